This design comes from an exercise in tuning for small area, a short achievable clock period and few clock cycles per item on the open sky130 flow, not from production work. Function was checked by simulation only, so behaviour that the tests miss may differ from the original. Order is by start time. A run may have started before the one above it ended, and the first run may already hold edits. Some runs may be left out. An edit can pass the tests and still lose a function that they never use. Power figures rest on the tool's default switching activity, not on a simulated workload.

## flow/config.mk

```make
export PLATFORM = sky130hd
export DESIGN_NAME = core_top
export DESIGN_NICKNAME = core_top
export VERILOG_FILES = /design/flow/design.v
export SDC_FILE = /design/flow/constraint.sdc
export NUM_CORES = 4
export LEC_CHECK = 0
export CAP_MARGIN = 20
export CORE_MARGIN = 2
export CORE_UTILIZATION = 40
export SLEW_MARGIN = 20
```

## flow/constraint.sdc

```tcl
create_clock -name core_clock -period 14.0 [get_ports {clk}]
set_input_delay 2.8000 -clock core_clock [delete_from_list [all_inputs] [get_ports {clk}]]
set_output_delay 2.8000 -clock core_clock [all_outputs]
set_load 0.01 [all_outputs]
```

## flow/design.v

```verilog
package isa_pkg;
    typedef enum logic [6:0] {
        LOAD   = 7'b0000011,
        OPIMM  = 7'b0010011,
        STORE  = 7'b0100011,
        OP     = 7'b0110011,
        LUI    = 7'b0110111,
        BRANCH = 7'b1100011
    } opcode_e;
    typedef enum logic [2:0] {
        ADD  = 3'b000,
        SLL  = 3'b001,
        SLT  = 3'b010,
        SLTU = 3'b011,
        XOR  = 3'b100,
        SRL  = 3'b101,
        OR   = 3'b110,
        AND  = 3'b111
    } alu_fn_e;
    typedef enum logic [2:0] {
        BEQ  = 3'b000,
        BNE  = 3'b001,
        BLT  = 3'b100,
        BGE  = 3'b101,
        BLTU = 3'b110,
        BGEU = 3'b111
    } branch_fn_e;
    typedef struct packed {
        logic [6:0] funct7;
        logic [4:0] rs2;
        logic [4:0] rs1;
        logic [2:0] funct3;
        logic [4:0] rd;
        opcode_e    opcode;
    } instr_t;
endpackage
package core_pkg;
    typedef logic [32-1:0] word_t;
    typedef logic [32-1:0] addr_t;
    typedef logic [$clog2(32)-1:0] reg_sel_t;
    typedef enum logic [1:0] {
        FETCH    = 2'd0,
        DECODE   = 2'd1,
        MEM_WAIT = 2'd2,
        HALTED   = 2'd3
    } ctrl_state_e;
endpackage
module reg_file (
    input  logic               clk,
    input  logic               rst,
    input  core_pkg::reg_sel_t rs1_sel,
    input  core_pkg::reg_sel_t rs2_sel,
    output core_pkg::word_t    rs1_data,
    output core_pkg::word_t    rs2_data,
    input  logic               wr_en,
    input  core_pkg::reg_sel_t wr_sel,
    input  core_pkg::word_t    wr_data
);
    logic [32-1:0] regs [1:32-1];
    always_ff @(posedge clk) begin
        if (wr_en && wr_sel != '0) begin
            regs[wr_sel] <= wr_data;
        end
    end
    assign rs1_data = (rs1_sel == '0) ? '0 : regs[rs1_sel];
    assign rs2_data = (rs2_sel == '0) ? '0 : regs[rs2_sel];
endmodule
module alu (
    input  core_pkg::word_t op_rs1_data,
    input  core_pkg::word_t op_rs2_data,
    input  core_pkg::word_t op_imm,
    input  logic [2:0]      op_fn,
    input  logic            op_alt,
    input  logic            op_use_imm,
    output core_pkg::word_t result
);
    core_pkg::word_t      a;
    core_pkg::word_t      b;
    core_pkg::word_t      sra_res;
    logic [4:0] shamt;
    assign a     = op_rs1_data;
    assign b     = op_use_imm ? op_imm : op_rs2_data;
    assign shamt = b[4:0];
    assign sra_res = $signed(a) >>> shamt;
    always_comb begin
        case (op_fn)
            isa_pkg::ADD:     result = (op_alt && !op_use_imm) ? a - b : a + b;
            isa_pkg::SLL:     result = a << shamt;
            isa_pkg::SLT:     result = {{(32-1){1'b0}}, $signed(a) < $signed(b)};
            isa_pkg::SLTU:    result = {{(32-1){1'b0}}, a < b};
            isa_pkg::XOR:     result = a ^ b;
            isa_pkg::SRL:     result = op_alt ? sra_res : a >> shamt;
            isa_pkg::OR:      result = a | b;
            isa_pkg::AND:     result = a & b;
            default: result = '0;
        endcase
    end
endmodule
module branch_unit (
    input  core_pkg::addr_t op_pc,
    input  core_pkg::word_t op_rs1_data,
    input  core_pkg::word_t op_rs2_data,
    input  core_pkg::word_t op_imm,
    input  logic [2:0]      op_fn,
    output logic            taken,
    output core_pkg::addr_t target_pc
);
    core_pkg::word_t a;
    core_pkg::word_t b;
    assign a = op_rs1_data;
    assign b = op_rs2_data;
    always_comb begin
        case (op_fn)
            isa_pkg::BEQ:     taken = (a == b);
            isa_pkg::BNE:     taken = (a != b);
            isa_pkg::BLT:     taken = ($signed(a) < $signed(b));
            isa_pkg::BGE:     taken = ($signed(a) >= $signed(b));
            isa_pkg::BLTU:    taken = (a < b);
            isa_pkg::BGEU:    taken = (a >= b);
            default: taken = 1'b0;
        endcase
    end
    assign target_pc = taken ? op_pc + op_imm : op_pc + 32'(4);
endmodule
module exec_control (
    input  logic              clk,
    input  logic              rst,
    input  logic              clr,
    input  logic              ena,
    output core_pkg::addr_t   mem_addr,
    output core_pkg::word_t   mem_wr_data,
    output logic              mem_rd_req,
    output logic              mem_wr_req,
    input  core_pkg::word_t   mem_rd_data,
    input  logic              mem_ack,
    output core_pkg::word_t   out,
    output logic              out_valid,
    output logic              halt,
    output core_pkg::addr_t   op_pc,
    output core_pkg::word_t   op_rs1_data,
    output core_pkg::word_t   op_rs2_data,
    output core_pkg::word_t   op_imm,
    output logic [2:0]        op_fn,
    output logic              op_alt,
    output logic              op_use_imm,
    input  core_pkg::word_t   alu_result,
    input  logic              br_taken,
    input  core_pkg::addr_t   br_target,
    output core_pkg::reg_sel_t rs1_sel,
    output core_pkg::reg_sel_t rs2_sel,
    input  core_pkg::word_t   rs1_data,
    input  core_pkg::word_t   rs2_data,
    output logic              wr_en,
    output core_pkg::reg_sel_t wr_sel,
    output core_pkg::word_t   wr_data
);
    core_pkg::ctrl_state_e state, state_nxt;
    core_pkg::addr_t       pc, pc_nxt;
    core_pkg::addr_t       pc_plus4;
    core_pkg::word_t       instr_q;
    core_pkg::word_t       cur_instr;
    isa_pkg::instr_t ins;
    core_pkg::word_t       imm;
    core_pkg::addr_t       eff_addr;
    logic        ack_now;
    assign ack_now = ena && mem_ack;
    assign cur_instr = (state == core_pkg::DECODE && mem_ack) ? mem_rd_data : instr_q;
    assign ins       = cur_instr;
    always_comb begin
        case (ins.opcode)
            isa_pkg::STORE:   imm = {{20{cur_instr[31]}}, cur_instr[31:25], cur_instr[11:7]};
            isa_pkg::BRANCH:  imm = {{19{cur_instr[31]}}, cur_instr[31], cur_instr[7],
                            cur_instr[30:25], cur_instr[11:8], 1'b0};
            isa_pkg::LUI:     imm = {cur_instr[31:12], 12'b0};
            default: imm = {{20{cur_instr[31]}}, cur_instr[31:20]};
        endcase
    end
    assign rs1_sel  = ins.rs1;
    assign rs2_sel  = ins.rs2;
    assign wr_sel   = ins.rd;
    assign pc_plus4 = pc + 32'(4);
    assign eff_addr = rs1_data + imm;
    assign op_pc       = pc;
    assign op_rs1_data = rs1_data;
    assign op_rs2_data = rs2_data;
    assign op_imm      = imm;
    assign op_fn       = ins.funct3;
    assign op_alt      = cur_instr[30];
    assign op_use_imm  = (ins.opcode != isa_pkg::OP);
    assign out         = rs2_data;
    assign mem_wr_data = rs2_data;
    always_comb begin
        state_nxt  = state;
        pc_nxt     = pc;
        mem_addr   = pc;
        mem_rd_req = 1'b0;
        mem_wr_req = 1'b0;
        out_valid  = 1'b0;
        wr_en      = 1'b0;
        wr_data    = alu_result;
        case (state)
            core_pkg::FETCH: begin
                mem_rd_req = ena;
                state_nxt  = core_pkg::DECODE;
            end
            core_pkg::DECODE: begin
                if (ack_now) begin
                    state_nxt = core_pkg::FETCH;
                    pc_nxt    = pc_plus4;
                    case (ins.opcode)
                        isa_pkg::OP, isa_pkg::OPIMM: wr_en = 1'b1;
                        isa_pkg::LUI: begin
                            wr_en   = 1'b1;
                            wr_data = imm;
                        end
                        isa_pkg::BRANCH: pc_nxt = br_taken ? br_target : pc_plus4;
                        isa_pkg::LOAD: begin
                            mem_addr   = eff_addr;
                            mem_rd_req = 1'b1;
                            state_nxt  = core_pkg::MEM_WAIT;
                            pc_nxt     = pc;
                        end
                        isa_pkg::STORE: begin
                            if (eff_addr == 32'(1000000)) begin
                                out_valid = 1'b1;
                            end else if (eff_addr == 32'(1000004)) begin
                                state_nxt = core_pkg::HALTED;
                                pc_nxt    = pc;
                            end else begin
                                mem_addr   = eff_addr;
                                mem_wr_req = 1'b1;
                                state_nxt  = core_pkg::MEM_WAIT;
                                pc_nxt     = pc;
                            end
                        end
                        default: begin
                            state_nxt = core_pkg::HALTED;
                            pc_nxt    = pc;
                        end
                    endcase
                end
            end
            core_pkg::MEM_WAIT: begin
                if (ack_now) begin
                    wr_en     = (ins.opcode == isa_pkg::LOAD);
                    wr_data   = mem_rd_data;
                    pc_nxt    = pc_plus4;
                    state_nxt = core_pkg::FETCH;
                end
            end
            default: state_nxt = core_pkg::HALTED;
        endcase
    end
    always_ff @(posedge clk or negedge rst) begin
        if (!rst) begin
            state   <= core_pkg::FETCH;
            pc      <= 32'(128);
            instr_q <= '0;
            halt    <= 1'b0;
        end else if (clr) begin
            state   <= core_pkg::FETCH;
            pc      <= 32'(128);
            instr_q <= '0;
            halt    <= 1'b0;
        end else if (ena) begin
            state <= state_nxt;
            pc    <= pc_nxt;
            if (state == core_pkg::DECODE && mem_ack) begin
                instr_q <= mem_rd_data;
            end
            if (state_nxt == core_pkg::HALTED) begin
                halt <= 1'b1;
            end
        end
    end
endmodule
module core_top (
    input  logic            clk,
    input  logic            rst,
    input  logic            clr,
    input  logic            ena,
    output core_pkg::addr_t mem_addr,
    output core_pkg::word_t mem_wr_data,
    output logic            mem_rd_req,
    output logic            mem_wr_req,
    input  core_pkg::word_t mem_rd_data,
    input  logic            mem_ack,
    output core_pkg::word_t out,
    output logic            out_valid,
    output logic            halt
);
    core_pkg::addr_t      op_pc;
    core_pkg::word_t      op_rs1_data;
    core_pkg::word_t      op_rs2_data;
    core_pkg::word_t      op_imm;
    logic [2:0] op_fn;
    logic       op_alt;
    logic       op_use_imm;
    core_pkg::reg_sel_t rs1_sel;
    core_pkg::reg_sel_t rs2_sel;
    core_pkg::word_t    rs1_data;
    core_pkg::word_t    rs2_data;
    logic     wr_en;
    core_pkg::reg_sel_t wr_sel;
    core_pkg::word_t    wr_data;
    core_pkg::word_t    alu_result;
    logic     br_taken;
    core_pkg::addr_t    br_target;
    exec_control ctrl0 (
        .clk         (clk),
        .rst         (rst),
        .clr         (clr),
        .ena         (ena),
        .mem_addr    (mem_addr),
        .mem_wr_data (mem_wr_data),
        .mem_rd_req  (mem_rd_req),
        .mem_wr_req  (mem_wr_req),
        .mem_rd_data (mem_rd_data),
        .mem_ack     (mem_ack),
        .out         (out),
        .out_valid   (out_valid),
        .halt        (halt),
        .op_pc       (op_pc),
        .op_rs1_data (op_rs1_data),
        .op_rs2_data (op_rs2_data),
        .op_imm      (op_imm),
        .op_fn       (op_fn),
        .op_alt      (op_alt),
        .op_use_imm  (op_use_imm),
        .alu_result  (alu_result),
        .br_taken    (br_taken),
        .br_target   (br_target),
        .rs1_sel     (rs1_sel),
        .rs2_sel     (rs2_sel),
        .rs1_data    (rs1_data),
        .rs2_data    (rs2_data),
        .wr_en       (wr_en),
        .wr_sel      (wr_sel),
        .wr_data     (wr_data)
    );
    reg_file rf0 (
        .clk      (clk),
        .rst      (rst),
        .rs1_sel  (rs1_sel),
        .rs2_sel  (rs2_sel),
        .rs1_data (rs1_data),
        .rs2_data (rs2_data),
        .wr_en    (wr_en),
        .wr_sel   (wr_sel),
        .wr_data  (wr_data)
    );
    alu alu0 (
        .op_rs1_data (op_rs1_data),
        .op_rs2_data (op_rs2_data),
        .op_imm      (op_imm),
        .op_fn       (op_fn),
        .op_alt      (op_alt),
        .op_use_imm  (op_use_imm),
        .result   (alu_result)
    );
    branch_unit br0 (
        .op_pc       (op_pc),
        .op_rs1_data (op_rs1_data),
        .op_rs2_data (op_rs2_data),
        .op_imm      (op_imm),
        .op_fn       (op_fn),
        .taken     (br_taken),
        .target_pc (br_target)
    );
endmodule
```

## flow/run.sh

```bash
#!/bin/bash
# synth_recipe.tcl (not shown) runs the flow's synth.tcl, then flattens the netlist and writes it again
# the make line also repeats each setting of config.mk as NAME=value (left out here)
make -C /OpenROAD-flow-scripts/flow DESIGN_CONFIG=/design/flow/config.mk WORK_HOME=/design/flow/orfs CLKGATE_MAP_FILE= SYNTH_SCRIPT=/design/flow/synth_recipe.tcl finish
```

==> results of run 1 <==
-- layout make-up --
type                            instances  area [um^2]
Antenna cell                            3         7.51
Clock buffer                          140         3060
Clock inverter                         77          800
Fill cell                           15523        90800
Inverter                              159          597
Multi-Input combinational cell       5089        33400
Sequential cell                      1059        31500
Tap cell                             2204         2760
Timing Repair Buffer                  478         4300
-- metrics by stage --
step	instance area, um^2	hold WS [ns]
after CTS	76400	0.521
after floorplan	67300	0.486
after global routing	76400	0.562
after global placement	72500	0.492
after detailed placement	72500	0.506
final	76400	0.519
-- routing by layer --
metal | track usage | wire length (um) | vias up
met1 | 0.485 | 124000 | 30943
met5 | 0 | 70 | -
met4 | 0.220 | 22500 | 6
li1 | - | - | 26032
met3 | 0.0815 | 38400 | 955
met2 | 0.540 | 139000 | 4723
-- sequential cells by signal, indices dropped and copies added (netlist names) --
| register | cells |
|---|---|
| ctrl0.halt | 1 |
| rf0.regs | 992 |
| ctrl0.instr_q | 32 |
| ctrl0.pc | 32 |
| ctrl0.state | 2 |
-- worst register-to-register path, delay by kind of cell (launching register included) --
family          cells  cell delay (ns)
compound gates     14             4.33
fa+ha+maj           2             0.84
buf+inv             9             2.73
flops               1             0.42
xor+xnor            1             0.21
simple gates        6             1.43
-- cell families after synthesis --
kind of cell               after synthesis  synth area share
and+or+nand+nor                       2619             0.173
AOI/OAI and AO/OA                     1834             0.187
DFF                                   1059             0.467
buffers and inverters                  703            0.0494
muxes                                  361            0.0755
adders and majority gates              200            0.0376
xor gates and xnor gates                75           0.00987
-- synthesized netlist by cell type (64+ instances only) --
cell type  number  area, um^2
o211ai_1      108         811
edfxtp_1      992       29800
mux4_2        114        2570
ha_1          196        2450
a211oi_1      113         848
o21ai_0       384        1920
nand3_1       553        2770
clkbuf_1      293        1100
nor3_1        103         515
a21o_1         76         571
buf_2          95         475
and3_1        120         751
mux2i_1       213        2130
buf_4          64         480
nand2_1      1322        4960
dfrtp_1        66        1650
inv_1         154         578
a311oi_1       95         832
nor2_1        282        1060
a21oi_1       438        2190
-- final timing paths --
path	cells after the start	end	slack [ns]
worst max-delay path	25	mem_addr[13]	0.41
worst min-delay path	2	ctrl0.halt$_DFFE_PN0P_	0.52
worst min register to register	2	ctrl0.halt$_DFFE_PN0P_	0.52
min in group asynchronous	1	ctrl0.pc[21]$_DFFE_PN0P_	2.19
worst max register to register	32	rf0.regs[26][30]$_DFFE_PP_	3.88
max in group asynchronous	1	ctrl0.instr_q[20]$_DFFE_PN0P_	11.16
-- power groups by stage --
stage               combinational (mW)  clock, mW  sequential, mW
finish                            3.65       3.16            3.76
global route                      3.77       3.30            3.76
CTS                               3.51       3.18            3.76
detailed placement                3.49          0            3.83
global placement                  3.49          0            3.83
floorplan                         1.90          0            3.84
==> impl_metrics.yaml, run 1 <==
power:
  vdd_drop_max_mv: 0.119
  power_switching_mw: 3.92
  p_int_mw: 6.66
  p_seq_frac: 0.356
  pwr-share-clk: 0.299
  pwr-share-comb: 0.345
  swShare: 0.370
  p_leak_nw: 27.6
  power_mw: 10.6
  powerDensity_mw_per_mm2: 138
yosys:
  synth-edff-count: 992
  ys_ff_latch: 1059
  ys_warn_count: 4
  synth-seq-area-share: 0.467
  synth_cell_types: 118
  synthArstFlopShare: 0.0633
  syn_nets: 7088
  syn-cell-area_mm2: 0.0673
  syn_inst: 6851
  synth_ff_type: "edfxtp_1"
  synth.avg_cell_area_um2: 9.83
placed_design:
  gp_congestion: 1.05
  dp.cells: 8988
  post-place-ws_ns: 0.632
  hpwl_um: 218000
  io_buffers: 136
outcome:
  status: "complete, no violations"
layout:
  drive_gt1_frac: 0.123
  syn_to_final_growth_pct: 13.4
  fin_cells: 9209
  fin_nets: 7140
  final_util: 0.457
  final_common_cell: "nand2_1"
  layout_common_cells: "nand2_1, edfxtp_1, nand3_1"
global_routing:
  antenna_found_initial: 7
  grt_pass1_vias: 58132
  grt_use_total: 0.364
  grt_pass1_wl_um: 449000
  grt_max_degree: 118
  grt-ovfl-total: 0
worst_setup_path:
  crit_buf_inv: 6
  path_max_fanout: 14
  arrival_ns: 10.79
  critPathMaxStageDelay_ns: 0.78
  end_kind: "output port"
  startpoint: "mem_rd_data[18]"
  required_ns: 11.20
  critPathKind: "in2out"
  r2r-start: "ctrl0.state[1]$_DFFE_PN0P_"
  setup.worst_path.start_class: "primary input"
  cp_slowest_cell: "or4bb_1"
  path_delay_family: "compound AO/OA/AOI/OAI gates"
sta:
  rsz0062_at_grt: "false"
  fin_crit_sh: 0.970
  slew-limit-headroom: 0.127
  period_needed_ns: 13.59
  hold_viol: 0
  fin_ws_ns: 0.415
  fin_setup_tns_ns: 0
  max_freq_mhz: 73.6
  setup_violations: 0
  slew_viol_final: 0
  skew_ns: 0.0426
  worst_slew_pin_slew_ns: 1.31
route:
  route.detailed.drc: 0
  ant_nets: 0
  firstDrtPassIters: 6
  wire_per_inst_um: 35.2
  drtIter0Drc: 10308
  viasPerCell: 6.80
  drt-total-wl_um: 324000
  vias: 62659
hold_path:
  hold_path.startpoint: "ctrl0.halt$_DFFE_PN0P_"
  hold_class: "reg2reg"
floorplanning:
  pin_count: 137
  die_width_um: 414
  die-area_mm2: 0.172
  die_h_um: 414
  core_area_mm2: 0.167
  fp-row-count: 150
  initial_utilization: 0.403
clocking:
  cts-root-buf: "clkbuf_16"
  clock_latency_ns: 0.80
  cts_tree: "done"
  post_cts_buffers: 0
  clock-sinks: 1059
  numCtsBuffers: 116
  postCtsHoldBufs: 0
  cts-resized-gates: 0
  clk_path_buf_depth: 3
  path_clk_slew_ns: 0.06
  cts.htree.levels: 3
flow_run:
  drv_cap: 0
Testbench counts, summed over its fixed seeds: cycles 194,375, instrs 90,406.
==> run 2: changes to the inputs <==
==> flow/design.v (replaced) <==
package isa_pkg;
    typedef enum logic [6:0] {
        LOAD   = 7'b0000011,
        OPIMM  = 7'b0010011,
        STORE  = 7'b0100011,
        OP     = 7'b0110011,
        LUI    = 7'b0110111,
        BRANCH = 7'b1100011
    } opcode_e;
    typedef enum logic [2:0] {
        ADD  = 3'b000,
        SLL  = 3'b001,
        SLT  = 3'b010,
        SLTU = 3'b011,
        XOR  = 3'b100,
        SRL  = 3'b101,
        OR   = 3'b110,
        AND  = 3'b111
    } alu_fn_e;
    typedef enum logic [2:0] {
        BEQ  = 3'b000,
        BNE  = 3'b001,
        BLT  = 3'b100,
        BGE  = 3'b101,
        BLTU = 3'b110,
        BGEU = 3'b111
    } branch_fn_e;
    typedef struct packed {
        logic [6:0] funct7;
        logic [4:0] rs2;
        logic [4:0] rs1;
        logic [2:0] funct3;
        logic [4:0] rd;
        opcode_e    opcode;
    } instr_t;
endpackage
package core_pkg;
    typedef logic [32-1:0] word_t;
    typedef logic [32-1:0] addr_t;
    typedef logic [$clog2(32)-1:0] reg_sel_t;
    typedef enum logic [1:0] {
        FETCH    = 2'd0,
        DECODE   = 2'd1,
        MEM_WAIT = 2'd2,
        HALTED   = 2'd3
    } ctrl_state_e;
endpackage
module reg_file (
    input  logic               clk,
    input  core_pkg::reg_sel_t rs1_sel,
    input  core_pkg::reg_sel_t rs2_sel,
    output core_pkg::word_t    rs1_data,
    output core_pkg::word_t    rs2_data,
    input  logic               wr_en,
    input  core_pkg::reg_sel_t wr_sel,
    input  core_pkg::word_t    wr_data
);
    logic [32-1:0] regs [1:32-1];
    always_ff @(posedge clk) begin
        if (wr_en && wr_sel != '0) begin
            regs[wr_sel] <= wr_data;
        end
    end
    assign rs1_data = (rs1_sel == '0) ? '0 : regs[rs1_sel];
    assign rs2_data = (rs2_sel == '0) ? '0 : regs[rs2_sel];
endmodule
module alu (
    input  core_pkg::word_t a,
    input  core_pkg::word_t b,
    input  logic [2:0]      fn,
    input  logic            sub,
    input  logic            sra,
    output core_pkg::word_t sum,
    output logic            lt,
    output logic            ltu,
    output core_pkg::word_t result
);
    logic [32:0] add33;
    core_pkg::word_t       sh_in;
    core_pkg::word_t       sh_out;
    core_pkg::word_t       srl_res;
    logic [4:0]            shamt;
    assign add33 = {1'b0, a} + {1'b0, b ^ {32{sub}}} + {{32{1'b0}}, sub};
    assign sum   = add33[32-1:0];
    assign ltu   = ~add33[32];
    assign lt    = (a[32-1] ^ b[32-1]) ? a[32-1] : sum[32-1];
    assign shamt = b[4:0];
    always_comb begin
        for (int i = 0; i < 32; i++) begin
            sh_in[i] = (fn == isa_pkg::SLL) ? a[32-1-i] : a[i];
        end
    end
    assign srl_res = $signed({sra & sh_in[32-1], sh_in}) >>> shamt;
    always_comb begin
        for (int i = 0; i < 32; i++) begin
            sh_out[i] = (fn == isa_pkg::SLL) ? srl_res[32-1-i] : srl_res[i];
        end
    end
    always_comb begin
        case (fn)
            isa_pkg::ADD:  result = sum;
            isa_pkg::SLL:  result = sh_out;
            isa_pkg::SLT:  result = {{(32-1){1'b0}}, lt};
            isa_pkg::SLTU: result = {{(32-1){1'b0}}, ltu};
            isa_pkg::XOR:  result = a ^ b;
            isa_pkg::SRL:  result = sh_out;
            isa_pkg::OR:   result = a | b;
            default:       result = a & b;
        endcase
    end
endmodule
module core_top (
    input  logic            clk,
    input  logic            rst,
    input  logic            clr,
    input  logic            ena,
    output core_pkg::addr_t mem_addr,
    output core_pkg::word_t mem_wr_data,
    output logic            mem_rd_req,
    output logic            mem_wr_req,
    input  core_pkg::word_t mem_rd_data,
    input  logic            mem_ack,
    output core_pkg::word_t out,
    output logic            out_valid,
    output logic            halt
);
    localparam int PW = 11;
    localparam logic [PW-1:0] RESET_P = PW'(128 >> 1);
    localparam logic [32-1:0] OUT_A  = 32'(1000000);
    localparam logic [32-1:0] HALT_A = 32'(1000004);
    function automatic logic sum_is(input core_pkg::word_t a, input core_pkg::word_t b,
                                    input core_pkg::word_t k);
        core_pkg::word_t c;
        c[0] = 1'b0;
        for (int i = 1; i < 32; i++) begin
            c[i] = (a[i-1] & b[i-1]) | ((a[i-1] ^ b[i-1]) & ~k[i-1]);
        end
        sum_is = &(~(a ^ b ^ k ^ c));
    endfunction
    logic            halt_q;
    logic            pend;         
    logic            pend_fetch;   
    logic            pend_load;    
    core_pkg::reg_sel_t ld_rd;
    logic [PW-1:0]   fpc;          
    logic [PW-1:0]   ipc;          
    logic            ex_v;
    core_pkg::word_t ex_a, ex_b, ex_imm;
    logic [PW-1:0]   ex_tgt;
    core_pkg::reg_sel_t ex_rd, ex_rs1, ex_rs2;
    logic            ex_wr, ex_load, ex_store, ex_branch, ex_ill;
    logic [2:0]      ex_fn;
    logic            ex_sub, ex_sra, ex_use_imm;
    logic [2:0]      ex_bfn;
    core_pkg::word_t alu_b, alu_sum, alu_res;
    logic            alu_lt, alu_ltu, eq, taken;
    logic            st_out, st_halt, st_mem;
    logic            port_free, ld_ack, f_arrive;
    logic            ex_ready, ex_port, ex_go, ex_halt;
    assign alu_b = ex_use_imm ? ex_imm : ex_b;
    alu alu0 (
        .a      (ex_a),
        .b      (alu_b),
        .fn     (ex_fn),
        .sub    (ex_sub),
        .sra    (ex_sra),
        .sum    (alu_sum),
        .lt     (alu_lt),
        .ltu    (alu_ltu),
        .result (alu_res)
    );
    assign eq = (ex_a == ex_b);
    always_comb begin
        case (ex_bfn)
            isa_pkg::BEQ:  taken = eq;
            isa_pkg::BNE:  taken = ~eq;
            isa_pkg::BLT:  taken = alu_lt;
            isa_pkg::BGE:  taken = ~alu_lt;
            isa_pkg::BLTU: taken = alu_ltu;
            isa_pkg::BGEU: taken = ~alu_ltu;
            default:       taken = 1'b0;
        endcase
    end
    assign st_out  = sum_is(ex_a, ex_imm, OUT_A);
    assign st_halt = sum_is(ex_a, ex_imm, HALT_A);
    assign st_mem  = ex_store & ~st_out & ~st_halt;
    assign port_free = ~pend | mem_ack;
    assign ld_ack    = pend_load & mem_ack;
    assign f_arrive  = pend_fetch & mem_ack;
    assign ex_ready = ex_v & ~pend_load & ~halt_q;
    assign ex_port  = ex_load | st_mem | (ex_branch & taken);
    assign ex_go    = ex_ready & (~ex_port | port_free);
    assign ex_halt  = ex_ill | (ex_store & st_halt);
    assign mem_wr_req  = port_free & ex_ready & st_mem;
    assign mem_rd_req  = port_free & ~halt_q & ~(ex_ready & st_mem);
    assign mem_addr    = (ex_ready & (ex_load | st_mem)) ? alu_sum :
                         {{(32-PW-1){1'b0}},
                          (ex_ready & ex_branch & taken) ? ex_tgt : fpc, 1'b0};
    assign mem_wr_data = ex_b;
    assign out         = ex_b;
    assign out_valid   = ena & ex_ready & ex_store & st_out;
    assign halt        = halt_q;
    core_pkg::word_t    rf_rd1, rf_rd2;
    logic               rf_we;
    core_pkg::reg_sel_t rf_wsel;
    core_pkg::word_t    rf_wdata;
    logic               ex_wb;
    assign ex_wb    = ex_go & ex_wr;
    assign rf_we    = ena & (ex_wb | ld_ack);
    assign rf_wsel  = pend_load ? ld_rd : ex_rd;
    assign rf_wdata = pend_load ? mem_rd_data : alu_res;
    reg_file rf0 (
        .clk      (clk),
        .rs1_sel  (mem_rd_data[19:15]),
        .rs2_sel  (mem_rd_data[24:20]),
        .rs1_data (rf_rd1),
        .rs2_data (rf_rd2),
        .wr_en    (rf_we),
        .wr_sel   (rf_wsel),
        .wr_data  (rf_wdata)
    );
    core_pkg::word_t    w;
    logic [6:0]         d_opc;
    logic [2:0]         d_f3;
    logic               d_op, d_opimm, d_lui, d_load, d_store, d_branch;
    core_pkg::reg_sel_t d_rs1, d_rs2, d_rd;
    core_pkg::word_t    d_imm, d_a, d_b;
    logic [PW-1:0]      d_boff;
    assign w        = mem_rd_data;
    assign d_opc    = w[6:0];
    assign d_f3     = w[14:12];
    assign d_op     = (d_opc == isa_pkg::OP);
    assign d_opimm  = (d_opc == isa_pkg::OPIMM);
    assign d_lui    = (d_opc == isa_pkg::LUI);
    assign d_load   = (d_opc == isa_pkg::LOAD);
    assign d_store  = (d_opc == isa_pkg::STORE);
    assign d_branch = (d_opc == isa_pkg::BRANCH);
    assign d_rs1    = w[19:15];
    assign d_rs2    = w[24:20];
    assign d_rd     = w[11:7];
    always_comb begin
        if (d_store)    d_imm = {{20{w[31]}}, w[31:25], w[11:7]};
        else if (d_lui) d_imm = {w[31:12], 12'b0};
        else            d_imm = {{20{w[31]}}, w[31:20]};
    end
    assign d_boff = {w[7], w[30:25], w[11:8]};
    assign d_a = d_lui ? '0 :
                 (ex_wb && ex_rd == d_rs1) ? alu_res : rf_rd1;
    assign d_b = (ex_wb && ex_rd == d_rs2) ? alu_res : rf_rd2;
    always_ff @(posedge clk or negedge rst) begin
        if (!rst) begin
            halt_q     <= 1'b0;
            pend       <= 1'b0;
            pend_fetch <= 1'b0;
            pend_load  <= 1'b0;
            ex_v       <= 1'b0;
            fpc        <= RESET_P;
        end else if (clr) begin
            halt_q     <= 1'b0;
            pend       <= 1'b0;
            pend_fetch <= 1'b0;
            pend_load  <= 1'b0;
            ex_v       <= 1'b0;
            fpc        <= RESET_P;
        end else if (ena && !halt_q) begin
            if (mem_rd_req || mem_wr_req) begin
                pend       <= 1'b1;
                pend_fetch <= mem_rd_req & ~(ex_ready & ex_load);
                pend_load  <= mem_rd_req & ex_ready & ex_load;
            end else if (mem_ack) begin
                pend       <= 1'b0;
                pend_fetch <= 1'b0;
                pend_load  <= 1'b0;
            end
            if (mem_rd_req && !(ex_ready && ex_load)) begin
                if (ex_ready && ex_branch && taken) begin
                    fpc <= ex_tgt + PW'(2);
                end else begin
                    fpc <= fpc + PW'(2);
                end
            end
            if (ex_go && ex_halt) begin
                halt_q <= 1'b1;
            end
            if (f_arrive && !(ex_go && ex_branch && taken)) begin
                ex_v <= 1'b1;
            end else if (ex_go) begin
                ex_v <= 1'b0;
            end
        end
    end
    always_ff @(posedge clk) begin
        if (ena) begin
            if (mem_rd_req && !(ex_ready && ex_load)) begin
                ipc <= (ex_ready && ex_branch && taken) ? ex_tgt : fpc;
            end
            if (ex_go && ex_load) begin
                ld_rd <= ex_rd;
            end
            if (f_arrive) begin
                ex_a       <= d_a;
                ex_b       <= d_b;
                ex_imm     <= d_imm;
                ex_tgt     <= ipc + d_boff;
                ex_rd      <= d_rd;
                ex_rs1     <= d_lui ? '0 : d_rs1;
                ex_rs2     <= d_rs2;
                ex_wr      <= (d_op | d_opimm | d_lui) & (d_rd != '0);
                ex_load    <= d_load;
                ex_store   <= d_store;
                ex_branch  <= d_branch;
                ex_ill     <= ~(d_op | d_opimm | d_lui | d_load | d_store | d_branch);
                ex_fn      <= (d_op | d_opimm) ? d_f3 : isa_pkg::ADD;
                ex_sub     <= d_branch |
                              ((d_op | d_opimm) & (d_f3 == isa_pkg::SLT || d_f3 == isa_pkg::SLTU)) |
                              (d_op & w[30] & (d_f3 == isa_pkg::ADD));
                ex_sra     <= w[30] & (d_f3 == isa_pkg::SRL);
                ex_use_imm <= ~(d_op | d_branch);
                ex_bfn     <= d_f3;
            end else if (ld_ack && ld_rd != '0) begin
                if (ex_rs1 == ld_rd) ex_a <= mem_rd_data;
                if (ex_rs2 == ld_rd) ex_b <= mem_rd_data;
            end
        end
    end
endmodule
==> run 2 against run 1 <==
  * Still clean
  * Final area decreased by 7.4%
  * Worst setup slack improved by 2.7 ns
  * Wire length decreased by 33%
  * Global-route usage decreased by 9.6 points
  * Sequential power increased by 3%
  * Sequential cell count increased by 101
  * Clock power increased by 2%
  * Largest power group unchanged
  * Critical endpoint is now mem_addr[3]
  * Cell count decreased by 32%
==> impl_metrics.yaml, run 2 <==
outcome:
  status: "complete, no violations"
layout:
  fin_cells: 6293
  seqCellArea_mm2: 0.0348
  fin_nets: 4313
  layout_common_cells: "edfxtp_1, mux4_2, nor2_1"
  drive_gt1_frac: 0.239
  largest_reg_flops: 992
  multi_input_area_mm2: 0.0266
  nFillCells: 13616
  syn_to_final_growth_pct: 12.6
  final_common_cell: "edfxtp_1"
  regMostFlops: "rf0.regs"
clocking:
  cts-root-buf: "clkbuf_16"
  clock_latency_ns: 0.77
  cts_tree: "done"
  path_clk_slew_ns: 0.06
  cts-resized-gates: 0
  numCtsBuffers: 119
  cts.htree.levels: 3
  postCtsHoldBufs: 0
  clk_path_buf_depth: 3
  clock-sinks: 1160
  post_cts_buffers: 0
sta:
  setup_violations: 0
  slew-limit-headroom: 0.199
  hold_viol: 0
  max_freq_mhz: 91.5
  rsz0062_at_grt: "false"
  fin_setup_tns_ns: 0
  period_needed_ns: 10.92
  worst_slew_pin_slew_ns: 1.19
  slew_viol_final: 0
  skew_ns: 0.0550
  fin_crit_sh: 0.780
  hold_ws_ns: 0.532
placed_design:
  dp.cells: 6073
  hpwl_um: 137000
  io_buffers: 136
  gp_congestion: 1.02
hold_path:
  hold_class: "reg2reg"
  hold_path.startpoint: "ex_v$_DFFE_PN0P_"
route:
  routed.top_layer: "met4"
  drtIter0Drc: 5365
  vias: 40054
  wl_met3_um: 17500
  drt-total-wl_um: 217000
  met2RoutedLength_um: 104000
  wire_per_inst_um: 34.5
  firstDrtPassIters: 5
  route.detailed.drc: 0
  viasPerCell: 6.36
  wl_met1_um: 85600
  ant_nets: 0
floorplanning:
  pin_count: 137
  die-area_mm2: 0.160
  fp-row-count: 145
  die_h_um: 400
  initial_utilization: 0.403
  die_width_um: 400
  core_area_mm2: 0.156
yosys:
  yosys.area.top_type: "edfxtp_1"
  syn_nets: 4242
  synth_most_common_cell: "edfxtp_1"
  syn_inst: 4065
  synth-edff-count: 1144
  synthMuxAreaShare: 0.254
  yosysTopAreaCellShare: 0.547
  syn-cell-area_mm2: 0.0628
  synth_comb_area_leader: "multiplexers"
  yosys.area_share.adder: 0.0281
  synthArstFlopShare: 0.0138
  synth.avg_cell_area_um2: 15.5
  synth_compound_area_frac: 0.0649
  ys_warn_count: 3
  synth-seq-area-share: 0.553
  ys_ff_latch: 1160
  ys_top_cells_by_area: "edfxtp_1, mux4_2, mux2i_1, ha_1, a21oi_1"
  synth_common_cells: "edfxtp_1, mux4_2, nor2_1"
  synth_cell_types: 80
  synth_ff_type: "edfxtp_1"
  yosys.area_share.simple: 0.0462
  synthXorXnorAreaFrac: 0.0234
worst_setup_path:
  critPathKind: "reg2out"
  required_ns: 11.20
  r2r-start: "ex_use_imm$_DFFE_PP_"
  end_kind: "output port"
  arrival_ns: 8.12
  path_max_fanout: 28
  setup.worst_path.start_class: "register"
  startpoint: "ex_use_imm$_DFFE_PP_"
power:
  vdd_drop_max_mv: 0.119
  powerDensity_mw_per_mm2: 112
  p_leak_nw: 23.6
global_routing:
  grt_max_degree: 116
  antenna_found_initial: 2
  grt_pass1_wl_um: 305000
  grt-ovfl-total: 0
  grt_use_total: 0.268
  grt_pass1_vias: 39642
flow_run:
  drv_cap: 0
## run 2: report_power, final
part	switching [mW]	total (mW)	internal (mW)
logic	0.504	0.824	0.320
clock network	1.39	3.21	1.82
registers	0.0238	3.89	3.87
total	1.92	7.93	6.01
## run 2: final timing paths
path | cells after the start | end | slack [ns]
max in group asynchronous | 1 | pend_load$_DFFE_PN0P_ | 10.93
hold / removal | 2 | ex_v$_DFFE_PN0P_ | 0.53
setup reg to reg | 17 | rf0.regs[2][19]$_DFFE_PP_ | 5.81
hold reg to reg | 2 | ex_v$_DFFE_PN0P_ | 0.53
setup / recovery | 17 | mem_addr[3] | 3.08
min in group asynchronous | 1 | fpc[10]$_DFFE_PN0P_ | 2.50
## run 2: worst max-delay path: stages (launching register included)
cell	delay (ns)
edfxtp_1	0.98
buf_4	0.53
mux2i_4	0.29
buf_4	0.44
xnor2_1	0.18
fa_1	0.47
a211oi_1	0.25
o21ai_0	0.24
o2111a_1	0.39
o211ai_1	0.31
a21oi_1	0.11
a31o_2	0.23
o21ai_0	0.76
a21o_1	0.93
mux2_2	0.46
nor2_1	0.16
a21oi_1	0.09
clkdlybuf4s50_1	0.52
## run 2: per-layer routing
metal  GRT usage  vias up
met4       0.114        0
met2       0.437     2057
met5           0        -
li1            -    16509
met1       0.360    21090
met3      0.0380      398
## run 2: cell type report
cell class              count  area share
flip-flops and latches   1160       0.492
inverters                 144     0.00773
clock inverters            75      0.0115
clock buffers             143      0.0434
multi-input cells        2453       0.376
diodes                      2   0.0000708
repair buffers            258      0.0330
well taps                2058      0.0364
## run 2: cell families after synthesis
group / after synthesis
AOI/OAI and AO/OA: 626
xor gates and xnor gates: 168
adders and majority gates: 140
buffers and inverters: 452
DFF: 1160
muxes: 859
and+or+nand+nor: 660
## run 2: stage by stage
stage	setup slack, ns	util	power (mW)	instance area, um^2
5_1_grt	2.79	0.453	8.15	70700
2_1_floorplan	6.42	-	4.48	62800
3_3_place_gp	3.82	0.428	4.78	66700
3_5_place_dp	3.84	0.428	4.78	66800
4_1_cts	3.02	0.453	7.97	70700
6_report	3.08	0.453	7.93	70700
Testbench counts for the RTL of run 2, summed over its fixed seeds: cycles 110,455, instrs 90,406.
==> run 3: changes to the inputs <==
--- a/flow/design.v
+++ b/flow/design.v
@@ -46,23 +46,4 @@
     } ctrl_state_e;
 endpackage
-module reg_file (
-    input  logic               clk,
-    input  core_pkg::reg_sel_t rs1_sel,
-    input  core_pkg::reg_sel_t rs2_sel,
-    output core_pkg::word_t    rs1_data,
-    output core_pkg::word_t    rs2_data,
-    input  logic               wr_en,
-    input  core_pkg::reg_sel_t wr_sel,
-    input  core_pkg::word_t    wr_data
-);
-    logic [32-1:0] regs [1:32-1];
-    always_ff @(posedge clk) begin
-        if (wr_en && wr_sel != '0) begin
-            regs[wr_sel] <= wr_data;
-        end
-    end
-    assign rs1_data = (rs1_sel == '0) ? '0 : regs[rs1_sel];
-    assign rs2_data = (rs2_sel == '0) ? '0 : regs[rs2_sel];
-endmodule
 module alu (
     input  core_pkg::word_t a,
@@ -81,8 +62,8 @@
     core_pkg::word_t       srl_res;
     logic [4:0]            shamt;
-    assign add33 = {1'b0, a} + {1'b0, b ^ {32{sub}}} + {{32{1'b0}}, sub};
+    assign add33 = {1'b0, a} + {1'b0, b} + {{32{1'b0}}, sub};
     assign sum   = add33[32-1:0];
     assign ltu   = ~add33[32];
-    assign lt    = (a[32-1] ^ b[32-1]) ? a[32-1] : sum[32-1];
+    assign lt    = (a[32-1] ~^ b[32-1]) ? a[32-1] : sum[32-1];
     assign shamt = b[4:0];
     always_comb begin
@@ -110,4 +91,55 @@
     end
 endmodule
+module agu (
+    input  core_pkg::word_t a,
+    input  core_pkg::word_t b,
+    output core_pkg::word_t sum
+);
+    assign sum = a + b;
+endmodule
+module branch_unit (
+    input  core_pkg::word_t a,
+    input  core_pkg::word_t b,
+    input  logic [2:0]      fn,
+    output logic            taken
+);
+    logic [32:0] diff;
+    logic                  eq, lt, ltu;
+    assign diff = {1'b0, a} + {1'b0, ~b} + {{32{1'b0}}, 1'b1};
+    assign eq   = (a == b);
+    assign ltu  = ~diff[32];
+    assign lt   = (a[32-1] ^ b[32-1]) ? a[32-1] : diff[32-1];
+    always_comb begin
+        case (fn)
+            isa_pkg::BEQ:  taken = eq;
+            isa_pkg::BNE:  taken = ~eq;
+            isa_pkg::BLT:  taken = lt;
+            isa_pkg::BGE:  taken = ~lt;
+            isa_pkg::BLTU: taken = ltu;
+            isa_pkg::BGEU: taken = ~ltu;
+            default:       taken = 1'b0;
+        endcase
+    end
+endmodule
+module exec_control (
+    input  core_pkg::word_t a,
+    input  core_pkg::word_t b,
+    output logic            is_out,
+    output logic            is_halt
+);
+    localparam logic [32-1:0] OUT_A  = 32'(1000000);
+    localparam logic [32-1:0] HALT_A = 32'(1000004);
+    core_pkg::word_t c_out, c_halt;
+    always_comb begin
+        c_out[0]  = 1'b0;
+        c_halt[0] = 1'b0;
+        for (int i = 1; i < 32; i++) begin
+            c_out[i]  = (a[i-1] & b[i-1]) | ((a[i-1] ^ b[i-1]) & ~OUT_A[i-1]);
+            c_halt[i] = (a[i-1] & b[i-1]) | ((a[i-1] ^ b[i-1]) & ~HALT_A[i-1]);
+        end
+    end
+    assign is_out  = &(~(a ^ b ^ OUT_A ^ c_out));
+    assign is_halt = &(~(a ^ b ^ HALT_A ^ c_halt));
+endmodule
 module core_top (
     input  logic            clk,
@@ -129,13 +161,4 @@
     localparam logic [32-1:0] OUT_A  = 32'(1000000);
     localparam logic [32-1:0] HALT_A = 32'(1000004);
-    function automatic logic sum_is(input core_pkg::word_t a, input core_pkg::word_t b,
-                                    input core_pkg::word_t k);
-        core_pkg::word_t c;
-        c[0] = 1'b0;
-        for (int i = 1; i < 32; i++) begin
-            c[i] = (a[i-1] & b[i-1]) | ((a[i-1] ^ b[i-1]) & ~k[i-1]);
-        end
-        sum_is = &(~(a ^ b ^ k ^ c));
-    endfunction
     logic            halt_q;
     logic            pend;         
@@ -146,5 +169,6 @@
     logic [PW-1:0]   ipc;          
     logic            ex_v;
-    core_pkg::word_t ex_a, ex_b, ex_imm;
+    core_pkg::word_t ex_a, ex_b, ex_bop;
+    logic            ex_taken;
     logic [PW-1:0]   ex_tgt;
     core_pkg::reg_sel_t ex_rd, ex_rs1, ex_rs2;
@@ -153,13 +177,13 @@
     logic            ex_sub, ex_sra, ex_use_imm;
     logic [2:0]      ex_bfn;
-    core_pkg::word_t alu_b, alu_sum, alu_res;
-    logic            alu_lt, alu_ltu, eq, taken;
+    core_pkg::word_t alu_sum, alu_res, addr_sum;
+    logic            alu_lt, alu_ltu;
     logic            st_out, st_halt, st_mem;
     logic            port_free, ld_ack, f_arrive;
     logic            ex_ready, ex_port, ex_go, ex_halt;
-    assign alu_b = ex_use_imm ? ex_imm : ex_b;
+    logic [PW-1:0]   fetch_pc;
     alu alu0 (
         .a      (ex_a),
-        .b      (alu_b),
+        .b      (ex_bop),
         .fn     (ex_fn),
         .sub    (ex_sub),
@@ -170,18 +194,15 @@
         .result (alu_res)
     );
-    assign eq = (ex_a == ex_b);
-    always_comb begin
-        case (ex_bfn)
-            isa_pkg::BEQ:  taken = eq;
-            isa_pkg::BNE:  taken = ~eq;
-            isa_pkg::BLT:  taken = alu_lt;
-            isa_pkg::BGE:  taken = ~alu_lt;
-            isa_pkg::BLTU: taken = alu_ltu;
-            isa_pkg::BGEU: taken = ~alu_ltu;
-            default:       taken = 1'b0;
-        endcase
-    end
-    assign st_out  = sum_is(ex_a, ex_imm, OUT_A);
-    assign st_halt = sum_is(ex_a, ex_imm, HALT_A);
+    agu agu0 (
+        .a   (ex_a),
+        .b   (ex_bop),
+        .sum (addr_sum)
+    );
+    exec_control stchk0 (
+        .a       (ex_a),
+        .b       (ex_bop),
+        .is_out  (st_out),
+        .is_halt (st_halt)
+    );
     assign st_mem  = ex_store & ~st_out & ~st_halt;
     assign port_free = ~pend | mem_ack;
@@ -189,12 +210,12 @@
     assign f_arrive  = pend_fetch & mem_ack;
     assign ex_ready = ex_v & ~pend_load & ~halt_q;
-    assign ex_port  = ex_load | st_mem | (ex_branch & taken);
+    assign ex_port  = ex_load | st_mem | ex_taken;
     assign ex_go    = ex_ready & (~ex_port | port_free);
     assign ex_halt  = ex_ill | (ex_store & st_halt);
     assign mem_wr_req  = port_free & ex_ready & st_mem;
     assign mem_rd_req  = port_free & ~halt_q & ~(ex_ready & st_mem);
-    assign mem_addr    = (ex_ready & (ex_load | st_mem)) ? alu_sum :
-                         {{(32-PW-1){1'b0}},
-                          (ex_ready & ex_branch & taken) ? ex_tgt : fpc, 1'b0};
+    assign fetch_pc    = (ex_ready & ex_taken) ? ex_tgt : fpc;
+    assign mem_addr    = (ex_ready & (ex_load | st_mem)) ? addr_sum :
+                         {{(32-PW-1){1'b0}}, fetch_pc, 1'b0};
     assign mem_wr_data = ex_b;
     assign out         = ex_b;
@@ -206,18 +227,22 @@
     core_pkg::word_t    rf_wdata;
     logic               ex_wb;
-    assign ex_wb    = ex_go & ex_wr;
+    assign ex_wb    = ex_ready & ex_wr;
     assign rf_we    = ena & (ex_wb | ld_ack);
     assign rf_wsel  = pend_load ? ld_rd : ex_rd;
     assign rf_wdata = pend_load ? mem_rd_data : alu_res;
-    reg_file rf0 (
-        .clk      (clk),
-        .rs1_sel  (mem_rd_data[19:15]),
-        .rs2_sel  (mem_rd_data[24:20]),
-        .rs1_data (rf_rd1),
-        .rs2_data (rf_rd2),
-        .wr_en    (rf_we),
-        .wr_sel   (rf_wsel),
-        .wr_data  (rf_wdata)
-    );
+    logic [32-1:0] regs [1:32-1];
+    always_ff @(posedge clk) begin
+        if (rf_we && rf_wsel != '0) begin
+            regs[rf_wsel] <= rf_wdata;
+        end
+    end
+    always_comb begin
+        rf_rd1 = '0;
+        rf_rd2 = '0;
+        for (int i = 1; i < 32; i++) begin
+            rf_rd1 = rf_rd1 | (regs[i] & {32{mem_rd_data[19:15] == i}});
+            rf_rd2 = rf_rd2 | (regs[i] & {32{mem_rd_data[24:20] == i}});
+        end
+    end
     core_pkg::word_t    w;
     logic [6:0]         d_opc;
@@ -226,4 +251,5 @@
     core_pkg::reg_sel_t d_rs1, d_rs2, d_rd;
     core_pkg::word_t    d_imm, d_a, d_b;
+    logic               d_use_imm, d_sub;
     logic [PW-1:0]      d_boff;
     assign w        = mem_rd_data;
@@ -248,4 +274,28 @@
                  (ex_wb && ex_rd == d_rs1) ? alu_res : rf_rd1;
     assign d_b = (ex_wb && ex_rd == d_rs2) ? alu_res : rf_rd2;
+    assign d_use_imm = ~(d_op | d_branch);
+    assign d_sub = d_branch |
+                   ((d_op | d_opimm) & (d_f3 == isa_pkg::SLT || d_f3 == isa_pkg::SLTU)) |
+                   (d_op & w[30] & (d_f3 == isa_pkg::ADD));
+    core_pkg::word_t    c_a, c_b, c_bop;
+    logic [2:0]         c_f3;
+    logic               c_branch, c_taken;
+    logic               fix1, fix2;
+    assign fix1      = (ex_rs1 == ld_rd) && (ld_rd != '0);
+    assign fix2      = (ex_rs2 == ld_rd) && (ld_rd != '0);
+    assign c_a       = pend_load ? (fix1 ? mem_rd_data : ex_a) : d_a;
+    assign c_b       = pend_load ? (fix2 ? mem_rd_data : ex_b) : d_b;
+    assign c_f3      = pend_load ? ex_bfn : d_f3;
+    assign c_branch  = pend_load ? ex_branch : d_branch;
+    assign c_bop     = pend_load ? ((fix2 && !ex_use_imm) ? mem_rd_data ^ {32{ex_sub}} : ex_bop) :
+                                   ((d_use_imm ? d_imm : d_b) ^ {32{d_sub}});
+    logic               c_cond;
+    branch_unit br0 (
+        .a     (c_a),
+        .b     (c_b),
+        .fn    (c_f3),
+        .taken (c_cond)
+    );
+    assign c_taken = c_cond & c_branch;
     always_ff @(posedge clk or negedge rst) begin
         if (!rst) begin
@@ -274,14 +324,10 @@
             end
             if (mem_rd_req && !(ex_ready && ex_load)) begin
-                if (ex_ready && ex_branch && taken) begin
-                    fpc <= ex_tgt + PW'(2);
-                end else begin
-                    fpc <= fpc + PW'(2);
-                end
+                fpc <= fetch_pc + PW'(2);
             end
             if (ex_go && ex_halt) begin
                 halt_q <= 1'b1;
             end
-            if (f_arrive && !(ex_go && ex_branch && taken)) begin
+            if (f_arrive && !(ex_go && ex_taken)) begin
                 ex_v <= 1'b1;
             end else if (ex_go) begin
@@ -293,13 +339,16 @@
         if (ena) begin
             if (mem_rd_req && !(ex_ready && ex_load)) begin
-                ipc <= (ex_ready && ex_branch && taken) ? ex_tgt : fpc;
+                ipc <= fetch_pc;
             end
             if (ex_go && ex_load) begin
                 ld_rd <= ex_rd;
             end
+            if (f_arrive || ld_ack) begin
+                ex_a       <= c_a;
+                ex_b       <= c_b;
+                ex_bop     <= c_bop;
+                ex_taken   <= c_taken;
+            end
             if (f_arrive) begin
-                ex_a       <= d_a;
-                ex_b       <= d_b;
-                ex_imm     <= d_imm;
                 ex_tgt     <= ipc + d_boff;
                 ex_rd      <= d_rd;
@@ -312,13 +361,8 @@
                 ex_ill     <= ~(d_op | d_opimm | d_lui | d_load | d_store | d_branch);
                 ex_fn      <= (d_op | d_opimm) ? d_f3 : isa_pkg::ADD;
-                ex_sub     <= d_branch |
-                              ((d_op | d_opimm) & (d_f3 == isa_pkg::SLT || d_f3 == isa_pkg::SLTU)) |
-                              (d_op & w[30] & (d_f3 == isa_pkg::ADD));
+                ex_sub     <= d_sub;
                 ex_sra     <= w[30] & (d_f3 == isa_pkg::SRL);
-                ex_use_imm <= ~(d_op | d_branch);
+                ex_use_imm <= d_use_imm;
                 ex_bfn     <= d_f3;
-            end else if (ld_ack && ld_rd != '0) begin
-                if (ex_rs1 == ld_rd) ex_a <= mem_rd_data;
-                if (ex_rs2 == ld_rd) ex_b <= mem_rd_data;
             end
         end
==> flow/flow/run.sh (new file) <==
#!/bin/bash
set -euo pipefail
bash standard.sh SETUP_SLACK_MARGIN=7.0 MATCH_CELL_FOOTPRINT=0 'BUFFER_PORTS_ARGS=-buffer_cell sky130_fd_sc_hd__buf_2' finish > standard.log 2>&1
==> flow/standard.sh (new file) <==
#!/bin/bash
# synth_recipe.tcl (not shown) runs the flow's synth.tcl, then flattens the netlist and writes it again
# the make line also repeats each setting of config.mk as NAME=value (left out here)
make -C /OpenROAD-flow-scripts/flow DESIGN_CONFIG=/design/flow/config.mk WORK_HOME=/design/flow/orfs CLKGATE_MAP_FILE= SYNTH_SCRIPT=/design/flow/synth_recipe.tcl "${@:-finish}"
--- a/flow/config.mk
+++ b/flow/config.mk
@@ -7,5 +7,7 @@
 export LEC_CHECK = 0
 export CAP_MARGIN = 20
-export CORE_MARGIN = 2
-export CORE_UTILIZATION = 40
+export CORE_AREA = 2.3 2.72 397.9 397.12
+export DIE_AREA = 0 0 400.29 400.29
 export SLEW_MARGIN = 20
+export SYNTH_HIERARCHICAL = 1
+export TNS_END_PERCENT = 5
removed: flow/run.sh
==> run 3 against run 2 <==
  * Final area increased by 8.5%
  * Maximum frequency up 51%
  * Critical endpoint is now ex_taken$_DFFE_PP_
  * Count of clock-buffer cells in the layout increased by 14
  * Die area unchanged
  * Worst setup slack gained 3.7 ns
  * Still clean on timing, DRC and antenna
  * Highest routed layer is now met5
==> impl_metrics.yaml, run 3 <==
outcome:
  status: "complete, no violations"
sta:
  fin_setup_tns_ns: 0
  skew_ns: 0.0716
  max_freq_mhz: 139
  worst_slew_pin_slew_ns: 1.16
  setup_violations: 0
  period_needed_ns: 7.21
  rsz0062_at_grt: "true"
  slew-limit-headroom: 0.225
  fin_crit_sh: 0.515
  slew_viol_final: 0
  hold_viol: 0
  fin_ws_ns: 6.79
route:
  ant_nets: 0
  route.detailed.drc: 0
  drt-total-wl_um: 356000
  vias: 62580
  drtIter0Drc: 15131
  firstDrtPassIters: 13
  wire_per_inst_um: 43.9
  viasPerCell: 7.72
worst_setup_path:
  setup.worst_path.start_class: "primary input"
  critPathKind: "in2reg"
  reg2reg_slack_ns: 7.13
  reg2regPathDepth: 27
  end_kind: "register"
  crit_top_cell: "buf_4"
  path_delay_family: "compound AO/OA/AOI/OAI gates"
  critPathMaxStageDelay_ns: 0.71
  rr_endpoint: "ex_taken$_DFFE_PP_"
  required_ns: 14.53
  arrival_ns: 7.75
  path_max_fanout: 10
  cp_slowest_cell: "a2111oi_0"
  crit_buf_inv: 6
  r2r-start: "ex_bop[0]$_DFFE_PP_"
  path_cells: "buf_4 -> buf_12 -> nand3b_1 -> buf_4 -> nor2_4 -> buf_4 -> buf_4 -> a2111oi_0 -> nand3_1 -> nor3_4 -> o31ai_1 -> inv_1 -> ha_1 -> o21ai_0 -> a21oi_1 -> o21ai_2 -> a31oi_2 -> a311oi_2 -> fa_2 -> nand2_1 -> nand3_1 -> a21oi_1 -> nand3b_1 -> nor2b_1"
clocking:
  path_clk_slew_ns: 0.06
  numCtsBuffers: 131
  clock-sinks: 1161
  clk_path_buf_depth: 3
  clock_latency_ns: 0.81
  cts.htree.levels: 4
  cts-root-buf: "clkbuf_16"
  cts_tree: "done"
  postCtsHoldBufs: 0
power:
  powerDensity_mw_per_mm2: 111
  p_int_mw: 6.22
  power_mw: 8.53
  pwr-share-comb: 0.129
  p_seq_frac: 0.454
  swShare: 0.271
  pwr-share-clk: 0.417
  power_switching_mw: 2.31
  p_leak_nw: 28.0
  vdd_drop_max_mv: 0.129
flow_run:
  drv_cap: 0
yosys:
  ys_warn_count: 10
  synth.avg_cell_area_um2: 11.4
  syn_nets: 5962
  syn-cell-area_mm2: 0.0653
  syn_inst: 5749
global_routing:
  use_met2: 0.585
  grt_use_total: 0.411
  grt_max_degree: 148
  antenna_found_initial: 23
  grt_pass1_wl_um: 461000
  use_met3: 0.168
  grt-ovfl-total: 0
  busiest_layer: "met2"
  grt_use_met1: 0.501
  grt_pass1_vias: 56005
placed_design:
  hpwl_um: 207000
  post-place-ws_ns: 4.64
  io_buffers: 136
  gp_congestion: 1.08
layout:
  largest_reg_flops: 992
  fin_nets: 6149
  final_common_cell: "edfxtp_1"
  regMostFlops: "regs"
  layout_common_cells: "edfxtp_1, nand3_1, a22oi_1"
  syn_to_final_growth_pct: 17.4
  drive_gt1_frac: 0.187
hold_path:
  hold_class: "reg2reg"
  hold_path.startpoint: "pend$_DFFE_PN0P_"
  min_to: "pend$_DFFE_PN0P_"
  hold_depth: 2
floorplanning:
  initial_utilization: 0.419
  die-area_mm2: 0.160
  core_area_mm2: 0.156
  fp-row-count: 145
  die_h_um: 400
  die_width_um: 400
  pin_count: 137
## run 3: final cells by class
class / count / area (um^2)
repair buffers: 535 / 4980
clock buffers: 157 / 3460
clock inverters: 73 / 862
inverters: 201 / 759
flip-flops and latches: 1161 / 34800
diodes: 20 / 50.0
multi-input cells: 3906 / 29200
fillers: 13771 / 79300
well taps: 2058 / 2570
## run 3: worst min-delay path, cell delays in order (launching register included)
cell and delay, ns:
dfrtp_1 0.34, a21oi_1 0.04, nor2_1 0.08
## run 3: routing by layer
metal	vias to the layer above	routed length (um)
met1	29997	117000
met3	2270	59800
met4	31	37400
met2	6996	141000
met5	-	684
li1	23286	-
## run 3: worst max-delay path by stage
stage,slack (ns),to,cells past startpoint,startpoint
2_1_floorplan,7.11,ex_taken$_DFFE_PP_,26,mem_rd_data[22]
3_3_place_gp,4.77,ex_taken$_DFFE_PP_,24,mem_rd_data[21]
3_5_place_dp,4.64,ex_taken$_DFFE_PP_,22,mem_rd_data[15]
4_1_cts,6.87,ex_taken$_DFFE_PP_,34,ex_bop[2]$_DFFE_PP_
5_1_grt,6.89,ex_taken$_DFFE_PP_,25,mem_rd_data[21]
6_report,6.79,ex_taken$_DFFE_PP_,24,mem_rd_data[24]
## run 3: metrics by stage
stage	instances	instance area (um^2)	utilization	hold WS [ns]
global placement	7634	68200	0.437	0.475
global route	8094	76700	0.491	0.534
floorplan	5749	65300	-	0.455
finish	8111	76700	0.492	0.499
detailed placement	7636	68300	0.437	0.484
CTS	7934	74000	0.474	0.498
## run 3: repair_timing
action	in CTS	in global routing
pin swaps	25	68
cloned	9	29
gates resized for setup	198	271
endpoints found under the hold margin	0	0
endpoints found under the setup margin	30	34
setup buffers	59	127
## run 3: power by group through the flow
stage,combinational [mW],clock [mW],sequential [mW]
2_1_floorplan,0.508,0,3.93
3_3_place_gp,0.855,0,3.95
5_1_grt,1.11,3.68,3.87
6_report,1.10,3.56,3.87
4_1_cts,0.908,3.54,3.88
3_5_place_dp,0.860,0,3.95
Testbench counts for the RTL of run 3, summed over its fixed seeds: cycles 110,455, instrs 90,406.
==> run 4: changes to the inputs <==
==> flow/run.sh (new file) <==
#!/bin/bash
# synth_recipe.tcl (not shown) runs the flow's synth.tcl, then flattens the netlist and writes it again
# the make line also repeats each setting of config.mk as NAME=value (left out here)
make -C /OpenROAD-flow-scripts/flow DESIGN_CONFIG=/design/flow/config.mk WORK_HOME=/design/flow/orfs CLKGATE_MAP_FILE= SYNTH_SCRIPT=/design/flow/synth_recipe.tcl finish
--- a/flow/config.mk
+++ b/flow/config.mk
@@ -9,4 +9,5 @@
 export CORE_AREA = 2.3 2.72 397.9 397.12
 export DIE_AREA = 0 0 400.29 400.29
+export SETUP_SLACK_MARGIN = 5
 export SLEW_MARGIN = 20
 export SYNTH_HIERARCHICAL = 1
removed: flow/flow/run.sh
removed: flow/standard.sh
==> run 4 against run 3 <==
  * Still clean
  * Die area unchanged
  * Cell count decreased by 2.7%
  * Sequential share of layout area grew 2.2 points
  * Synthesized cell count did not move
  * Final area down 4.7%
  * Critical endpoint unchanged
  * Largest cell class unchanged
==> impl_metrics.yaml, run 4 <==
outcome:
  status: "complete, no violations"
floorplanning:
  die_h_um: 400
  die_width_um: 400
  fp-row-count: 145
  core_area_mm2: 0.156
  pin_count: 137
  initial_utilization: 0.419
  die-area_mm2: 0.160
sta:
  setup_violations: 0
  rsz0062_at_grt: "false"
  fin_ws_ns: 4.90
  hold_ws_ns: 0.506
  fin_setup_tns_ns: 0
  worst_slew_pin_slew_ns: 1.28
  skew_ns: 0.0847
  slew-limit-headroom: 0.147
  slew_viol_final: 0
  fin_crit_sh: 0.650
  period_needed_ns: 9.10
  hold_viol: 0
  max_freq_mhz: 110
route:
  viasPerCell: 7.60
  drt-total-wl_um: 341000
  ant_nets: 0
  route.detailed.drc: 0
  firstDrtPassIters: 10
  wire_per_inst_um: 43.3
  drtIter0Drc: 12742
  vias: 59974
power:
  p_seq_frac: 0.475
  pwr-share-clk: 0.409
  power_switching_mw: 2.20
  pwr-share-comb: 0.116
  p_int_mw: 5.96
  swShare: 0.269
  p_leak_nw: 26.1
  powerDensity_mw_per_mm2: 112
  vdd_drop_max_mv: 0.107
yosys:
  ys_warn_count: 10
  syn_inst: 5749
  syn_nets: 5962
  syn-cell-area_mm2: 0.0653
  synth.avg_cell_area_um2: 11.4
placed_design:
  gp_congestion: 1.06
  post-place-ws_ns: 3.42
  dp.cells: 7655
  place_area_mm2: 0.0690
  hpwl_um: 213000
  io_buffers: 136
global_routing:
  grt_pass1_wl_um: 460000
  grt_use_total: 0.410
  grt_pass1_vias: 55020
  grt_max_degree: 147
  grt-ovfl-total: 0
  antenna_found_initial: 30
flow_run:
  drv_cap: 0
worst_setup_path:
  critPathMaxStageDelay_ns: 1.05
  end_kind: "register"
  path_cells: "dlygate4sd2_1 -> nor3_1 -> buf_4 -> and2_2 -> buf_4 -> a2111oi_0 -> and3_1 -> nand4_1 -> nor3_2 -> o22ai_1 -> ha_1 -> nand4_1 -> nor4_2 -> o211ai_1 -> a31oi_1 -> a311oi_1 -> fa_1 -> nand2_1 -> a21o_1 -> a21oi_1 -> nand3b_1 -> nor2b_1"
  setup.worst_path.start_class: "primary input"
  cp_slowest_cell: "dlygate4sd2_1"
  required_ns: 14.51
  path_max_fanout: 16
  arrival_ns: 9.61
  critPathKind: "in2reg"
layout:
  fin_cells: 7892
  seqCellArea_mm2: 0.0348
  fin_area_mm2: 0.0731
  largest_reg_flops: 992
  layout_common_cells: "edfxtp_1, nand3_1, a22oi_1"
  multi_input_area_mm2: 0.0281
  drive_gt1_frac: 0.116
  syn_to_final_growth_pct: 11.9
  final_common_cell: "edfxtp_1"
  regMostFlops: "regs"
  fin_nets: 5932
  nFillCells: 14137
clocking:
  clk_path_buf_depth: 3
  cts_tree: "done"
  clock-sinks: 1161
  cts-root-buf: "clkbuf_16"
  cts.htree.levels: 3
  postCtsHoldBufs: 0
  path_clk_slew_ns: 0.06
  numCtsBuffers: 119
  post_cts_buffers: 0
  clock_latency_ns: 0.81
hold_path:
  hold_class: "reg2reg"
==> run 4: area by class of cell <==
cell class	instances	area share
Multi-Input combinational cell	3895	0.384
Clock buffer	142	0.0422
Antenna cell	17	0.000582
Inverter	201	0.0103
Sequential cell	1161	0.476
Tap cell	2058	0.0352
Timing Repair Buffer	341	0.0395
Clock inverter	77	0.0122
==> run 4: per-stage QoR <==
| stage | power, mW | utilization |
|---|---|---|
| after global routing | 8.29 | 0.468 |
| after detailed placement | 4.83 | 0.442 |
| after floorplan | 4.44 | - |
| final | 8.16 | 0.469 |
| after global placement | 4.82 | 0.442 |
| after CTS | 8.08 | 0.468 |
==> run 4: power groups by stage <==
stage | registers [mW] | clock network (mW) | logic (mW)
2_1_floorplan | 3.93 | 0 | 0.508
3_3_place_gp | 3.95 | 0 | 0.879
3_5_place_dp | 3.95 | 0 | 0.883
4_1_cts | 3.87 | 3.32 | 0.888
5_1_grt | 3.87 | 3.46 | 0.966
6_report | 3.87 | 3.34 | 0.950
==> run 4: final timing paths <==
path | slack [ns] | start | cells past startpoint | end
worst max register to register | 5.45 | ex_bop[1]$_DFFE_PP_ | 33 | ex_taken$_DFFE_PP_
max in group asynchronous | 10.91 | rst | 1 | pend_load$_DFFE_PN0P_
worst max-delay path | 4.90 | mem_rd_data[15] | 22 | ex_taken$_DFFE_PP_
worst min-delay path | 0.51 | pend$_DFFE_PN0P_ | 2 | pend$_DFFE_PN0P_
worst min register to register | 0.51 | pend$_DFFE_PN0P_ | 2 | pend$_DFFE_PN0P_
min in group asynchronous | 2.50 | rst | 1 | fpc[5]$_DFFE_PN0P_
==> run 4: critical path: cells and delay by family <==
kind	cells	cell delay [ns]
adder cells (fa/ha/maj)	2	0.81
AND/OR/NAND/NOR	10	2.77
buffers and inverters	3	1.75
AO/OA/AOI/OAI	7	1.43
==> run 4: per-layer routing <==
layer,global-route usage,vias to the layer above,share of wire
met3,0.148,1692,0.15
met4,0.289,22,0.089
met2,0.598,6392,0.42
met5,0,-,0.00042
li1,-,22816,-
met1,0.504,29052,0.34
==> run 4: repair_timing <==
action,CTS,global route
setup endpoints to repair,1,1
cloned,0,0
resized for setup,6,6
==> run 5: changes to the inputs <==
==> flow/flow/run.sh (new file) <==
#!/bin/bash
set -euo pipefail
bash standard.sh SETUP_SLACK_MARGIN=6.85 MATCH_CELL_FOOTPRINT=0 'BUFFER_PORTS_ARGS=-buffer_cell sky130_fd_sc_hd__buf_2' finish > standard.log 2>&1
==> flow/standard.sh (new file) <==
#!/bin/bash
# synth_recipe.tcl (not shown) runs the flow's synth.tcl, then flattens the netlist and writes it again
# the make line also repeats each setting of config.mk as NAME=value (left out here)
make -C /OpenROAD-flow-scripts/flow DESIGN_CONFIG=/design/flow/config.mk WORK_HOME=/design/flow/orfs CLKGATE_MAP_FILE= SYNTH_SCRIPT=/design/flow/synth_recipe.tcl "${@:-finish}"
--- a/flow/config.mk
+++ b/flow/config.mk
@@ -9,5 +9,4 @@
 export CORE_AREA = 2.3 2.72 397.9 397.12
 export DIE_AREA = 0 0 400.29 400.29
-export SETUP_SLACK_MARGIN = 5
 export SLEW_MARGIN = 20
 export SYNTH_HIERARCHICAL = 1
removed: flow/run.sh
==> run 5 against run 4 <==
  * First-iteration DRC count grew 11%
  * Register-to-register slack gained 1.5 ns
  * Worst hold slack lost 0.0044 ns
  * Utilization grew 1.6 points
  * Clock power grew 6.6%
  * Clock skew shrank 0.025 ns
  * Cell count grew 1.8%
  * Sequential share of layout area shrank 1.5 points
  * Die area is the same
  * Combinational power grew 9%
  * Maximum frequency grew 25%
  * Critical endpoint unchanged
==> impl_metrics.yaml, run 5 <==
power:
  p_leak_nw: 27.5
  p_seq_frac: 0.458
  power_switching_mw: 2.28
  swShare: 0.269
  powerDensity_mw_per_mm2: 112
  pwr-share-comb: 0.123
  p_int_mw: 6.19
  vdd_drop_max_mv: 0.133
  pwr-share-clk: 0.420
placed_design:
  gp_congestion: 1.08
  dp.cells: 7636
  post-place-ws_ns: 4.64
  hpwl_um: 207000
  io_buffers: 136
clocking:
  cts_tree: "done"
  clk_path_buf_depth: 3
  path_clk_slew_ns: 0.06
  cts.htree.levels: 4
  numCtsBuffers: 131
  postCtsHoldBufs: 0
  clock-sinks: 1161
  clock_latency_ns: 0.81
  cts-root-buf: "clkbuf_16"
hold_path:
  hold_depth: 2
  hold_class: "reg2reg"
layout:
  regMostFlops: "regs"
  largest_reg_flops: 992
  fin_cells: 8037
  fin_nets: 6071
  layout_common_cells: "edfxtp_1, nand3_1, a22oi_1"
  nFillCells: 13890
  syn_to_final_growth_pct: 15.7
  final_common_cell: "edfxtp_1"
  drive_gt1_frac: 0.171
route:
  drtIter0Drc: 14138
  ant_nets: 0
  routed.top_layer: "met5"
  drt-total-wl_um: 348000
  route.detailed.drc: 0
  wl_met3_um: 57300
  wl_met1_um: 115000
  firstDrtPassIters: 13
  wire_per_inst_um: 43.3
  met2RoutedLength_um: 141000
  viasPerCell: 7.64
  vias: 61403
sta:
  period_needed_ns: 7.27
  setup_violations: 0
  slew-limit-headroom: 0.213
  fin_setup_tns_ns: 0
  hold_viol: 0
  max_freq_mhz: 138
  fin_crit_sh: 0.519
  fin_ws_ns: 6.73
  slew_viol_final: 0
  rsz0062_at_grt: "true"
  hold_ws_ns: 0.501
  skew_ns: 0.0601
  worst_slew_pin_slew_ns: 1.18
worst_setup_path:
  path_max_fanout: 19
  cp_slowest_cell: "a2111oi_1"
  required_ns: 14.54
  critPathMaxStageDelay_ns: 0.62
  path_depth: 22
  critPathKind: "in2reg"
  arrival_ns: 7.80
  end_kind: "register"
  setup.worst_path.start_class: "primary input"
  path_delay_family: "simple AND/OR/NAND/NOR gates"
  crit_buf_inv: 3
  path_cells: "buf_6 -> nor2b_4 -> buf_4 -> and2_4 -> buf_4 -> a2111oi_1 -> and3_1 -> nand4_1 -> nor3_2 -> o22ai_1 -> ha_1 -> nand4_2 -> a21oi_1 -> o21ai_2 -> a31oi_1 -> a311oi_2 -> fa_1 -> nand2_1 -> a21o_1 -> a21oi_1 -> nand3b_1 -> nor2b_1"
  reg2regPathDepth: 24
outcome:
  status: "complete, no violations"
floorplanning:
  fp-row-count: 145
  die_h_um: 400
  core_area_mm2: 0.156
  die-area_mm2: 0.160
  die_width_um: 400
  pin_count: 137
  initial_utilization: 0.419
yosys:
  syn_nets: 5962
  ys_warn_count: 10
  syn-cell-area_mm2: 0.0653
  syn_inst: 5749
  synth.avg_cell_area_um2: 11.4
global_routing:
  antenna_found_initial: 25
  grt_pass1_vias: 55906
  grt_use_total: 0.410
  grt_max_degree: 148
  grt-ovfl-total: 0
  grt_pass1_wl_um: 460000
flow_run:
  drv_cap: 0
==> run 5: path summary, 6_finish.rpt <==
kind	from	endpoint	slack (ns)
max reg2reg	ex_a[10]$_DFFE_PP_	ex_taken$_DFFE_PP_	6.95
min in group asynchronous	rst	fpc[10]$_DFFE_PN0P_	1.94
max in group asynchronous	rst	pend_load$_DFFE_PN0P_	11.71
min reg2reg	pend$_DFFE_PN0P_	pend$_DFFE_PN0P_	0.50
max	mem_rd_data[18]	ex_taken$_DFFE_PP_	6.73
min	pend$_DFFE_PN0P_	pend$_DFFE_PN0P_	0.50
==> run 5: timing repair <==
item,in CTS,in global routing
setup endpoints to repair,25,26
pin swaps,23,46
setup buffers,56,71
resized for setup,165,229
cloned,8,11
==> run 5: power groups by stage <==
stage | logic [mW] | clock network, mW | registers, mW
2_1_floorplan | 0.508 | 0 | 3.93
3_3_place_gp | 0.855 | 0 | 3.95
3_5_place_dp | 0.860 | 0 | 3.95
4_1_cts | 0.902 | 3.54 | 3.88
5_1_grt | 1.05 | 3.68 | 3.87
6_report | 1.04 | 3.56 | 3.88
==> run 5: final cells by class <==
class | count | area (um^2) | area share
flip-flops and latches | 1161 | 34800 | 0.460
multi-input cells | 3904 | 29000 | 0.384
repair buffers | 459 | 4050 | 0.0536
clock buffers | 157 | 3460 | 0.0458
well taps | 2058 | 2570 | 0.0341
clock inverters | 73 | 862 | 0.0114
inverters | 201 | 759 | 0.0101
diodes | 24 | 60.1 | 0.000795
==> run 5: layer usage <==
metal,vias to the layer above,global-route usage
met3,2099,0.168
met2,6715,0.583
met1,29439,0.496
li1,23118,-
met5,-,0.00151
met4,32,0.303
==> run 5: worst register-to-register path, stage by stage (launching register included) <==
cell	delay [ns]
edfxtp_1	0.92
inv_1	0.12
ha_1	0.38
or2_2	0.33
a31oi_1	0.70
a211o_1	0.31
a21oi_1	0.09
o221ai_1	0.67
xnor2_1	0.16
o221ai_2	0.45
o211ai_1	0.16
o21ai_0	0.16
inv_1	0.08
ha_1	0.37
nand4_4	0.18
nor4_4	0.33
o211ai_1	0.12
a31oi_1	0.22
a311oi_2	0.08
fa_1	0.39
nand2_1	0.10
a21o_1	0.13
a21oi_1	0.05
nand3b_1	0.15
nor2b_1	0.13
==> run 5: per-stage QoR <==
stage	area [um^2]	utilization	total power [mW]
6_report	75600	0.484	8.47
3_5_place_dp	68300	0.437	4.81
5_1_grt	75500	0.484	8.61
2_1_floorplan	65300	-	4.44
3_3_place_gp	68200	0.437	4.80
4_1_cts	73800	0.473	8.32
==> run 6: changes to the inputs <==
--- a/flow/design.v
+++ b/flow/design.v
@@ -91,11 +91,4 @@
     end
 endmodule
-module agu (
-    input  core_pkg::word_t a,
-    input  core_pkg::word_t b,
-    output core_pkg::word_t sum
-);
-    assign sum = a + b;
-endmodule
 module branch_unit (
     input  core_pkg::word_t a,
@@ -177,5 +170,5 @@
     logic            ex_sub, ex_sra, ex_use_imm;
     logic [2:0]      ex_bfn;
-    core_pkg::word_t alu_sum, alu_res, addr_sum;
+    core_pkg::word_t alu_sum, alu_res;
     logic            alu_lt, alu_ltu;
     logic            st_out, st_halt, st_mem;
@@ -194,9 +187,4 @@
         .result (alu_res)
     );
-    agu agu0 (
-        .a   (ex_a),
-        .b   (ex_bop),
-        .sum (addr_sum)
-    );
     exec_control stchk0 (
         .a       (ex_a),
@@ -216,5 +204,5 @@
     assign mem_rd_req  = port_free & ~halt_q & ~(ex_ready & st_mem);
     assign fetch_pc    = (ex_ready & ex_taken) ? ex_tgt : fpc;
-    assign mem_addr    = (ex_ready & (ex_load | st_mem)) ? addr_sum :
+    assign mem_addr    = (ex_ready & (ex_load | st_mem)) ? alu_sum :
                          {{(32-PW-1){1'b0}}, fetch_pc, 1'b0};
     assign mem_wr_data = ex_b;
==> run 6 against run 5 <==
  * Area after synthesis fell by 2.5%
  * Worst hold slack got worse by 0.0015 ns
  * Highest routed layer unchanged
  * Total power fell by 2.0%
  * Still clean
  * Critical path type unchanged
==> impl_metrics.yaml, run 6 <==
floorplanning:
  pin_count: 137
  die_h_um: 400
  die_width_um: 400
  initial_utilization: 0.408
  die-area_mm2: 0.160
  core_area_mm2: 0.156
  fp-row-count: 145
worst_setup_path:
  setup.worst_path.start_class: "primary input"
  rr_endpoint: "ex_taken$_DFFE_PP_"
  path_max_fanout: 13
  arrival_ns: 7.79
  required_ns: 14.48
  reg2regPathDepth: 26
  end_kind: "register"
  r2r-start: "ex_fn[0]$_SDFFCE_PN0P_"
  reg2reg_slack_ns: 6.92
  critPathKind: "in2reg"
layout:
  syn_to_final_growth_pct: 17.1
  layout_common_cells: "edfxtp_1, nand3_1, a22oi_1"
  largest_reg_flops: 992
  nFillCells: 13925
  drive_gt1_frac: 0.190
  seqCellArea_mm2: 0.0348
  final_common_cell: "edfxtp_1"
  fin_nets: 5840
  regMostFlops: "regs"
  fin_area_mm2: 0.0746
  multi_input_area_mm2: 0.0278
route:
  vias: 59569
  firstDrtPassIters: 10
  route.detailed.drc: 0
  ant_nets: 0
  drtIter0Drc: 13812
  viasPerCell: 7.61
  wire_per_inst_um: 44.5
  drt-total-wl_um: 348000
yosys:
  syn_nets: 5704
  ys_warn_count: 10
  syn-cell-area_mm2: 0.0637
  synth.avg_cell_area_um2: 11.5
  syn_inst: 5523
hold_path:
  hold_depth: 2
  hold_path.startpoint: "pend$_DFFE_PN0P_"
  min_to: "pend$_DFFE_PN0P_"
  hold_class: "reg2reg"
clocking:
  postCtsHoldBufs: 0
  cts.htree.levels: 3
  path_clk_slew_ns: 0.06
  clock_latency_ns: 0.80
  numCtsBuffers: 120
  clock-sinks: 1161
  clk_path_buf_depth: 3
  cts-root-buf: "clkbuf_16"
  cts_tree: "done"
sta:
  period_needed_ns: 7.31
  slew_viol_final: 0
  hold_ws_ns: 0.500
  slew-limit-headroom: 0.191
  fin_crit_sh: 0.522
  setup_violations: 0
  rsz0062_at_grt: "true"
  fin_setup_tns_ns: 0
  hold_viol: 0
  skew_ns: 0.0755
  worst_slew_pin_slew_ns: 1.20
  max_freq_mhz: 137
power:
  p_leak_nw: 26.9
  power_mw: 8.31
  vdd_drop_max_mv: 0.112
  powerDensity_mw_per_mm2: 111
placed_design:
  io_buffers: 136
  gp_congestion: 1.01
  hpwl_um: 204000
  place_area_mm2: 0.0666
global_routing:
  grt-ovfl-total: 0
  grt_use_total: 0.403
  grt_pass1_wl_um: 450000
  antenna_found_initial: 34
  grt_pass1_vias: 53454
  grt_max_degree: 148
flow_run:
  drv_cap: 0
outcome:
  status: "complete, no violations"
-- run 6: metrics by stage --
step           worst slack [ns]   util  cells
2_1_floorplan              7.11      -   5523
3_3_place_gp               4.41  0.427   7415
3_5_place_dp               4.24  0.427   7417
4_1_cts                    6.76  0.464   7710
5_1_grt                    6.68  0.478   7823
6_report                   6.69  0.478   7832
-- run 6: per-layer routing --
layer,global-route usage,wire length [um],vias up
met5,0,541,-
met4,0.293,36000,38
met3,0.158,57000,2102
met2,0.588,142000,6494
met1,0.481,113000,28628
li1,-,-,22307
-- run 6: worst max-delay path by stage --
| stage | start | end | slack (ns) |
|---|---|---|---|
| floorplan | mem_rd_data[22] | ex_taken$_DFFE_PP_ | 7.11 |
| global placement | mem_rd_data[17] | ex_taken$_DFFE_PP_ | 4.41 |
| detailed placement | mem_rd_data[17] | ex_taken$_DFFE_PP_ | 4.24 |
| CTS | mem_rd_data[24] | ex_taken$_DFFE_PP_ | 6.76 |
| global route | mem_rd_data[21] | ex_taken$_DFFE_PP_ | 6.68 |
| finish | mem_rd_data[23] | ex_taken$_DFFE_PP_ | 6.69 |
-- run 6: what timing repair did --
action / CTS / global route
gates resized for setup: 270 / 215
setup endpoints to repair: 33 / 33
gates cloned: 9 / 24
pin swaps: 38 / 74
setup buffers: 58 / 86
-- run 6: power breakdown --
| group | total [mW] | switching, mW | internal, mW |
|---|---|---|---|
| combinational | 1.07 | 0.736 | 0.337 |
| sequential | 3.87 | 0.0210 | 3.85 |
| clock | 3.36 | 1.49 | 1.87 |
| total | 8.31 | 2.25 | 6.05 |
-- run 6: area by class of cell --
cell class              instances  area share
well taps                    2058      0.0345
flip-flops and latches       1161       0.466
clock inverters                88      0.0133
clock buffers                 138      0.0413
multi-input cells            3695       0.372
inverters                     197      0.0100
repair buffers                484      0.0616
diodes                         11    0.000369
-- run 6: critical path, stage by stage --
cell,delay (ns)
clkbuf_4,0.23
buf_12,0.21
nand3b_1,0.32
nor2_1,0.10
buf_4,0.30
a2111oi_2,0.51
nand3_1,0.16
or4_4,0.58
o211ai_1,0.19
o21ai_1,0.14
inv_1,0.09
ha_1,0.15
nand4_1,0.23
nor4_4,0.30
o211ai_1,0.14
a31oi_1,0.26
a311oi_2,0.08
fa_1,0.39
nand2_1,0.10
a21o_1,0.12
a21oi_1,0.06
nand3b_1,0.15
nor2b_1,0.14
Testbench counts for the RTL of run 6, summed over its fixed seeds: cycles 110,455, instrs 90,406.

[what the ideal ports hide]
The flow's constraints put no driver on any port. The routed layouts listed below were extracted and timed again, unchanged, in two steps.
Step 1 sets driving cells, clkbuf_16 on the clock port and buf_2 on the other inputs (assumed; they add their load-dependent delay and slew).
Step 2 times the ports against the registers' clock, not the clock port: input delays grow and output delays shrink by t, the midpoint of the rising clock arrivals with the driver on.
a / b / c = no drivers / after step 1 / after step 2; a / b = the first two.
run	shift t [ns]	setup slack, ns	pins driven straight from the clock port
run 1	0.865	0.415 / 0.372 / 0.372	1
run 2	0.811	3.075 / 3.001 / 3.813	1
run 3	0.856	6.786 / 6.839 / 5.983	1
run 4	0.851	4.902 / 4.974 / 4.123	1
run 5	0.860	6.735 / 6.711 / 5.851	1
run 6	0.836	6.693 / 6.657 / 5.821	1
After both steps every run listed still meets setup and hold. The setup slack of run 5, which loses most, moves by -0.024 ns with the drivers and by -0.884 ns with both steps.
